Source: an optimization exercise on an open RTL-to-GDS flow (aim: small area, a short achievable clock period and few clock cycles per item). Production flows keep margins and buffers that such runs may drop.
Only simulation tests tie the RTL to the original design; equivalence was not proved.
Runs are listed by start time; runs that overlapped did not see each other's results, and the first one shown may already differ from the original design.
Not every run is shown, and edits may drop behaviour that the tests do not exercise.
Power and IR drop assume default switching activity.

File: design/flow/config.mk
export PLATFORM = sky130hd
export DESIGN_NAME = dual_window_average_balance
export DESIGN_NICKNAME = dual_window_average_balance
export VERILOG_FILES = /design/flow/design.v
export SDC_FILE = /design/flow/constraint.sdc
export NUM_CORES = 4
export LEC_CHECK = 0
export ABC_CLOCK_PERIOD_IN_PS = 2500
export CAP_MARGIN = 20
export CORE_MARGIN = 2
export CORE_UTILIZATION = 40
export SETUP_SLACK_MARGIN = 3.2
export SLEW_MARGIN = 20
File: design/flow/constraint.sdc
create_clock -name core_clock -period 6.0 [get_ports {clk}]
set_input_delay 1.2000 -clock core_clock [delete_from_list [all_inputs] [get_ports {clk}]]
set_output_delay 1.2000 -clock core_clock [all_outputs]
set_load 0.01 [all_outputs]
File: design/flow/design.v
package dwab_pkg;
    localparam int CFG_BITS       = 7;
    localparam int CFG_INDEX_BITS = 1;
    localparam logic [CFG_BITS-1:0] LONG_WINDOW_RESET  = 7'd42;
    localparam logic [CFG_BITS-1:0] SHORT_WINDOW_RESET = 7'd7;
endpackage
import dwab_pkg::*;
module dwab_back #(
    parameter int STAGES = 6,
    parameter int ITERS  = 2
) (
    input  logic        clk,
    input  logic        rst_n,
    input  logic        en,
    input  logic        valid_c,
    input  logic [17:0] lsum,
    input  logic [17:0] ssum,
    input  logic [6:0]  ld,
    input  logic [6:0]  sd,
    output logic        busy,
    output logic        res_valid,
    output logic [12:0] res
);
    function automatic logic [17:0] div_step(input logic [17:0] w, input logic [6:0] d);
        logic [6:0] t;
        logic [7:0] diff;
        logic       ge;
        t    = w[17:11];
        diff = {1'b0, t} - {1'b0, d};
        ge   = !diff[7];
        div_step = {ge ? diff[5:0] : t[5:0], w[10:0], ge};
    endfunction
    logic [17:0]     wl [STAGES];
    logic [17:0]     ws [STAGES];
    logic [17:0]     nl [STAGES];
    logic [17:0]     ns [STAGES];
    logic [STAGES-1:0] vd;
    always_comb
    begin
        for (int j = 0; j < STAGES; j++)
        begin
            if (j == 0)
            begin
                nl[j] = lsum;
                ns[j] = ssum;
            end
            else
            begin
                nl[j] = wl[j-1];
                ns[j] = ws[j-1];
            end
            for (int i = 0; i < ITERS; i++)
            begin
                nl[j] = div_step(nl[j], ld);
                ns[j] = div_step(ns[j], sd);
            end
        end
    end
    always_ff @(posedge clk or negedge rst_n)
    begin
        if (!rst_n)
            vd <= '0;
        else if (en)
            vd <= {vd[STAGES-2:0], valid_c};
    end
    always_ff @(posedge clk)
    begin
        if (en)
        begin
            for (int j = 0; j < STAGES; j++)
            begin
                wl[j] <= nl[j];
                ws[j] <= ns[j];
            end
        end
    end
    logic [5:0]         rl, rs;
    logic [11:0]        ql, qs;
    logic [11:0]        u_r, v_r;
    logic signed [13:0] dq_r1, dq_r2;
    logic               vr1, vr2;
    logic [12:0]        den;
    logic signed [15:0] g2, t1, t2;
    logic               c1, c1s, c2, c2s, dpos, dneg, inc_r, dec_r;
    assign rl = wl[STAGES-1][17:12];
    assign ql = wl[STAGES-1][11:0];
    assign rs = ws[STAGES-1][17:12];
    assign qs = ws[STAGES-1][11:0];
    assign g2   = $signed({3'b000, u_r, 1'b0}) - $signed({3'b000, v_r, 1'b0});
    assign t1   = g2 - $signed({3'b000, den});
    assign t2   = g2 + $signed({3'b000, den});
    assign c1   = !t1[15];
    assign c1s  = !t1[15] && (t1 != 16'sd0);
    assign c2   = t2[15] || (t2 == 16'sd0);
    assign c2s  = t2[15];
    assign dpos = !dq_r1[13] && (dq_r1 != 14'sd0);
    assign dneg = dq_r1[13];
    always_ff @(posedge clk or negedge rst_n)
    begin
        if (!rst_n)
        begin
            vr1 <= 1'b0;
            vr2 <= 1'b0;
        end
        else if (en)
        begin
            vr1 <= vd[STAGES-1];
            vr2 <= vr1;
        end
    end
    always_ff @(posedge clk)
    begin
        den <= 13'(ld * sd);     
        if (en)
        begin
            u_r   <= 12'({6'd0, rl} * {5'd0, sd});
            v_r   <= 12'({6'd0, rs} * {5'd0, ld});
            dq_r1 <= $signed({2'b00, ql}) - $signed({2'b00, qs});
            dq_r2 <= dq_r1;
            inc_r <= dneg ? c1s : c1;
            dec_r <= dpos ? c2s : c2;
        end
    end
    assign res       = 13'(dq_r2 + (inc_r ? 14'sd1 : dec_r ? -14'sd1 : 14'sd0));
    assign res_valid = vr2;
    assign busy      = valid_c | (|vd) | vr1 | vr2;
endmodule
import dwab_pkg::*;
module dual_window_average_balance (
    input  logic                                clk,
    input  logic                                rst_n,
    input  logic                                in_valid,
    output logic                                in_ready,
    input  logic [11:0]                         in_sample,
    input  logic                                in_last,
    output logic                                out_valid,
    input  logic                                out_ready,
    output logic [12:0]                         out_balance,
    input  logic                                cfg_wen,
    input  logic [dwab_pkg::CFG_INDEX_BITS-1:0] cfg_index,
    input  logic [dwab_pkg::CFG_BITS-1:0]       cfg_data
);
    localparam int DEPTH = 64;
    logic [6:0] long_window_reg, short_window_reg;
    logic [6:0] long_c, short_c, st;
    logic [5:0] lt1, st1;                
    logic       cfg_wen_d;
    function automatic logic [6:0] clamp_len(input logic [6:0] v);
        if (v == 7'd0)
            clamp_len = 7'd1;
        else if (v > 7'd64)
            clamp_len = 7'd64;
        else
            clamp_len = v;
    endfunction
    assign long_c  = clamp_len(long_window_reg);
    assign short_c = clamp_len(short_window_reg);
    assign st      = (short_c > long_c) ? long_c : short_c;
    always_ff @(posedge clk or negedge rst_n)
    begin
        if (!rst_n)
        begin
            long_window_reg  <= LONG_WINDOW_RESET;
            short_window_reg <= SHORT_WINDOW_RESET;
            lt1              <= 6'(LONG_WINDOW_RESET - 7'd1);
            st1              <= 6'(SHORT_WINDOW_RESET - 7'd1);
            cfg_wen_d        <= 1'b0;
        end
        else
        begin
            if (cfg_wen)
            begin
                if (cfg_index == 1'b0)
                    long_window_reg <= cfg_data;
                else
                    short_window_reg <= cfg_data;
            end
            lt1       <= 6'(long_c - 7'd1);
            st1       <= 6'(st - 7'd1);
            cfg_wen_d <= cfg_wen;
        end
    end
    logic        in_ready_reg;
    logic        valid_a, last_a;
    logic [11:0] x_a;
    logic [11:0] hist [DEPTH];
    logic [6:0]  vc;             
    logic [6:0]  fill;           
    logic [5:0]  lm1, sm1;
    logic        pre_l, pre_s;
    logic [6:0]  ld, sd;         
    logic [5:0]  ld1, sd1;
    logic        en;             
    logic        issue, adj;
    logic [11:0] rd_l, rd_s, h_l, h_s;
    logic [6:0]  fill_inc;
    logic        emit;
    logic [1:0]  op_l, op_s;     
    logic [5:0]  lm1_n, sm1_n;
    logic        pre_l_n, pre_s_n;
    assign issue = en && valid_a;
    assign adj   = en && !valid_a;
    assign rd_l = hist[lm1];
    assign rd_s = hist[sm1];
    assign h_l  = ({1'b0, lm1} < vc) ? rd_l : 12'd0;
    assign h_s  = ({1'b0, sm1} < vc) ? rd_s : 12'd0;
    assign fill_inc = (fill < 7'd64) ? fill + 7'd1 : fill;
    assign emit     = (fill_inc > {1'b0, lm1});
    function automatic logic [8:0] adjust(input logic [5:0] m1, input logic pre,
                                          input logic [5:0] t1);
        logic [1:0] op;
        logic       p;
        logic [5:0] m;
        op = 2'd0;
        p  = pre;
        m  = m1;
        if (!pre)
        begin
            if (t1 > m1)
            begin
                m = m1 + 6'd1;
                p = 1'b1;
            end
            else if (t1 < m1)
            begin
                op = 2'd3;
                m  = m1 - 6'd1;
            end
        end
        else
        begin
            if (t1 >= m1)
            begin
                op = 2'd2;
                if (t1 == m1)
                    p = 1'b0;
                else
                    m = m1 + 6'd1;
            end
            else
            begin
                m = m1 - 6'd1;
                p = 1'b0;
            end
        end
        adjust = {op, p, m};
    endfunction
    always_comb
    begin
        op_l    = 2'd0;
        op_s    = 2'd0;
        lm1_n   = lm1;
        sm1_n   = sm1;
        pre_l_n = pre_l;
        pre_s_n = pre_s;
        if (issue)
        begin
            op_l = 2'd1;
            op_s = 2'd1;
        end
        else if (adj)
        begin
            {op_l, pre_l_n, lm1_n} = adjust(lm1, pre_l, lt1);
            {op_s, pre_s_n, sm1_n} = adjust(sm1, pre_s, st1);
        end
    end
    logic [1:0]  op_l_b, op_s_b;
    logic [11:0] x_b, h_l_b, h_s_b;
    logic        valid_b;
    logic [17:0] lsum, ssum;
    logic        valid_c;
    logic [17:0] a_l, b_l, a_s, b_s;
    always_comb
    begin
        a_l = (op_l_b == 2'd1) ? 18'(x_b) : (op_l_b == 2'd2) ? 18'(h_l_b) : 18'd0;
        b_l = (op_l_b == 2'd1 || op_l_b == 2'd3) ? 18'(h_l_b) : 18'd0;
        a_s = (op_s_b == 2'd1) ? 18'(x_b) : (op_s_b == 2'd2) ? 18'(h_s_b) : 18'd0;
        b_s = (op_s_b == 2'd1 || op_s_b == 2'd3) ? 18'(h_s_b) : 18'd0;
    end
    always_ff @(posedge clk or negedge rst_n)
    begin
        if (!rst_n)
        begin
            valid_a <= 1'b0;
            vc      <= '0;
            fill    <= '0;
            lm1     <= 6'(LONG_WINDOW_RESET - 7'd1);
            sm1     <= 6'(SHORT_WINDOW_RESET - 7'd1);
            pre_l   <= 1'b0;
            pre_s   <= 1'b0;
            op_l_b  <= 2'd0;
            op_s_b  <= 2'd0;
            valid_b <= 1'b0;
            lsum    <= '0;
            ssum    <= '0;
            valid_c <= 1'b0;
        end
        else
        begin
            valid_a <= (in_valid && in_ready_reg) || (valid_a && !en);
            if (en)
            begin
                if (issue)
                begin
                    vc   <= (vc < 7'd64) ? vc + 7'd1 : vc;
                    fill <= last_a ? 7'd0 : fill_inc;
                end
                lm1     <= lm1_n;
                sm1     <= sm1_n;
                pre_l   <= pre_l_n;
                pre_s   <= pre_s_n;
                op_l_b  <= op_l;
                op_s_b  <= op_s;
                valid_b <= issue && emit;
                lsum    <= lsum + a_l - b_l;
                ssum    <= ssum + a_s - b_s;
                valid_c <= valid_b;
            end
        end
    end
    always_ff @(posedge clk)
    begin
        if (in_ready_reg)
        begin
            x_a    <= in_sample;
            last_a <= in_last;
        end
        if (issue)
        begin
            hist[0] <= x_a;
            for (int k = 1; k < DEPTH; k++)
                hist[k] <= hist[k-1];
        end
        if (en)
        begin
            x_b   <= x_a;
            h_l_b <= h_l;
            h_s_b <= h_s;
        end
    end
    logic        pipe_busy;
    logic        res_valid;
    logic [12:0] res;
    dwab_back u_back (
        .clk       (clk),
        .rst_n     (rst_n),
        .en        (en),
        .valid_c   (valid_c),
        .lsum      (lsum),
        .ssum      (ssum),
        .ld        (ld),
        .sd        (sd),
        .busy      (pipe_busy),
        .res_valid (res_valid),
        .res       (res)
    );
    logic        valid_o, valid_s;
    logic [12:0] data_o, data_s;
    logic        load_o, valid_s_next, sync;
    assign en          = !valid_s;
    assign load_o      = out_ready || !valid_o;
    assign out_valid   = valid_o;
    assign out_balance = data_o;
    assign in_ready    = in_ready_reg;
    assign valid_s_next = valid_s ? !out_ready : (valid_o && !out_ready && res_valid);
    assign sync = !pre_l && !pre_s && (lm1 == lt1) && (sm1 == st1) && (ld1 == lm1)
               && (sd1 == sm1);
    always_ff @(posedge clk or negedge rst_n)
    begin
        if (!rst_n)
        begin
            in_ready_reg <= 1'b0;
            valid_o      <= 1'b0;
            valid_s      <= 1'b0;
            ld           <= LONG_WINDOW_RESET;
            sd           <= SHORT_WINDOW_RESET;
            ld1          <= 6'(LONG_WINDOW_RESET - 7'd1);
            sd1          <= 6'(SHORT_WINDOW_RESET - 7'd1);
        end
        else
        begin
            valid_s <= valid_s_next;
            if (load_o)
                valid_o <= valid_s || res_valid;
            if (!pipe_busy && !valid_b)
            begin
                ld  <= {1'b0, lm1} + 7'd1;
                sd  <= {1'b0, sm1} + 7'd1;
                ld1 <= lm1;
                sd1 <= sm1;
            end
            in_ready_reg <= !valid_s_next && !cfg_wen && !cfg_wen_d && sync;
        end
    end
    always_ff @(posedge clk)
    begin
        if (load_o)
            data_o <= valid_s ? data_s : res;
        if (!valid_s && !load_o)
            data_s <= res;
    end
endmodule
File: design/flow/run.sh
#!/bin/bash
# synth_recipe.tcl (not shown) runs the flow's synth.tcl, then flattens the netlist and writes it again
# the make line also repeats each setting of config.mk as NAME=value (left out here)
make -C /OpenROAD-flow-scripts/flow DESIGN_CONFIG=/design/flow/config.mk WORK_HOME=/design/flow/orfs CLKGATE_MAP_FILE= SYNTH_SCRIPT=/design/flow/synth_recipe.tcl finish
==> summary.md, run 1 <==
| Metric | Value |
|---|---|
| Largest register FFs | 768 |
| Final setup margin | 1.70 ns |
| CTS clock-pin slew for the worst setup and hold paths | 0.06 ns |
| Top flop regs | hist: 768 flops, u_back.wl: 108 flops, u_back.ws: 108 flops |
| Final non-filler cell total | 8468 |
| Antenna violations before repair | 26 |
| Cell Chain, Critical Path | clkinvlp_4 > buf_12 > buf_6 > ha_4 > a21o_1 > a21o_1 > a21o_1 > a21o_1 > a31oi_4 > mux2_4 > inv_2 > ha_4 > nor2b_4 > o21ai_2 > a21boi_2 > o21ai_1 > nand2b_1 > a21o_1 > a21o_4 > mux2_4 |
| HPWL after DPL | 179000 microns |
| Vias | 55000 |
| Total CTS buffers | 142 |
| Drt drc | 0 |
| Gr busiest metal | met2 |
| Crit path max fanout | 7 |
| Avg Inst Size Synth | 12.3 sq um |
| Comb power frac | 67.2% |
| Sequential power share | 19.9% |
| Sw Pwr | 0.0276 W |
| Yosys top cell by area | edfxtp_1 |
| Power per cell area | 788 nW/um^2 |
| Fin Clk Skew | 0.0625 ns |
| Maximum VDD drop | 0.000741 V |
| Yosys reg bits | 1259 |
| DR WL/cell | 35.2 microns |
| RSZ-0062 raised after global routing | yes |
| Ys Warns | 7 |
| Fin. max-slew vios | 0 |
| FILL cells | 13800 |
| Most common cell in the netlist | edfxtp_1 |
| Power share of the clock group | 12.9% |
| Pleak | 32.7 nW |
| RePlAce Congestion | 1.01 |
| Grt met3 use | 15.1% |
| Antenna viol nets, final | 0 |
| Fin. Hold Viols | 0 |
| CTS hold repair buffers | 0 |
| Async set-reset flop share out of synthesis | 10.7% |
| Layout net count | 6654 |
| First-pass GRT wire length | 403000 microns |
| Core Rows | 149 |
| Synth Flop Type | edfxtp_1 |
| Crit path capture | u_back.ws[2][17] |
| Die ar. | 168000 sq um |
| H-tree level count | 4 |
| End of the worst register-to-register path | u_back.ws[2][17] |
| Mapped Area | 66100 sq um |
| Placed insts | 7558 |
| Vias per cell | 6.50 |
| Total core area | 164000 sq um |
| Critical Path Source | sd[1] |
| WL final | 298000 microns |
| Cells after Synth | 5363 |
| Fin crit period | 4.30 ns |
| Final setup viols | 0 |
| Largest cells by area after synthesis | edfxtp_1 50%, a22oi_1 8.0%, ha_1 7.3% |
| Critical Path Source Type | flop |
| Arr. time, crit path | 4.86 ns |
| Clk buf depth | 3 |
| Relative slew margins | 21.6% |
| GR Util met1 | 41.0% |
| Final Util | 52.5% |
| Setup TNS | 0 ns |
| Largest net degree at the start of global routing | 153 |
| GR Overflow Total | 0 |
| I/O pin total | 41 |
| Top reg by flops | hist |
| Die width | 410 microns |
| Reg2reg setup slack | 1.70 ns |
| Max frequency | 232 MHz |
| Clock sinks | 1259 |
| Period utilization | 71.7% |
| Number of global-route vias before repair | 51800 |
| EDFF count, synth | 1111 |
| IO Port Bufs | 40 |
| Worst min-delay path class | in2async |
| Crit path capture type | flop |
| Ratio of cells with drive above 1 in the final layout | 30.4% |
| Max incr delay on CP | 0.58 ns |
| Clock latency at the later pin of the worst-skew pair | 0.81 ns |
| Synthesis-to-layout area growth | 30.6% |
| Reg-to-Reg Start | sd[1] |
| Slowest CP cell | dfstp_2 |
| Dpl ws | 0.723 ns |
| Sequential share of the synthesized area | 56.0% |
| Met2 usage | 49.9% |
| Switching portion of total power | 40.5% |
| Synth unique cells | 84 |
| Most used cell, CP | a21o_1 |
| CTS tree | built |
| Required @ worst endpoint | 6.55 ns |
| Starting density of the core | 40.2% |
| Root Driver | clkbuf_16 |
| R2r worst-path depth | 20 |
| First-pass detailed-route iteration total | 13 |
| Synth top cells by count | 1111 x edfxtp_1, 707 x a22oi_1, 409 x nand2_1 |
| Outcome | no timing/DRC/antenna violations |
| Slew @ Worst Pin | 1.17 ns |
| Total GRT Usage | 34.3% |
| Max-Cap Viols | 0 |
| Int Pwr | 0.0405 W |
| Die span in y | 410 microns |
| Share of the synthesized area in the top cell type | 50.5% |
| Iteration-0 DRC Markers | 8556 |
| Critical path type | reg2reg |
| Mapped Nets | 5888 |
layout make-up:
class	instances	area, sq um	share of cell area [%]
antenna	36	90.1	0.104
clock buffer	178	3750	4.34
clock inverter	80	855	0.990
inverter	354	1410	1.63
multi-input combinational	3520	31500	36.5
sequential	1259	37100	43.0
tap	2189	2740	3.17
timing repair buffer	851	8910	10.3
timing repair inverter	1	5.00	0.00580
stage by stage:
stage | hold WS (ns) | total power (W) | cell area (sq um)
final | 0.393 | 0.0680 | 86300
after floorplan | 0.400 | 0.0353 | 66300
after global placement | 0.401 | 0.0425 | 70100
after detailed placement | 0.405 | 0.0431 | 70200
after CTS | 0.394 | 0.0631 | 82700
after global routing | 0.412 | 0.0720 | 86200
per-layer routing:
metal / up-vias / share of wire (%)
met5: - / 0.22
met4: 26 / 8.8
met3: 1512 / 13
met2: 4473 / 42
met1: 27100 / 35
li1: 21900 / -
cell families after synthesis:
logic type	Yosys count	share of synthesized area, %
compound gates	1351	14.6
flops	1259	56.0
simple gates	1251	9.04
buf+inv	584	3.42
fa+ha+maj	500	10.8
xor+xnor	226	3.00
mux	192	3.19
power by group through the flow:
stage	Combinational [W]	Clock [W]	Sequential (W)
finish	0.0457	0.00878	0.0135
global route	0.0492	0.00920	0.0136
CTS	0.0407	0.00888	0.0135
detailed placement	0.0293	0	0.0138
global placement	0.0288	0	0.0138
floorplan	0.0222	0	0.0131
cells in the final DEF, fill, tap and decap left out, types with 62 or more instances in the layout:
master and n:
mux2_2 119, buf_6 173, clkbuf_16 155, a21o_1 120, edfxtp_1 1111, buf_12 94, dfrtp_1 91, and2_1 78
inv_1 293, nor2_1 213, buf_4 498, ha_1 280, a22oi_1 645, xor2_1 76, a21oi_1 95, nand4_1 90
nand2_1 382, ha_4 93, fa_1 107, a22oi_2 62, nand3_1 64, o21ai_0 87, xnor2_1 129
critical path: cells and delay by family (launching register included):
kind / cells / cell delay [ns]
AO/OA/AOI/OAI: 10 / 1.77
multiplexers: 2 / 0.64
flip-flops: 1 / 0.58
buffers and inverters: 4 / 0.48
adder cells (fa/ha/maj): 2 / 0.41
AND/OR/NAND/NOR: 2 / 0.21
worst min-delay path by stage:
stage	start	to
finish	rst_n	short_window_reg[3]
floorplan	u_back.wl[0][8]	u_back.wl[1][10]
global route	u_back.wl[0][6]	u_back.wl[1][8]
global placement	u_back.wl[4][8]	u_back.wl[5][10]
CTS	u_back.wl[0][6]	u_back.wl[1][8]
detailed placement	u_back.wl[0][2]	u_back.wl[1][4]
what timing repair did:
item | in CTS | in global routing
setup buffers | 422 | 185
resized for setup | 956 | 394
pin swaps | 340 | 303
gates cloned | 5 | 4
endpoints found under the setup margin | 821 | 553
Testbench counts, summed over its fixed seeds: cycles 22,324, samples 19,200.
==> run 2: changes to the inputs <==
--- a/design/flow/config.mk
+++ b/design/flow/config.mk
@@ -5,9 +5,7 @@
 export SDC_FILE = /design/flow/constraint.sdc
 export NUM_CORES = 4
 export LEC_CHECK = 0
-export ABC_CLOCK_PERIOD_IN_PS = 2500
 export CAP_MARGIN = 20
 export CORE_MARGIN = 2
 export CORE_UTILIZATION = 40
-export SETUP_SLACK_MARGIN = 3.2
 export SLEW_MARGIN = 20
==> run 2 against run 1 <==
Compared with the run above: still clean; sequential share of layout area increased by 6.5 points; maximum frequency decreased by 20%; total power decreased by 24%; setup slack got worse by 1.1 ns; clock-buffer cell count increased by 1; non-clock buffer count decreased by 606; core utilization decreased by 6.9 points; clock power increased by 0.5%; via count decreased by 6.5%; wire length decreased by 10%; combinational power decreased by 35%; critical path type unchanged.
==> summary.md, run 2 <==
| Metric | Value |
|---|---|
| Antenna violations before repair | 30 |
| H-tree level count | 4 |
| First-pass detailed-route iteration total | 11 |
| Cell Chain, Critical Path | clkinvlp_4 > ha_1 > a21o_1 > a21o_1 > a21o_1 > a21o_1 > a31oi_2 > mux2_2 > inv_1 > ha_1 > nor2b_1 > o21ai_0 > a21boi_0 > o21ai_0 > nand2b_1 > a21o_1 > a21o_1 > mux2_2 |
| Share of the synthesized area in the top cell type | 50.5% |
| Yosys top cell by area | edfxtp_1 |
| Comb power frac | 56.9% |
| Layout net count | 6048 |
| Number of global-route vias before repair | 48300 |
| Synthesis-to-layout area growth | 13.4% |
| Most frequent cells in the layout | 1111 x edfxtp_1, 707 x a22oi_1, 408 x nand2_1, 384 x ha_1, 345 x inv_1 |
| Required @ worst endpoint | 6.52 ns |
| Slew @ Worst Pin | 1.41 ns |
| Multi-input logic area | 27000 sq um |
| Drt drc | 0 |
| Period utilization | 89.2% |
| Fin crit period | 5.35 ns |
| Clock sinks | 1259 |
| WL final | 268000 microns |
| Hold path depth | 0 |
| Avg Inst Size Synth | 12.3 sq um |
| Crit path max fanout | 22 |
| Max-Cap Viols | 0 |
| Mapped Area | 66100 sq um |
| EDFF count, synth | 1111 |
| Relative slew margins | 5.47% |
| Int Pwr | 0.0302 W |
| IO Port Bufs | 40 |
| Cells after Synth | 5363 |
| Fin. Hold Viols | 0 |
| Synth top cells by count | 1111 x edfxtp_1, 707 x a22oi_1, 409 x nand2_1 |
| Root Driver | clkbuf_16 |
| Async set-reset flop share out of synthesis | 10.7% |
| Arr. time, crit path | 5.88 ns |
| Top reg by flops | hist |
| Synth unique cells | 84 |
| RePlAce Congestion | 1.03 |
| Vias | 51400 |
| CTS clock-pin slew for the worst setup and hold paths | 0.06 ns |
| Final setup viols | 0 |
| Die span in y | 410 microns |
| Outcome | no timing/DRC/antenna violations |
| I/O pin total | 41 |
| HPWL after DPL | 177000 microns |
| Worst min-delay path class | reg2reg |
| Ys Warns | 7 |
| Maximum VDD drop | 0.000575 V |
| Core Rows | 149 |
| Reg area | 37000 sq um |
| Post-CTS Repair Setup Buffers | 0 |
| Clock latency at the later pin of the worst-skew pair | 0.81 ns |
| Switching portion of total power | 41.8% |
| Sw Pwr | 0.0217 W |
| Sequential power share | 26.1% |
| Largest net degree at the start of global routing | 143 |
| Total CTS buffers | 143 |
| Vias per cell | 6.54 |
| Die ar. | 168000 sq um |
| Top flop regs | hist: 768 flops, u_back.wl: 108 flops, u_back.ws: 108 flops |
| Total GRT Usage | 31.4% |
| Yosys reg bits | 1259 |
| Dpl ws | 0.614 ns |
| GR Overflow Total | 0 |
| CTS tree | built |
| Most common cell after layout, fill and taps aside | edfxtp_1 |
| DR WL/cell | 34.1 microns |
| Starting density of the core | 40.2% |
| First-pass GRT wire length | 371000 microns |
| Ratio of cells with drive above 1 in the final layout | 12.0% |
| Antenna viol nets, final | 0 |
| Mapped Nets | 5888 |
| Most common cell in the netlist | edfxtp_1 |
| Total core area | 164000 sq um |
| Power share of the clock group | 17.0% |
| Pleak | 28.3 nW |
| Fin. max-slew vios | 0 |
| Critical Path Source Type | flop |
| Die width | 410 microns |
| FILL cells | 14800 |
| Iteration-0 DRC Markers | 9069 |
| Clk buf depth | 3 |
| Max incr delay on CP | 0.55 ns |
| R2r worst-path depth | 18 |
| Max frequency | 187 MHz |
| Crit path capture type | flop |
| Reg2reg setup slack | 0.65 ns |
| Sequential share of the synthesized area | 56.0% |
| Power per cell area | 693 nW/um^2 |
| Final setup margin | 0.647 ns |
| Largest cells by area after synthesis | edfxtp_1 50%, a22oi_1 8.0%, ha_1 7.3% |
| Final Util | 45.6% |
| Fin Clk Skew | 0.0377 ns |
| Final Total Pwr | 0.0519 W |
| RSZ-0062 raised after global routing | no |
| Synth Flop Type | edfxtp_1 |
| Most used cell, CP | a21o_1 |
| Critical path type | reg2reg |
| Largest register FFs | 768 |
| Slowest CP cell | dfstp_2 |
-- run 2: worst max-delay path: cells and delay by family, from the launching register on --
| family | cells | cell delay [ns] |
|---|---|---|
| AO/OA/AOI/OAI | 10 | 2.28 |
| multiplexers | 2 | 0.74 |
| adder cells (fa/ha/maj) | 2 | 0.72 |
| buffers and inverters | 2 | 0.56 |
| flip-flops | 1 | 0.55 |
| AND/OR/NAND/NOR | 2 | 0.23 |
-- run 2: cells by family (layout without fill, tap and decap cells) --
group,after synthesis,in the layout,synth area share (%)
muxes,192,192,3.19
DFF,1259,1259,56.0
and+or+nand+nor,1251,1251,9.04
buffers and inverters,584,861,3.42
adders and majority gates,500,500,10.8
other,0,39,0
AOI/OAI and AO/OA,1351,1351,14.6
xor gates and xnor gates,226,226,3.00
-- run 2: metal layers --
metal / track usage (%) / wire length (microns) / vias to the layer above
met1: 37.4 / 95600 / 24900
met4: 19.3 / 21700 / 18
met3: 14.7 / 37700 / 1491
li1: - / - / 20700
met5: 0.977 / 283 / -
met2: 45.7 / 113000 / 4379
-- run 2: layout make-up --
cell class,count,area share [%]
flip-flops and latches,1259,49.4
multi-input cells,3520,36.0
clock buffers,179,5.19
well taps,2189,3.66
repair buffers,245,2.75
inverters,354,1.79
clock inverters,83,1.04
diodes,39,0.130
-- run 2: path summary, 6_finish.rpt --
path / from / end
max reg2reg: ld[1] / u_back.wl[5][14]
min reg2reg: u_back.ws[4][0] / u_back.ws[5][2]
max: ld[1] / u_back.wl[5][14]
min: u_back.ws[4][0] / u_back.ws[5][2]
max in group asynchronous: rst_n / ssum[10]
min in group asynchronous: rst_n / long_window_reg[2]
-- run 2: stage by stage --
stage	instances	area [sq um]	TNS, ns	hold WS [ns]
after floorplan	5363	66100	-5060.26	0.400
after global placement	7566	70100	0	0.401
after detailed placement	7566	70100	0	0.405
after CTS	7828	74800	0	0.417
after global routing	7831	74800	0	0.417
final	7868	74900	0	0.416
-- run 2: repair_timing --
| item | CTS | global route |
|---|---|---|
| hold buffers | 0 | 0 |
| gates resized for setup | 0 | 1 |
| endpoints found under the setup margin | 0 | 23 |
-- run 2: power groups by stage --
stage,Sequential (W),Clock (W),Combinational [W]
3_3_place_gp,0.0137,0,0.0284
4_1_cts,0.0136,0.00892,0.0292
2_1_floorplan,0.0131,0,0.0220
6_report,0.0135,0.00882,0.0296
3_5_place_dp,0.0137,0,0.0290
5_1_grt,0.0137,0.00927,0.0329
==> run 3: changes to the inputs <==
--- a/design/flow/design.v
+++ b/design/flow/design.v
@@ -7,7 +7,7 @@
 import dwab_pkg::*;
 module dwab_back #(
     parameter int STAGES = 6,
-    parameter int ITERS  = 2
+    parameter int ITERS  = 1
 ) (
     input  logic        clk,
     input  logic        rst_n,
@@ -21,15 +21,46 @@
     output logic        res_valid,
     output logic [12:0] res
 );
-    function automatic logic [17:0] div_step(input logic [17:0] w, input logic [6:0] d);
-        logic [6:0] t;
-        logic [7:0] diff;
-        logic       ge;
-        t    = w[17:11];
-        diff = {1'b0, t} - {1'b0, d};
-        ge   = !diff[7];
-        div_step = {ge ? diff[5:0] : t[5:0], w[10:0], ge};
+    function automatic logic [17:0] div_step(input logic [17:0] w, input logic [6:0] d1,
+                                             input logic [7:0] d2, input logic [7:0] d3);
+        logic [7:0] t;
+        logic [8:0] s1, s2, s3;
+        logic [5:0] r;
+        logic [1:0] q;
+        t  = w[17:10];
+        s1 = {1'b0, t} - {2'b00, d1};
+        s2 = {1'b0, t} - {1'b0, d2};
+        s3 = {1'b0, t} - {1'b0, d3};
+        if (!s3[8])
+        begin
+            r = s3[5:0];
+            q = 2'd3;
+        end
+        else if (!s2[8])
+        begin
+            r = s2[5:0];
+            q = 2'd2;
+        end
+        else if (!s1[8])
+        begin
+            r = s1[5:0];
+            q = 2'd1;
+        end
+        else
+        begin
+            r = t[5:0];
+            q = 2'd0;
+        end
+        div_step = {r, w[9:0], q};
     endfunction
+    logic [7:0] l2, l3, s2m, s3m;
+    always_ff @(posedge clk)
+    begin
+        l2  <= {ld, 1'b0};
+        l3  <= 8'({1'b0, ld} + {ld, 1'b0});
+        s2m <= {sd, 1'b0};
+        s3m <= 8'({1'b0, sd} + {sd, 1'b0});
+    end
     logic [17:0]     wl [STAGES];
     logic [17:0]     ws [STAGES];
     logic [17:0]     nl [STAGES];
@@ -51,8 +82,8 @@
             end
             for (int i = 0; i < ITERS; i++)
             begin
-                nl[j] = div_step(nl[j], ld);
-                ns[j] = div_step(ns[j], sd);
+                nl[j] = div_step(nl[j], ld, l2, l3);
+                ns[j] = div_step(ns[j], sd, s2m, s3m);
             end
         end
     end
@@ -74,56 +105,78 @@
             end
         end
     end
+    function automatic logic [12:0] mul6(input logic [5:0] r, input logic [6:0] m1,
+                                         input logic [7:0] m2, input logic [7:0] m3);
+        logic [7:0] p [3];
+        for (int i = 0; i < 3; i++)
+        begin
+            case (r[2*i +: 2])
+                2'd0:    p[i] = 8'd0;
+                2'd1:    p[i] = {1'b0, m1};
+                2'd2:    p[i] = m2;
+                default: p[i] = m3;
+            endcase
+        end
+        mul6 = 13'(p[0]) + (13'(p[1]) << 2) + (13'(p[2]) << 4);
+    endfunction
     logic [5:0]         rl, rs;
     logic [11:0]        ql, qs;
-    logic [11:0]        u_r, v_r;
-    logic signed [13:0] dq_r1, dq_r2;
-    logic               vr1, vr2;
+    logic [12:0]        u_r, v_r;
+    logic signed [13:0] w_r;
+    logic signed [13:0] dq_r1, dq_r2, dq_r3;
+    logic               vr1, vr2, vr3;
+    logic [10:0]        dp_lo;
+    logic [9:0]         dp_hi;
     logic [12:0]        den;
-    logic signed [15:0] g2, t1, t2;
+    logic signed [15:0] t1, t2;
     logic               c1, c1s, c2, c2s, dpos, dneg, inc_r, dec_r;
     assign rl = wl[STAGES-1][17:12];
     assign ql = wl[STAGES-1][11:0];
     assign rs = ws[STAGES-1][17:12];
     assign qs = ws[STAGES-1][11:0];
-    assign g2   = $signed({3'b000, u_r, 1'b0}) - $signed({3'b000, v_r, 1'b0});
-    assign t1   = g2 - $signed({3'b000, den});
-    assign t2   = g2 + $signed({3'b000, den});
+    assign t1   = $signed({w_r, 1'b0}) - $signed({3'b000, den});
+    assign t2   = $signed({w_r, 1'b0}) + $signed({3'b000, den});
     assign c1   = !t1[15];
     assign c1s  = !t1[15] && (t1 != 16'sd0);
     assign c2   = t2[15] || (t2 == 16'sd0);
     assign c2s  = t2[15];
-    assign dpos = !dq_r1[13] && (dq_r1 != 14'sd0);
-    assign dneg = dq_r1[13];
+    assign dpos = !dq_r2[13] && (dq_r2 != 14'sd0);
+    assign dneg = dq_r2[13];
     always_ff @(posedge clk or negedge rst_n)
     begin
         if (!rst_n)
         begin
             vr1 <= 1'b0;
             vr2 <= 1'b0;
+            vr3 <= 1'b0;
         end
         else if (en)
         begin
             vr1 <= vd[STAGES-1];
             vr2 <= vr1;
+            vr3 <= vr2;
         end
     end
     always_ff @(posedge clk)
     begin
-        den <= 13'(ld * sd);     
+        dp_lo <= 11'(ld * sd[3:0]);
+        dp_hi <= 10'(ld * sd[6:4]);
+        den   <= 13'({2'b00, dp_lo} + {dp_hi, 4'd0});
         if (en)
         begin
-            u_r   <= 12'({6'd0, rl} * {5'd0, sd});
-            v_r   <= 12'({6'd0, rs} * {5'd0, ld});
+            u_r   <= mul6(rl, sd, s2m, s3m);
+            v_r   <= mul6(rs, ld, l2, l3);
             dq_r1 <= $signed({2'b00, ql}) - $signed({2'b00, qs});
+            w_r   <= $signed({1'b0, u_r}) - $signed({1'b0, v_r});
             dq_r2 <= dq_r1;
             inc_r <= dneg ? c1s : c1;
             dec_r <= dpos ? c2s : c2;
+            dq_r3 <= dq_r2;
         end
     end
-    assign res       = 13'(dq_r2 + (inc_r ? 14'sd1 : dec_r ? -14'sd1 : 14'sd0));
-    assign res_valid = vr2;
-    assign busy      = valid_c | (|vd) | vr1 | vr2;
+    assign res       = 13'(dq_r3 + (inc_r ? 14'sd1 : dec_r ? -14'sd1 : 14'sd0));
+    assign res_valid = vr3;
+    assign busy      = valid_c | (|vd) | vr1 | vr2 | vr3;
 endmodule
 import dwab_pkg::*;
 module dual_window_average_balance (
@@ -198,12 +251,23 @@
     logic [1:0]  op_l, op_s;     
     logic [5:0]  lm1_n, sm1_n;
     logic        pre_l_n, pre_s_n;
+    logic [7:0]  sel_la, sel_lb, sel_sa, sel_sb;      
+    logic        ok_l, ok_s;                          
+    logic [6:0]  vc_n;
     assign issue = en && valid_a;
     assign adj   = en && !valid_a;
-    assign rd_l = hist[lm1];
-    assign rd_s = hist[sm1];
-    assign h_l  = ({1'b0, lm1} < vc) ? rd_l : 12'd0;
-    assign h_s  = ({1'b0, sm1} < vc) ? rd_s : 12'd0;
+    always_comb
+    begin
+        rd_l = '0;
+        rd_s = '0;
+        for (int k = 0; k < DEPTH; k++)
+        begin
+            rd_l = rd_l | (hist[k] & {12{sel_la[k % 8] & sel_lb[k / 8]}});
+            rd_s = rd_s | (hist[k] & {12{sel_sa[k % 8] & sel_sb[k / 8]}});
+        end
+    end
+    assign h_l = ok_l ? rd_l : 12'd0;
+    assign h_s = ok_s ? rd_s : 12'd0;
     assign fill_inc = (fill < 7'd64) ? fill + 7'd1 : fill;
     assign emit     = (fill_inc > {1'b0, lm1});
     function automatic logic [8:0] adjust(input logic [5:0] m1, input logic pre,
@@ -264,19 +328,15 @@
             {op_s, pre_s_n, sm1_n} = adjust(sm1, pre_s, st1);
         end
     end
-    logic [1:0]  op_l_b, op_s_b;
-    logic [11:0] x_b, h_l_b, h_s_b;
+    logic [11:0] xt_b, hx_l_b, hx_s_b;
+    logic        sub_l_b, sub_s_b;
     logic        valid_b;
     logic [17:0] lsum, ssum;
     logic        valid_c;
-    logic [17:0] a_l, b_l, a_s, b_s;
-    always_comb
-    begin
-        a_l = (op_l_b == 2'd1) ? 18'(x_b) : (op_l_b == 2'd2) ? 18'(h_l_b) : 18'd0;
-        b_l = (op_l_b == 2'd1 || op_l_b == 2'd3) ? 18'(h_l_b) : 18'd0;
-        a_s = (op_s_b == 2'd1) ? 18'(x_b) : (op_s_b == 2'd2) ? 18'(h_s_b) : 18'd0;
-        b_s = (op_s_b == 2'd1 || op_s_b == 2'd3) ? 18'(h_s_b) : 18'd0;
-    end
+    function automatic logic [7:0] onehot8(input logic [2:0] v);
+        onehot8 = 8'd1 << v;
+    endfunction
+    assign vc_n = (issue && vc < 7'd64) ? vc + 7'd1 : vc;
     always_ff @(posedge clk or negedge rst_n)
     begin
         if (!rst_n)
@@ -286,10 +346,19 @@
             fill    <= '0;
             lm1     <= 6'(LONG_WINDOW_RESET - 7'd1);
             sm1     <= 6'(SHORT_WINDOW_RESET - 7'd1);
+            sel_la  <= onehot8(3'(LONG_WINDOW_RESET - 7'd1));
+            sel_lb  <= onehot8(3'((LONG_WINDOW_RESET - 7'd1) >> 3));
+            sel_sa  <= onehot8(3'(SHORT_WINDOW_RESET - 7'd1));
+            sel_sb  <= onehot8(3'((SHORT_WINDOW_RESET - 7'd1) >> 3));
+            ok_l    <= 1'b0;
+            ok_s    <= 1'b0;
             pre_l   <= 1'b0;
             pre_s   <= 1'b0;
-            op_l_b  <= 2'd0;
-            op_s_b  <= 2'd0;
+            xt_b    <= '0;
+            hx_l_b  <= '0;
+            hx_s_b  <= '0;
+            sub_l_b <= 1'b0;
+            sub_s_b <= 1'b0;
             valid_b <= 1'b0;
             lsum    <= '0;
             ssum    <= '0;
@@ -301,19 +370,26 @@
             if (en)
             begin
                 if (issue)
-                begin
-                    vc   <= (vc < 7'd64) ? vc + 7'd1 : vc;
                     fill <= last_a ? 7'd0 : fill_inc;
-                end
+                vc      <= vc_n;
                 lm1     <= lm1_n;
                 sm1     <= sm1_n;
+                sel_la  <= onehot8(lm1_n[2:0]);
+                sel_lb  <= onehot8(lm1_n[5:3]);
+                sel_sa  <= onehot8(sm1_n[2:0]);
+                sel_sb  <= onehot8(sm1_n[5:3]);
+                ok_l    <= {1'b0, lm1_n} < vc_n;
+                ok_s    <= {1'b0, sm1_n} < vc_n;
                 pre_l   <= pre_l_n;
                 pre_s   <= pre_s_n;
-                op_l_b  <= op_l;
-                op_s_b  <= op_s;
+                xt_b    <= issue ? x_a : 12'd0;
+                hx_l_b  <= (op_l == 2'd0) ? 12'd0 : (op_l == 2'd2) ? h_l : ~h_l;
+                hx_s_b  <= (op_s == 2'd0) ? 12'd0 : (op_s == 2'd2) ? h_s : ~h_s;
+                sub_l_b <= op_l[0];
+                sub_s_b <= op_s[0];
                 valid_b <= issue && emit;
-                lsum    <= lsum + a_l - b_l;
-                ssum    <= ssum + a_s - b_s;
+                lsum    <= lsum + {6'd0, xt_b} + {{6{sub_l_b}}, hx_l_b} + {17'd0, sub_l_b};
+                ssum    <= ssum + {6'd0, xt_b} + {{6{sub_s_b}}, hx_s_b} + {17'd0, sub_s_b};
                 valid_c <= valid_b;
             end
         end
@@ -331,12 +407,6 @@
             for (int k = 1; k < DEPTH; k++)
                 hist[k] <= hist[k-1];
         end
-        if (en)
-        begin
-            x_b   <= x_a;
-            h_l_b <= h_l;
-            h_s_b <= h_s;
-        end
     end
     logic        pipe_busy;
     logic        res_valid;
--- a/design/flow/config.mk
+++ b/design/flow/config.mk
@@ -8,4 +8,5 @@
 export CAP_MARGIN = 20
 export CORE_MARGIN = 2
 export CORE_UTILIZATION = 40
+export SETUP_SLACK_MARGIN = 2.6
 export SLEW_MARGIN = 20
==> run 3 against run 2 <==
Compared with the run above: still clean on timing, DRC and antenna; maximum frequency is 49% higher; final area is 14% higher; worst hold slack worse by 0.084 ns; synthesized cell count is 15% higher; global-route usage is 1.7 points lower; register-to-register slack better by 1.8 ns; critical endpoint is now hx_s_b[9]; largest power group unchanged.
==> summary.md, run 3 <==
| Metric | Value |
|---|---|
| CTS clock-pin slew for the worst setup and hold paths | 0.06 ns |
| Critical path type | reg2reg |
| Arr. time, crit path | 4.29 ns |
| Slowest CP cell | inv_1 |
| Top reg by flops | hist |
| Required @ worst endpoint | 6.69 ns |
| Hold Slack | 0.332 ns |
| FILL cells | 16300 |
| Slew @ Worst Pin | 1.28 ns |
| Total CTS buffers | 156 |
| Most common cell in the netlist | edfxtp_1 |
| Async set-reset flop share out of synthesis | 14.9% |
| WL final | 289000 microns |
| Synth unique cells | 86 |
| Drt drc | 0 |
| Starting density of the core | 40.3% |
| Number of global-route vias before repair | 56300 |
| Reg area | 39600 sq um |
| Reg2reg setup slack | 2.40 ns |
| Die span in y | 434 microns |
| Vias | 58500 |
| Crit path capture type | flop |
| Most frequent cells in the layout | 1104 x edfxtp_1, 469 x ha_1, 329 x inv_1, 326 x nand2_1, 305 x o21ai_0 |
| Total core area | 183000 sq um |
| Fin Clk Skew | 0.0583 ns |
| Antenna viol nets, final | 0 |
| Fin. Hold Viols | 0 |
| Maximum VDD drop | 0.000434 V |
| Antenna violations before repair | 22 |
| Multi-input logic area | 32600 sq um |
| IO Port Bufs | 40 |
| Core Rows | 157 |
| Largest cells by area after synthesis | edfxtp_1 45%, ha_1 8.1%, dfrtp_1 5.9% |
| Clk buf depth | 3 |
| Cell Chain, Critical Path | inv_1 > buf_4 > o22a_1 > nand4_1 > o41ai_4 > mux2i_1 > a21o_1 |
| CTS tree | built |
| Fin. max-slew vios | 0 |
| Most common cell after layout, fill and taps aside | edfxtp_1 |
| HPWL after DPL | 191000 microns |
| CTS hold repair buffers | 0 |
| First-pass detailed-route iteration total | 13 |
| Die width | 434 microns |
| Setup TNS | 0 ns |
| Mapped Nets | 6758 |
| Vias per cell | 6.56 |
| Fin crit period | 3.60 ns |
| Iteration-0 DRC Markers | 9125 |
| Dpl ws | 1.86 ns |
| Synthesis-to-layout area growth | 15.4% |
| Critical Path Source Type | flop |
| Clock sinks | 1369 |
| Largest net degree at the start of global routing | 140 |
| RSZ-0062 raised after global routing | yes |
| Yosys reg bits | 1369 |
| H-tree level count | 4 |
| EDFF count, synth | 1104 |
| Die ar. | 188000 sq um |
| Share of the synthesized area in the top cell type | 44.8% |
| Final setup viols | 0 |
| Largest register FFs | 768 |
| Layout net count | 6900 |
| Ratio of cells with drive above 1 in the final layout | 14.9% |
| Final setup margin | 2.40 ns |
| Max frequency | 278 MHz |
| Top flop regs | hist: 768 flops, u_back.wl: 108 flops, u_back.ws: 108 flops |
| First-pass GRT wire length | 403000 microns |
| GR Overflow Total | 0 |
| Mapped Area | 73900 sq um |
| Pleak | 32.1 nW |
| Max incr delay on CP | 1.03 ns |
| Sequential share of the synthesized area | 53.4% |
| Max-Cap Viols | 0 |
| I/O pin total | 41 |
| Synth Flop Type | edfxtp_1 |
| Worst min-delay path class | reg2reg |
| Clock latency at the later pin of the worst-skew pair | 0.83 ns |
| DR WL/cell | 32.4 microns |
| Root Driver | clkbuf_16 |
| Ys Warns | 9 |
| Outcome | no timing/DRC/antenna violations |
| Relative slew margins | 14.4% |
| Avg Inst Size Synth | 12.0 sq um |
| Yosys top cell by area | edfxtp_1 |
| Synth top cells by count | 1104 x edfxtp_1, 480 x ha_1, 371 x inv_1 |
| Power per cell area | 638 nW/um^2 |
| RePlAce Congestion | 1.02 |
| Cells after Synth | 6163 |
| Total GRT Usage | 29.7% |
| Crit path max fanout | 16 |
| Period utilization | 60.0% |
## run 3: final cells by class
type	count	area share [%]
timing repair buffer	337	3.49
multi-input combinational	4060	38.2
inverter	381	1.81
antenna	19	0.0557
tap	2464	3.61
clock inverter	85	1.24
sequential	1369	46.5
clock buffer	206	5.10
## run 3: worst max-delay path: cells and delay by family (launching register included)
kind            cells  cell delay (ns)
compound gates      3             1.16
buf+inv             2             1.37
flops               1             0.57
mux                 1             0.17
simple gates        1             0.17
## run 3: worst paths after layout
path	depth (start not counted)	to	from
setup / recovery	7	hx_s_b[9]	sel_sa[6]
hold / removal	0	u_back.den[0]	u_back.dp_lo[0]
setup reg to reg	7	hx_s_b[9]	sel_sa[6]
hold reg to reg	0	u_back.den[0]	u_back.dp_lo[0]
max in group asynchronous	2	xt_b[0]	rst_n
min in group asynchronous	1	valid_o	rst_n
## run 3: logic make-up after synthesis
logic type,after synthesis,synth area share (%)
adders and majority gates,569,10.5
muxes,157,2.23
and+or+nand+nor,1193,8.16
AOI/OAI and AO/OA,1907,19.0
buffers and inverters,734,3.82
xor gates and xnor gates,234,2.77
DFF,1369,53.4
## run 3: routing by layer
layer	up-vias	part of all wire [%]	GRT usage [%]
li1	24300	-	-
met1	28500	36	35.7
met2	4309	43	45.1
met3	1419	12	10.7
met4	24	7.9	18.4
met5	-	0.12	0
## run 3: report_power, final
part | internal [W] | total, W | switching [W]
Sequential | 0.0130 | 0.0151 | 0.00207
Combinational | 0.0123 | 0.0292 | 0.0169
Clock | 0.00585 | 0.0101 | 0.00421
Total | 0.0312 | 0.0544 | 0.0232
## run 3: timing repair
item                                    4_1_cts  5_1_grt
pin swaps                                    24       83
gates cloned                                  0        0
resized for setup                           126      207
setup buffers                                70       90
endpoints found under the setup margin      153      120
## run 3: through the flow
step           utilization, %  instance area, sq um  instances  total power, W
3_5_place_dp             42.2                 77300       8450          0.0410
6_report                 46.6                 85300       8921          0.0544
5_1_grt                  46.5                 85300       8903          0.0576
3_3_place_gp             42.1                 77200       8449          0.0405
2_1_floorplan               -                 74000       6163          0.0329
4_1_cts                  45.7                 83700       8811          0.0523
Testbench counts for the RTL of run 3, summed over its fixed seeds: cycles 22,349, samples 19,200.
==> run 4: changes to the inputs <==
--- a/design/flow/design.v
+++ b/design/flow/design.v
@@ -106,27 +106,39 @@
         end
     end
     function automatic logic [12:0] mul6(input logic [5:0] r, input logic [6:0] m1,
-                                         input logic [7:0] m2, input logic [7:0] m3);
-        logic [7:0] p [3];
-        for (int i = 0; i < 3; i++)
-        begin
-            case (r[2*i +: 2])
-                2'd0:    p[i] = 8'd0;
-                2'd1:    p[i] = {1'b0, m1};
-                2'd2:    p[i] = m2;
-                default: p[i] = m3;
+                                         input logic [7:0] m3, input logic [9:0] m5,
+                                         input logic [9:0] m7);
+        logic [9:0] p [2];
+        for (int i = 0; i < 2; i++)
+        begin
+            case (r[3*i +: 3])
+                3'd0:    p[i] = 10'd0;
+                3'd1:    p[i] = {3'b000, m1};
+                3'd2:    p[i] = {2'b00, m1, 1'b0};
+                3'd3:    p[i] = {2'b00, m3};
+                3'd4:    p[i] = {1'b0, m1, 2'b00};
+                3'd5:    p[i] = m5;
+                3'd6:    p[i] = {1'b0, m3, 1'b0};
+                default: p[i] = m7;
             endcase
         end
-        mul6 = 13'(p[0]) + (13'(p[1]) << 2) + (13'(p[2]) << 4);
+        mul6 = 13'(p[0]) + (13'(p[1]) << 3);
     endfunction
+    logic [9:0] l5, l7, s5m, s7m;
+    always_ff @(posedge clk)
+    begin
+        l5  <= 10'({ld, 2'b00} + {3'b000, ld});
+        l7  <= 10'({ld, 3'b000} - {3'b000, ld});
+        s5m <= 10'({sd, 2'b00} + {3'b000, sd});
+        s7m <= 10'({sd, 3'b000} - {3'b000, sd});
+    end
     logic [5:0]         rl, rs;
     logic [11:0]        ql, qs;
     logic [12:0]        u_r, v_r;
     logic signed [13:0] w_r;
     logic signed [13:0] dq_r1, dq_r2, dq_r3;
     logic               vr1, vr2, vr3;
-    logic [10:0]        dp_lo;
-    logic [9:0]         dp_hi;
+    logic [12:0]        dp_lo, dp_hi;
     logic [12:0]        den;
     logic signed [15:0] t1, t2;
     logic               c1, c1s, c2, c2s, dpos, dneg, inc_r, dec_r;
@@ -159,13 +171,13 @@
     end
     always_ff @(posedge clk)
     begin
-        dp_lo <= 11'(ld * sd[3:0]);
-        dp_hi <= 10'(ld * sd[6:4]);
-        den   <= 13'({2'b00, dp_lo} + {dp_hi, 4'd0});
+        dp_lo <= mul6(sd[5:0], ld, l3, l5, l7);
+        dp_hi <= sd[6] ? {ld, 6'd0} : 13'd0;
+        den   <= dp_lo + dp_hi;
         if (en)
         begin
-            u_r   <= mul6(rl, sd, s2m, s3m);
-            v_r   <= mul6(rs, ld, l2, l3);
+            u_r   <= mul6(rl, sd, s3m, s5m, s7m);
+            v_r   <= mul6(rs, ld, l3, l5, l7);
             dq_r1 <= $signed({2'b00, ql}) - $signed({2'b00, qs});
             w_r   <= $signed({1'b0, u_r}) - $signed({1'b0, v_r});
             dq_r2 <= dq_r1;
@@ -266,8 +278,8 @@
             rd_s = rd_s | (hist[k] & {12{sel_sa[k % 8] & sel_sb[k / 8]}});
         end
     end
-    assign h_l = ok_l ? rd_l : 12'd0;
-    assign h_s = ok_s ? rd_s : 12'd0;
+    assign h_l = rd_l;       
+    assign h_s = rd_s;
     assign fill_inc = (fill < 7'd64) ? fill + 7'd1 : fill;
     assign emit     = (fill_inc > {1'b0, lm1});
     function automatic logic [8:0] adjust(input logic [5:0] m1, input logic pre,
@@ -328,11 +340,30 @@
             {op_s, pre_s_n, sm1_n} = adjust(sm1, pre_s, st1);
         end
     end
-    logic [11:0] xt_b, hx_l_b, hx_s_b;
-    logic        sub_l_b, sub_s_b;
+    logic [11:0] x_b, h_l_b, h_s_b;
+    logic [1:0]  op_l_b, op_s_b;
     logic        valid_b;
+    logic signed [13:0] d_l, d_s;        
+    logic        valid_c1;
+    logic        ok_l_n, ok_s_n;
+    logic        c_iss_l, c_iss_s;
     logic [17:0] lsum, ssum;
     logic        valid_c;
+    function automatic logic signed [13:0] delta(input logic [1:0] op, input logic [11:0] x,
+                                                 input logic [11:0] h);
+        case (op)
+            2'd1:    delta = $signed({2'b00, x}) - $signed({2'b00, h});
+            2'd2:    delta = $signed({2'b00, h});
+            2'd3:    delta = -$signed({2'b00, h});
+            default: delta = 14'sd0;
+        endcase
+    endfunction
+    assign c_iss_l = {1'b0, lm1} < vc_n;
+    assign c_iss_s = {1'b0, sm1} < vc_n;
+    assign ok_l_n  = (adj && lt1 > lm1) ? ({1'b0, lm1} + 7'd1 < vc)
+                   : (adj && lt1 < lm1) ? ({1'b0, lm1} - 7'd1 < vc) : c_iss_l;
+    assign ok_s_n  = (adj && st1 > sm1) ? ({1'b0, sm1} + 7'd1 < vc)
+                   : (adj && st1 < sm1) ? ({1'b0, sm1} - 7'd1 < vc) : c_iss_s;
     function automatic logic [7:0] onehot8(input logic [2:0] v);
         onehot8 = 8'd1 << v;
     endfunction
@@ -347,18 +378,18 @@
             lm1     <= 6'(LONG_WINDOW_RESET - 7'd1);
             sm1     <= 6'(SHORT_WINDOW_RESET - 7'd1);
             sel_la  <= onehot8(3'(LONG_WINDOW_RESET - 7'd1));
-            sel_lb  <= onehot8(3'((LONG_WINDOW_RESET - 7'd1) >> 3));
+            sel_lb  <= 8'd0;
             sel_sa  <= onehot8(3'(SHORT_WINDOW_RESET - 7'd1));
-            sel_sb  <= onehot8(3'((SHORT_WINDOW_RESET - 7'd1) >> 3));
+            sel_sb  <= 8'd0;
             ok_l    <= 1'b0;
             ok_s    <= 1'b0;
+            op_l_b  <= 2'd0;
+            op_s_b  <= 2'd0;
+            d_l     <= '0;
+            d_s     <= '0;
+            valid_c1 <= 1'b0;
             pre_l   <= 1'b0;
             pre_s   <= 1'b0;
-            xt_b    <= '0;
-            hx_l_b  <= '0;
-            hx_s_b  <= '0;
-            sub_l_b <= 1'b0;
-            sub_s_b <= 1'b0;
             valid_b <= 1'b0;
             lsum    <= '0;
             ssum    <= '0;
@@ -375,22 +406,22 @@
                 lm1     <= lm1_n;
                 sm1     <= sm1_n;
                 sel_la  <= onehot8(lm1_n[2:0]);
-                sel_lb  <= onehot8(lm1_n[5:3]);
+                sel_lb  <= onehot8(lm1_n[5:3]) & {8{ok_l_n}};
                 sel_sa  <= onehot8(sm1_n[2:0]);
-                sel_sb  <= onehot8(sm1_n[5:3]);
-                ok_l    <= {1'b0, lm1_n} < vc_n;
-                ok_s    <= {1'b0, sm1_n} < vc_n;
+                sel_sb  <= onehot8(sm1_n[5:3]) & {8{ok_s_n}};
+                ok_l    <= ok_l_n;
+                ok_s    <= ok_s_n;
                 pre_l   <= pre_l_n;
                 pre_s   <= pre_s_n;
-                xt_b    <= issue ? x_a : 12'd0;
-                hx_l_b  <= (op_l == 2'd0) ? 12'd0 : (op_l == 2'd2) ? h_l : ~h_l;
-                hx_s_b  <= (op_s == 2'd0) ? 12'd0 : (op_s == 2'd2) ? h_s : ~h_s;
-                sub_l_b <= op_l[0];
-                sub_s_b <= op_s[0];
+                op_l_b  <= op_l;
+                op_s_b  <= op_s;
                 valid_b <= issue && emit;
-                lsum    <= lsum + {6'd0, xt_b} + {{6{sub_l_b}}, hx_l_b} + {17'd0, sub_l_b};
-                ssum    <= ssum + {6'd0, xt_b} + {{6{sub_s_b}}, hx_s_b} + {17'd0, sub_s_b};
-                valid_c <= valid_b;
+                d_l     <= delta(op_l_b, x_b, h_l_b);
+                d_s     <= delta(op_s_b, x_b, h_s_b);
+                valid_c1 <= valid_b;
+                lsum    <= lsum + 18'(d_l);
+                ssum    <= ssum + 18'(d_s);
+                valid_c <= valid_c1;
             end
         end
     end
@@ -401,6 +432,12 @@
             x_a    <= in_sample;
             last_a <= in_last;
         end
+        if (en)
+        begin
+            x_b   <= x_a;
+            h_l_b <= h_l;
+            h_s_b <= h_s;
+        end
         if (issue)
         begin
             hist[0] <= x_a;
@@ -452,7 +489,7 @@
             valid_s <= valid_s_next;
             if (load_o)
                 valid_o <= valid_s || res_valid;
-            if (!pipe_busy && !valid_b)
+            if (!pipe_busy && !valid_b && !valid_c1)
             begin
                 ld  <= {1'b0, lm1} + 7'd1;
                 sd  <= {1'b0, sm1} + 7'd1;
--- a/design/flow/config.mk
+++ b/design/flow/config.mk
@@ -8,5 +8,7 @@
 export CAP_MARGIN = 20
 export CORE_MARGIN = 2
 export CORE_UTILIZATION = 40
-export SETUP_SLACK_MARGIN = 2.6
+export CTS_CLUSTER_DIAMETER = 100
+export CTS_CLUSTER_SIZE = 22
+export SETUP_SLACK_MARGIN = 2.7
 export SLEW_MARGIN = 20
==> run 4 against run 3 <==
Compared with the run above: sequential cell count up 61; via count up 5.9%; maximum frequency down 1.6%; die area up 4.5%; largest power group unchanged; synthesized cell count up 5.5%; first-iteration DRC count up 4.9%; critical endpoint is now u_back.dp_lo[12]; global-route usage up 0.95 points; highest routed layer unchanged; largest cell class unchanged; clock power down 38%.
==> summary.md, run 4 <==
| Metric | Value |
|---|---|
| Iteration-0 DRC Markers | 9574 |
| Antenna viol nets, final | 0 |
| Mapped Nets | 7104 |
| Maximum VDD drop | 0.000277 V |
| Power per cell area | 566 nW/um^2 |
| Ratio of cells with drive above 1 in the final layout | 11.9% |
| Placed insts | 8892 |
| Total GRT Usage | 30.6% |
| Required @ worst endpoint | 6.66 ns |
| Starting density of the core | 40.2% |
| WL final | 311000 microns |
| Slew @ Worst Pin | 1.23 ns |
| Synth unique cells | 92 |
| Crit path capture type | flop |
| Clk buf depth | 3 |
| Largest register FFs | 768 |
| Crit path max fanout | 5 |
| Most common cell in the netlist | edfxtp_1 |
| Slowest CP cell | dfstp_4 |
| Period utilization | 60.9% |
| Max incr delay on CP | 0.67 ns |
| Yosys reg bits | 1430 |
| Dpl ws | 1.25 ns |
| Final non-filler cell total | 9224 |
| Post-Layout Inst Area | 85700 sq um |
| Die span in y | 444 microns |
| Pleak | 31.6 nW |
| Core Rows | 161 |
| Synthesis-to-layout area growth | 10.9% |
| Die width | 444 microns |
| Ys Warns | 10 |
| Async set-reset flop share out of synthesis | 13.8% |
| CTS clock-pin slew for the worst setup and hold paths | 0.09 ns |
| Clock sinks | 1430 |
| Drt drc | 0 |
| Clock latency at the later pin of the worst-skew pair | 0.77 ns |
| Share of the synthesized area in the top cell type | 44.3% |
| Synth top cells by count | 1140 x edfxtp_1, 523 x ha_1, 382 x inv_1 |
| EDFF count, synth | 1140 |
| Cell Chain, Critical Path | clkinvlp_4 > ha_4 > ha_4 > nor3_4 > o211ai_1 > buf_4 > mux2_4 > ha_4 > a21o_1 > a21oi_2 > o21ai_2 > a21oi_2 > o21bai_1 > a21oi_2 > nor3b_2 > xnor2_1 |
| Total CTS buffers | 81 |
| Max frequency | 274 MHz |
| Final setup margin | 2.34 ns |
| GR Overflow Total | 0 |
| Worst min-delay path class | reg2reg |
| Fin Clk Skew | 0.0597 ns |
| HPWL after DPL | 209000 microns |
| Cells after Synth | 6503 |
| IO Port Bufs | 40 |
| Top flop regs | hist: 768 flops, u_back.wl: 108 flops, u_back.ws: 108 flops |
| Most common cell after layout, fill and taps aside | edfxtp_1 |
| Total core area | 192000 sq um |
| Most frequent cells in the layout | 1140 x edfxtp_1, 509 x ha_1, 361 x inv_1, 343 x nand2_1, 305 x o21ai_0 |
| Fin. max-slew vios | 0 |
| Reg area | 41100 sq um |
| Yosys top cell by area | edfxtp_1 |
| Final setup viols | 0 |
| Top reg by flops | hist |
| DR WL/cell | 33.8 microns |
| Relative slew margins | 17.8% |
| Avg Inst Size Synth | 11.9 sq um |
| Vias | 61900 |
| CTS hold repair buffers | 0 |
| Buf/Inv on CP | 2 |
| RePlAce Congestion | 1.06 |
| Critical path type | reg2reg |
| Antenna violations before repair | 32 |
| Number of global-route vias before repair | 58300 |
| Critical Path Source Type | flop |
| Multi-input logic area | 34300 sq um |
| Max-Cap Viols | 0 |
| Die ar. | 197000 sq um |
| H-tree level count | 3 |
| Layout net count | 7197 |
| Largest cells by area after synthesis | edfxtp_1 44%, ha_1 8.5%, dfrtp_1 5.4% |
| I/O pin total | 41 |
| Hold Slack | 0.332 ns |
| Root Driver | clkbuf_16 |
| Synth Flop Type | edfxtp_1 |
| Fin crit period | 3.66 ns |
| Mapped Area | 77300 sq um |
| RSZ-0062 raised after global routing | yes |
| Fin. Hold Viols | 0 |
| FILL cells | 17500 |
| Sequential share of the synthesized area | 53.1% |
| First-pass GRT wire length | 434000 microns |
| Arr. time, crit path | 4.32 ns |
| Placed inst area | 81000 sq um |
| Largest net degree at the start of global routing | 177 |
| Vias per cell | 6.72 |
| CTS tree | built |
| First-pass detailed-route iteration total | 11 |
| Top delay family on crit path | compound AO/OA/AOI/OAI gates |
| Outcome | no timing/DRC/antenna violations |
## run 4: final cells by class
type	instances	share of cell area (%)
sequential	1430	48.0
tap	2526	3.69
clock buffer	114	2.56
antenna	46	0.134
clock inverter	25	0.334
multi-input combinational	4345	40.0
timing repair buffer	344	3.46
inverter	394	1.83
## run 4: cell families (layout without fill, tap and decap cells)
family	count (synthesis)	in the layout	synth area share [%]
AOI/OAI and AO/OA	2019	2023	19.1
buffers and inverters	732	877	3.59
muxes	168	168	2.54
adders and majority gates	575	575	9.81
xor gates and xnor gates	283	283	3.22
and+or+nand+nor	1296	1296	8.58
other	0	46	0
DFF	1430	1430	53.1
## run 4: worst reg2reg max path, stage by stage (launching register included)
cell	delay [ns]
dfstp_4	0.67
clkinvlp_4	0.19
ha_4	0.23
ha_4	0.16
nor3_4	0.16
o211ai_1	0.23
buf_4	0.21
mux2_4	0.31
ha_4	0.21
a21o_1	0.19
a21oi_2	0.18
o21ai_2	0.09
a21oi_2	0.17
o21bai_1	0.11
a21oi_2	0.20
nor3b_2	0.07
xnor2_1	0.20
## run 4: worst paths after layout
check	from	end	slack, ns	cells past startpoint
worst max-delay path	sd[0]	u_back.dp_lo[12]	2.34	16
worst min-delay path	u_back.dp_lo[0]	u_back.den[0]	0.33	0
worst max register to register	sd[0]	u_back.dp_lo[12]	2.34	16
worst min register to register	u_back.dp_lo[0]	u_back.den[0]	0.33	0
max in group asynchronous	rst_n	ld[2]	4.42	2
min in group asynchronous	rst_n	u_back.vd[3]	0.37	1
## run 4: what timing repair did
item | in CTS | in global routing
pin swaps | 17 | 51
endpoints found under the hold margin | 0 | 0
endpoints found under the setup margin | 834 | 628
cloned | 1 | 6
gates resized for setup | 110 | 160
setup buffers | 79 | 61
## run 4: power by group
part | switching (W) | leakage, nW | total, W | internal [W]
sequential | 0.00223 | 13.3 | 0.0158 | 0.0135
combinational | 0.0152 | 17.1 | 0.0265 | 0.0113
clock | 0.00355 | 1.21 | 0.00623 | 0.00269
total | 0.0210 | 31.6 | 0.0485 | 0.0275
## run 4: per-stage QoR
step | utilization, % | TNS, ns | total power, W
global route | 44.6 | 0 | 0.0517
detailed placement | 42.1 | 0 | 0.0398
floorplan | - | -5144.74 | 0.0328
finish | 44.6 | 0 | 0.0485
global placement | 42.1 | 0 | 0.0394
CTS | 43.9 | 0 | 0.0470
## run 4: metal layers
layer / track usage, % / vias up / wire (microns)
met5: 1.34 / - / 422
met4: 19.6 / 24 / 27500
met3: 11.7 / 1676 / 38900
met2: 46.1 / 4856 / 133000
met1: 36.5 / 29900 / 112000
li1: - / 25500 / -
Testbench counts for the RTL of run 4, summed over its fixed seeds: cycles 22,380, samples 19,200.
==> run 5: changes to the inputs <==
==> design/flow/design.v: back to that of run 3 <==
--- a/design/flow/config.mk
+++ b/design/flow/config.mk
@@ -10,5 +10,5 @@
 export CORE_UTILIZATION = 40
 export CTS_CLUSTER_DIAMETER = 100
 export CTS_CLUSTER_SIZE = 22
-export SETUP_SLACK_MARGIN = 2.7
+export SETUP_SLACK_MARGIN = 2.6
 export SLEW_MARGIN = 20
==> run 5 against run 4 <==
Compared with the run above: sequential cell count is 61 lower; still clean; critical endpoint is now hx_s_b[9]; critical path type unchanged; combinational power up about 10%; global-route usage fell by 1.1 points; final area decreased by 4.1%.
==> summary.md, run 5 <==
| Metric | Value |
|---|---|
| Top delay family on crit path | buffers and inverters |
| EDFF count, synth | 1104 |
| Clk buf depth | 3 |
| Most common cell after layout, fill and taps aside | edfxtp_1 |
| WL final | 287000 microns |
| Mapped Nets | 6758 |
| Buf/Inv on CP | 2 |
| Final setup viols | 0 |
| HP Start | u_back.dp_lo[0] |
| Most common cell in the netlist | edfxtp_1 |
| FILL cells | 16700 |
| Reg2reg setup slack | 2.37 ns |
| H-tree level count | 3 |
| Iteration-0 DRC Markers | 8951 |
| Relative slew margins | 16.3% |
| Total core area | 183000 sq um |
| CTS hold repair buffers | 0 |
| Drt drc | 0 |
| Core Rows | 157 |
| Die width | 434 microns |
| Ys Warns | 9 |
| First-pass detailed-route iteration total | 13 |
| R2r worst-path depth | 7 |
| End of the worst register-to-register path | hx_s_b[9] |
| Setup TNS | 0 ns |
| Multi-input logic area | 32600 sq um |
| Final Util | 44.9% |
| Total GRT Usage | 29.5% |
| Final Total Pwr | 0.0503 W |
| Sequential share of the synthesized area | 53.4% |
| Root Driver | clkbuf_16 |
| Fin Clk Skew | 0.0616 ns |
| Vias per cell | 6.62 |
| Fin. Hold Viols | 0 |
| Period utilization | 60.6% |
| Slowest CP cell | inv_1 |
| Total CTS buffers | 77 |
| Vias | 58000 |
| Hold Slack | 0.342 ns |
| Worst min-delay path class | reg2reg |
| Layout net count | 6815 |
| Mapped Area | 73900 sq um |
| Yosys top cell by area | edfxtp_1 |
| Synth top cells by count | 1104 x edfxtp_1, 480 x ha_1, 371 x inv_1 |
| HPWL after DPL | 191000 microns |
| Fin crit period | 3.63 ns |
| Max incr delay on CP | 1.01 ns |
| Maximum VDD drop | 0.000463 V |
| Levels on crit path | 7 |
| Arr. time, crit path | 4.27 ns |
| CTS clock-pin slew for the worst setup and hold paths | 0.10 ns |
| Reg area | 39600 sq um |
| Required @ worst endpoint | 6.64 ns |
| Antenna violations before repair | 25 |
| Critical path type | reg2reg |
| Critical Path Source Type | flop |
| Die span in y | 434 microns |
| Share of the synthesized area in the top cell type | 44.8% |
| Crit path capture type | flop |
| Fin. max-slew vios | 0 |
| Avg Inst Size Synth | 12.0 sq um |
| I/O pin total | 41 |
| Reg-to-Reg Start | sel_sa[6] |
| Top reg by flops | hist |
| GR Overflow Total | 0 |
| Clock latency at the later pin of the worst-skew pair | 0.80 ns |
| Synthesis-to-layout area growth | 11.2% |
| Synth Flop Type | edfxtp_1 |
| Ratio of cells with drive above 1 in the final layout | 12.9% |
| Pleak | 30.6 nW |
| Outcome | no timing/DRC/antenna violations |
| Die ar. | 188000 sq um |
| Starting density of the core | 40.3% |
| Async set-reset flop share out of synthesis | 14.9% |
| Most frequent cells in the layout | 1104 x edfxtp_1, 470 x ha_1, 327 x inv_1, 324 x nand2_1, 304 x o21ai_0 |
| Critical Path Source | sel_sa[6] |
| Largest cells by area after synthesis | edfxtp_1 45%, ha_1 8.1%, dfrtp_1 5.9% |
| DR WL/cell | 32.7 microns |
| Cells after Synth | 6163 |
| First-pass GRT wire length | 400000 microns |
| IO Port Bufs | 40 |
| Number of global-route vias before repair | 55500 |
| RePlAce Congestion | 1.02 |
| Max-Cap Viols | 0 |
| CTS tree | built |
| Synth unique cells | 86 |
| Worst Hold End | u_back.den[0] |
| Top flop regs | hist: 768 flops, u_back.wl: 108 flops, u_back.ws: 108 flops |
| Cell Chain, Critical Path | inv_1 > buf_4 > o22a_1 > nand4_1 > o41ai_4 > mux2i_1 > a21o_1 |
| RSZ-0062 raised after global routing | yes |
| Power per cell area | 612 nW/um^2 |
| Crit path max fanout | 16 |
| Hold path depth | 0 |
| Largest net degree at the start of global routing | 140 |
| Largest register FFs | 768 |
| Max frequency | 275 MHz |
| Antenna viol nets, final | 0 |
| Slew @ Worst Pin | 1.25 ns |
| Yosys reg bits | 1369 |
| Clock sinks | 1369 |
run 5: cell count changes after synthesis, sizes merged, moves of 34 or more:
cell / delta
a22oi: -68
ha: -43
and2: -37
a221oi: -89
nand3: +49
xnor2: -50
edfxtp: -36
buf: +59
clkbuf: -44
a21oi: -43
a32oi: +71
fa: +37
o22ai: +34
run 5: where the power goes:
part	leakage (nW)	switching (W)	total [W]	internal, W
Sequential	12.7	0.00208	0.0151	0.0130
Combinational	16.7	0.0169	0.0292	0.0123
Clock	1.17	0.00345	0.00609	0.00263
run 5: layout make-up:
class	instances	share of cell area, %
clock buffer	118	2.63
inverter	381	1.89
sequential	1369	48.2
tap	2464	3.75
multi-input combinational	4061	39.6
timing repair buffer	330	3.53
antenna	19	0.0578
clock inverter	21	0.338
run 5: worst max-delay path by stage:
stage	to	slack, ns
finish	hx_s_b[9]	2.37
global route	lsum[16]	2.48
CTS	hx_l_b[1]	2.50
detailed placement	hx_l_b[1]	1.86
global placement	sel_sb[6]	1.62
floorplan	ok_s	2.60
run 5: worst reg2reg max path, stage by stage (launching register included):
cell     delay [ns]
dfstp_2        0.59
inv_1          1.02
buf_4          0.34
o22a_1         0.20
nand4_1        0.19
o41ai_4        0.78
mux2i_1        0.17
a21o_1         0.19
run 5: logic make-up after synthesis:
kind of cell | after synthesis | share of synthesized area, %
XOR/XNOR | 234 | 2.77
buffers and inverters | 734 | 3.82
AND/OR/NAND/NOR | 1193 | 8.16
flip-flops | 1369 | 53.4
adder cells (fa/ha/maj) | 569 | 10.5
AO/OA/AOI/OAI | 1907 | 19.0
multiplexers | 157 | 2.23
run 5: per-stage QoR:
stage          std cells  worst slack [ns]  cell area (sq um)
2_1_floorplan       6163              2.60              74000
6_report            8763              2.37              82200
5_1_grt             8747              2.48              82200
4_1_cts             8661              2.50              80700
3_3_place_gp        8449              1.62              77200
3_5_place_dp        8450              1.86              77300
run 5: repair_timing:
item | CTS | global route
gates cloned | 0 | 1
gates resized for setup | 134 | 191
setup buffers | 72 | 82
pin swaps | 25 | 80
setup endpoints to repair | 155 | 126
endpoints found under the hold margin | 0 | 0
run 5: metal layers:
layer	wire length, microns	GRT usage [%]
met2	125000	45.2
met5	417	0.651
met1	105000	35.7
met4	22000	17.7
met3	34800	10.2
Testbench counts for the RTL of run 5, summed over its fixed seeds: cycles 22,349, samples 19,200.
==> run 6: changes to the inputs <==
--- a/design/flow/design.v
+++ b/design/flow/design.v
@@ -245,6 +245,8 @@
     logic [5:0]  ld1, sd1;
     logic        en;             
     logic        issue, adj;
+    logic        en_f, hold, stale, upd, upd_d, newpend;
+    logic        new_b, new_c, hold_n;
     logic [11:0] rd_l, rd_s, h_l, h_s;
     logic [6:0]  fill_inc;
     logic        emit;
@@ -254,8 +256,8 @@
     logic [7:0]  sel_la, sel_lb, sel_sa, sel_sb;      
     logic        ok_l, ok_s;                          
     logic [6:0]  vc_n;
-    assign issue = en && valid_a;
-    assign adj   = en && !valid_a;
+    assign issue = en_f && valid_a;
+    assign adj   = en_f && !valid_a && !newpend;
     always_comb
     begin
         rd_l = '0;
@@ -366,8 +368,8 @@
         end
         else
         begin
-            valid_a <= (in_valid && in_ready_reg) || (valid_a && !en);
-            if (en)
+            valid_a <= (in_valid && in_ready_reg) || (valid_a && !en_f);
+            if (en_f)
             begin
                 if (issue)
                     fill <= last_a ? 7'd0 : fill_inc;
@@ -415,7 +417,7 @@
         .clk       (clk),
         .rst_n     (rst_n),
         .en        (en),
-        .valid_c   (valid_c),
+        .valid_c   (valid_c && !hold),
         .lsum      (lsum),
         .ssum      (ssum),
         .ld        (ld),
@@ -433,8 +435,13 @@
     assign out_balance = data_o;
     assign in_ready    = in_ready_reg;
     assign valid_s_next = valid_s ? !out_ready : (valid_o && !out_ready && res_valid);
-    assign sync = !pre_l && !pre_s && (lm1 == lt1) && (sm1 == st1) && (ld1 == lm1)
-               && (sd1 == sm1);
+    assign sync = !pre_l && !pre_s && (lm1 == lt1) && (sm1 == st1);
+    assign stale   = (ld1 != lm1) || (sd1 != sm1);
+    assign newpend = (valid_b && new_b) || (valid_c && new_c);
+    assign hold    = valid_c && (new_c || upd_d);
+    assign en_f    = en && !hold;
+    assign upd     = stale && !pipe_busy && !(valid_b && !new_b) && !(valid_c && !new_c);
+    assign hold_n  = (en_f ? valid_b : valid_c) && (((en_f ? new_b : new_c) && !upd) || upd);
     always_ff @(posedge clk or negedge rst_n)
     begin
         if (!rst_n)
@@ -446,20 +453,26 @@
             sd           <= SHORT_WINDOW_RESET;
             ld1          <= 6'(LONG_WINDOW_RESET - 7'd1);
             sd1          <= 6'(SHORT_WINDOW_RESET - 7'd1);
+            upd_d        <= 1'b0;
+            new_b        <= 1'b0;
+            new_c        <= 1'b0;
         end
         else
         begin
             valid_s <= valid_s_next;
             if (load_o)
                 valid_o <= valid_s || res_valid;
-            if (!pipe_busy && !valid_b)
+            upd_d <= upd;
+            new_b <= (en_f ? (issue && stale) : new_b) && !upd;
+            new_c <= (en_f ? new_b : new_c) && !upd;
+            if (upd)
             begin
                 ld  <= {1'b0, lm1} + 7'd1;
                 sd  <= {1'b0, sm1} + 7'd1;
                 ld1 <= lm1;
                 sd1 <= sm1;
             end
-            in_ready_reg <= !valid_s_next && !cfg_wen && !cfg_wen_d && sync;
+            in_ready_reg <= !valid_s_next && !hold_n && !cfg_wen && !cfg_wen_d && sync;
         end
     end
     always_ff @(posedge clk)
==> run 6 against run 5 <==
Compared with the run above: final area decreased by 1.2%; largest power group unchanged; still clean on timing, DRC and antenna; highest routed layer unchanged; first-iteration DRC count rose by 1.7%; core utilization shrank 0.44 points; clock power fell by 3%.
==> summary.md, run 6 <==
| Metric | Value |
|---|---|
| Final non-filler cell total | 8593 |
| Avg Inst Size Synth | 12.2 sq um |
| Largest net degree at the start of global routing | 141 |
| HPWL after DPL | 183000 microns |
| Top flop regs | hist: 768 flops, u_back.wl: 108 flops, u_back.ws: 108 flops |
| Yosys reg bits | 1372 |
| Antenna violations before repair | 28 |
| Ratio of cells with drive above 1 in the final layout | 12.2% |
| Total GRT Usage | 28.6% |
| Sequential share of the synthesized area | 53.8% |
| Crit path capture type | flop |
| WL final | 275000 microns |
| Final setup viols | 0 |
| Mapped Nets | 6607 |
| Fin. max-slew vios | 0 |
| Most used cell, CP | buf_4 |
| IO Port Bufs | 40 |
| Ys Warns | 9 |
| Period utilization | 58.5% |
| Vias per cell | 6.55 |
| Iteration-0 DRC Markers | 9101 |
| Most frequent cells in the layout | 1104 x edfxtp_1, 470 x ha_1, 334 x inv_1, 316 x nand2_1, 247 x o21ai_0 |
| Fin Clk Skew | 0.0793 ns |
| Cells after Synth | 6012 |
| Arr. time, crit path | 4.25 ns |
| Die ar. | 187000 sq um |
| EDFF count, synth | 1104 |
| First-pass GRT wire length | 389000 microns |
| CTS tree | built |
| Critical path type | reg2reg |
| Comb power frac | 58.2% |
| Final setup margin | 2.49 ns |
| CTS hold repair buffers | 0 |
| Top delay family on crit path | buffers and inverters |
| GR Overflow Total | 0 |
| Drt drc | 0 |
| Relative slew margins | 16.6% |
| Share of the synthesized area in the top cell type | 45.1% |
| Antenna viol nets, final | 0 |
| Buf/Inv on CP | 3 |
| Pleak | 30.4 nW |
| Top reg by flops | hist |
| Yosys top cell by area | edfxtp_1 |
| Most common cell in the netlist | edfxtp_1 |
| Levels on crit path | 8 |
| Max frequency | 285 MHz |
| Largest cells by area after synthesis | edfxtp_1 45%, ha_1 8.2%, dfrtp_1 6.0% |
| Layout net count | 6654 |
| Power share of the clock group | 11.7% |
| Worst min-delay path class | reg2reg |
| Crit path max fanout | 23 |
| Total core area | 183000 sq um |
| Most common cell after layout, fill and taps aside | edfxtp_1 |
| Reg area | 39700 sq um |
| Outcome | no timing/DRC/antenna violations |
| Total CTS buffers | 76 |
| Fin crit period | 3.51 ns |
| Synth Flop Type | edfxtp_1 |
| Post-Layout Inst Area | 81300 sq um |
| Multi-input logic area | 32000 sq um |
| Synth unique cells | 79 |
| Core Rows | 157 |
| Clock sinks | 1372 |
| Largest register FFs | 768 |
| Sequential power share | 30.1% |
| Root Driver | clkbuf_16 |
| R2r worst-path depth | 8 |
| Power per cell area | 622 nW/um^2 |
| Int Pwr | 0.0285 W |
| Fin. Hold Viols | 0 |
| Slew @ Worst Pin | 1.25 ns |
| Clock latency at the later pin of the worst-skew pair | 0.79 ns |
| Mapped Area | 73500 sq um |
| Switching portion of total power | 43.7% |
| Final Util | 44.4% |
| Dpl ws | 1.73 ns |
| FILL cells | 16600 |
| Critical Path Source Type | flop |
| Die width | 433 microns |
| Hold path depth | 0 |
| Die span in y | 433 microns |
| Starting density of the core | 40.2% |
| Synthesis-to-layout area growth | 10.5% |
| Reg2reg setup slack | 2.49 ns |
| H-tree level count | 3 |
| Slowest CP cell | inv_1 |
| Async set-reset flop share out of synthesis | 15.1% |
| Number of global-route vias before repair | 54200 |
| Max-Cap Viols | 0 |
| CTS clock-pin slew for the worst setup and hold paths | 0.11 ns |
| Placed insts | 8319 |
| Vias | 56300 |
| Max incr delay on CP | 0.77 ns |
| Required @ worst endpoint | 6.74 ns |
| Cell Chain, Critical Path | buf_4 > inv_1 > buf_4 > o221ai_1 > or4_1 > o21ai_1 > mux2i_1 > a21o_1 |
| DR WL/cell | 32.0 microns |
| Reg-to-Reg Start | sel_sa[2] |
| Clk buf depth | 3 |
| Placed inst area | 77000 sq um |
| First-pass detailed-route iteration total | 12 |
| Maximum VDD drop | 0.000428 V |
| Critical Path Source | sel_sa[2] |
| End of the worst register-to-register path | hx_s_b[6] |
| Setup TNS | 0 ns |
| I/O pin total | 41 |
| Sw Pwr | 0.0221 W |
| RSZ-0062 raised after global routing | yes |
| Crit path capture | hx_s_b[6] |
| RePlAce Congestion | 1.05 |
| Synth top cells by count | 1104 x edfxtp_1, 480 x ha_1, 366 x inv_1 |
run 6: cell types whose count changed after synthesis, moves of 23 or more:
cell	delta
a211oi_1	-55
a21oi_1	+46
or2_2	-25
o31ai_1	-63
nand2b_1	+36
xor2_1	-23
a21boi_0	-33
o21bai_1	+24
mux2_2	+38
o21ai_0	-65
and3_1	-66
xnor2_1	+71
mux2i_1	+83
run 6: logic make-up after synthesis:
| kind of cell | count (synthesis) | synth area share [%] |
|---|---|---|
| AO/OA/AOI/OAI | 1734 | 17.4 |
| flip-flops | 1372 | 53.8 |
| AND/OR/NAND/NOR | 1065 | 7.21 |
| buffers and inverters | 713 | 3.67 |
| adder cells (fa/ha/maj) | 569 | 10.6 |
| XOR/XNOR | 282 | 3.36 |
| multiplexers | 277 | 3.94 |
run 6: power by group through the flow:
stage | Clock, W | Combinational, W | Sequential [W]
after floorplan | 0 | 0.0197 | 0.0141
after global placement | 0 | 0.0259 | 0.0155
after detailed placement | 0 | 0.0263 | 0.0155
after CTS | 0.00600 | 0.0275 | 0.0152
after global routing | 0.00632 | 0.0322 | 0.0154
final | 0.00592 | 0.0294 | 0.0152
run 6: metrics by stage:
step,hold WS (ns),power [W]
detailed placement,0.317,0.0418
global placement,0.315,0.0414
global route,0.349,0.0539
CTS,0.343,0.0487
floorplan,0.310,0.0339
finish,0.339,0.0506
run 6: how the worst min path moves through the flow:
stage	startpoint	to
final	u_back.dp_lo[2]	u_back.den[2]
after CTS	u_back.dp_lo[2]	u_back.den[2]
after global placement	u_back.dp_lo[1]	u_back.den[1]
after detailed placement	u_back.dp_lo[0]	u_back.den[0]
after global routing	u_back.dp_lo[2]	u_back.den[2]
after floorplan	u_back.dp_lo[0]	u_back.den[0]
run 6: routing by layer:
metal,GRT usage [%],wire (microns),vias up
met5,0,263,-
met4,16.9,20900,30
met3,9.58,34900,1335
met2,42.4,116000,4226
met1,36.2,103000,27400
li1,-,-,23200
run 6: final cells by class:
type                            instances  share of cell area, %
Clock buffer                          107                   2.52
Clock inverter                         20                  0.319
Timing Repair Buffer                  298                   3.16
Sequential cell                      1372                   48.8
Timing Repair inverter                  2                 0.0169
Inverter                              381                   1.88
Antenna cell                           21                 0.0647
Tap cell                             2464                   3.79
Multi-Input combinational cell       3928                   39.4
run 6: timing repair:
item	4_1_cts	5_1_grt
cloned	1	2
gates resized for setup	124	164
setup buffers	58	64
pin swaps	30	83
endpoints found under the hold margin	0	0
endpoints found under the setup margin	742	173
Testbench counts for the RTL of run 6, summed over its fixed seeds: cycles 22,243, samples 19,200.
==> run 7: changes to the inputs <==
--- a/design/flow/config.mk
+++ b/design/flow/config.mk
@@ -10,5 +10,6 @@
 export CORE_UTILIZATION = 40
 export CTS_CLUSTER_DIAMETER = 100
 export CTS_CLUSTER_SIZE = 22
+export PLACE_DENSITY = 0.75
 export SETUP_SLACK_MARGIN = 2.6
 export SLEW_MARGIN = 20
==> run 7 against run 6 <==
Compared with the run above: first-iteration DRC count is 7.5% higher; synthesized area did not move; register-to-register slack got worse by 0.08 ns; via count up 0.79%; final area grew 0.24%; critical endpoint is now hx_s_b[5]; largest power group unchanged.
==> summary.md, run 7 <==
| Metric | Value |
|---|---|
| Most frequent cells in the layout | 1104 x edfxtp_1, 469 x ha_1, 334 x inv_1, 317 x nand2_1, 261 x buf_4 |
| Max frequency | 279 MHz |
| Final Total Pwr | 0.0509 W |
| Critical Path Source Type | flop |
| Mapped Nets | 6607 |
| Relative slew margins | 11.7% |
| End of the worst register-to-register path | hx_s_b[5] |
| Final Util | 44.5% |
| Sequential share of the synthesized area | 53.8% |
| Fin. Hold Viols | 0 |
| Avg Inst Size Synth | 12.2 sq um |
| Sw Pwr | 0.0223 W |
| Sequential power share | 29.9% |
| Ratio of cells with drive above 1 in the final layout | 12.6% |
| Synthesis-to-layout area growth | 10.8% |
| GR Overflow Total | 0 |
| Clk buf depth | 3 |
| Root Driver | clkbuf_16 |
| Total CTS buffers | 77 |
| Arr. time, crit path | 4.29 ns |
| Synth Flop Type | edfxtp_1 |
| H-tree level count | 3 |
| EDFF count, synth | 1104 |
| Vias per cell | 6.59 |
| Critical Path Source | sel_sa[2] |
| Vias | 56700 |
| Top flop regs | hist: 768 flops, u_back.wl: 108 flops, u_back.ws: 108 flops |
| Reg2reg setup slack | 2.41 ns |
| Comb power frac | 58.4% |
| DR WL/cell | 31.6 microns |
| Crit path max fanout | 16 |
| Largest net degree at the start of global routing | 166 |
| CTS clock-pin slew for the worst setup and hold paths | 0.09 ns |
| Slew @ Worst Pin | 1.32 ns |
| Most common cell in the netlist | edfxtp_1 |
| Clock sinks | 1372 |
| Top reg by flops | hist |
| Core Rows | 157 |
| Layout net count | 6673 |
| Largest family of logic cells by synthesized area | compound AO/OA/AOI/OAI gates |
| Drt drc | 0 |
| Power share of the clock group | 11.7% |
| CTS tree | built |
| Dpl ws | 1.79 ns |
| Mapped Area | 73500 sq um |
| Post-Layout Inst Area | 81500 sq um |
| Total GRT Usage | 28.2% |
| RePlAce Congestion | 1.07 |
| WL final | 272000 microns |
| Max-Cap Viols | 0 |
| Final setup viols | 0 |
| Slowest CP cell | dfrtp_2 |
| IO Port Bufs | 40 |
| Compound-Gate Fraction of Synth Area | 17.4% |
| Largest register FFs | 768 |
| Fin crit period | 3.59 ns |
| Simple-gate share of the synthesized area | 7.21% |
| First-pass GRT wire length | 384000 microns |
| Die width | 433 microns |
| Maximum VDD drop | 0.000361 V |
| Synth unique cells | 79 |
| Async set-reset flop share out of synthesis | 15.1% |
| Number of global-route vias before repair | 54500 |
| Starting density of the core | 40.2% |
| Antenna violations before repair | 17 |
| Critical path type | reg2reg |
| Reg-to-Reg Start | sel_sa[2] |
| Crit path capture | hx_s_b[5] |
| I/O pin total | 41 |
| Largest cells by area after synthesis | edfxtp_1 45%, ha_1 8.2%, dfrtp_1 6.0% |
| Max incr delay on CP | 0.71 ns |
| Share of the synthesized area in the top cell type | 45.1% |
| Crit path capture type | flop |
| RSZ-0062 raised after global routing | yes |
| Antenna viol nets, final | 0 |
| Ys Warns | 9 |
| Yosys top cell by area | edfxtp_1 |
| Cells after Synth | 6012 |
| Placed inst area | 77000 sq um |
| Synth top cells by count | 1104 x edfxtp_1, 480 x ha_1, 366 x inv_1 |
| Adder-cell share of the synthesized area | 10.6% |
| Total core area | 183000 sq um |
| Fin. max-slew vios | 0 |
| R2r worst-path depth | 7 |
| Hold path depth | 0 |
| Die ar. | 187000 sq um |
| Iteration-0 DRC Markers | 9786 |
| Fin Clk Skew | 0.0577 ns |
| Pleak | 30.5 nW |
| Period utilization | 59.8% |
| HPWL after DPL | 184000 microns |
| Power per cell area | 624 nW/um^2 |
| Required @ worst endpoint | 6.70 ns |
| Switching portion of total power | 43.8% |
| Worst min-delay path class | reg2reg |
| Outcome | no timing/DRC/antenna violations |
| Multiplexer share of the synthesized area | 3.94% |
| Final setup margin | 2.41 ns |
| Int Pwr | 0.0286 W |
| Xor-xnor portion of the synthesized cell area | 3.36% |
| First-pass detailed-route iteration total | 14 |
| Yosys reg bits | 1372 |
| Clock latency at the later pin of the worst-skew pair | 0.79 ns |
| Most common cell after layout, fill and taps aside | edfxtp_1 |
| Cell Chain, Critical Path | and2_1 > a22oi_1 > o2111ai_1 > or4b_1 > o21ai_1 > mux2i_2 > a21o_1 |
| Die span in y | 433 microns |
## run 7: cell count changes in the layout (fill, tap and decap cells not counted), sizes merged
cell,before,now
buf,257,278
clkbuf,109,108
clkinv,18,22
clkinvlp,21,16
diode,21,18
## run 7: how the worst min path moves through the flow
stage / end / startpoint / slack [ns]
2_1_floorplan: u_back.den[0] / u_back.dp_lo[0] / 0.31
3_3_place_gp: u_back.den[1] / u_back.dp_lo[1] / 0.31
3_5_place_dp: u_back.den[1] / u_back.dp_lo[1] / 0.32
4_1_cts: u_back.den[1] / u_back.dp_lo[1] / 0.35
5_1_grt: u_back.den[1] / u_back.dp_lo[1] / 0.34
6_report: u_back.den[1] / u_back.dp_lo[1] / 0.35
## run 7: critical path: cells and delay by family (launching register included)
kind             cells  cell delay, ns
multiplexers         1            0.50
AO/OA/AOI/OAI        4            1.06
AND/OR/NAND/NOR      2            1.21
flip-flops           1            0.71
## run 7: repair_timing
| action | CTS | global route |
|---|---|---|
| pin swaps | 24 | 77 |
| endpoints found under the setup margin | 676 | 82 |
| setup buffers | 59 | 81 |
| hold buffers | 0 | 0 |
| gates cloned | 2 | 0 |
| resized for setup | 115 | 178 |
## run 7: per-stage QoR
| step | hold WS (ns) | TNS (ns) | std cells |
|---|---|---|---|
| after detailed placement | 0.323 | 0 | 8320 |
| after global routing | 0.342 | 0 | 8593 |
| final | 0.345 | 0 | 8609 |
| after floorplan | 0.310 | -6457.87 | 6012 |
| after CTS | 0.345 | 0 | 8509 |
| after global placement | 0.314 | 0 | 8319 |
## run 7: cells by family (layout without fill, tap and decap cells)
group / after synthesis / in the layout
AOI/OAI and AO/OA: 1734 / 1734
DFF: 1372 / 1372
and+or+nand+nor: 1065 / 1066
buffers and inverters: 713 / 827
adders and majority gates: 569 / 569
xor gates and xnor gates: 282 / 282
muxes: 277 / 277
other: 0 / 18
## run 7: layer usage
layer | global-route usage [%] | vias up | share of wire (%)
met5 | 0.703 | - | 0.19
met4 | 18.0 | 26 | 8.5
met3 | 10.2 | 1464 | 13
met2 | 42.2 | 4529 | 43
met1 | 34.2 | 27400 | 35
li1 | - | 23300 | -
## run 7: power by group through the flow
| stage | logic (W) | registers [W] | clock network, W |
|---|---|---|---|
| after global placement | 0.0256 | 0.0154 | 0 |
| after detailed placement | 0.0263 | 0.0154 | 0 |
| after floorplan | 0.0197 | 0.0141 | 0 |
| after CTS | 0.0275 | 0.0151 | 0.00601 |
| after global routing | 0.0322 | 0.0153 | 0.00632 |
| final | 0.0297 | 0.0152 | 0.00596 |
## run 7: layout make-up
cell class	count	area, sq um
fillers	16300	101000
flip-flops and latches	1372	39700
multi-input cells	3928	32100
well taps	2464	3080
repair buffers	317	2620
clock buffers	108	2110
inverters	381	1530
clock inverters	20	273
diodes	18	45.0
repair inverters	1	8.76
==> run 8: changes to the inputs <==
--- a/design/flow/design.v
+++ b/design/flow/design.v
@@ -197,7 +197,6 @@
     logic [6:0] long_window_reg, short_window_reg;
     logic [6:0] long_c, short_c, st;
     logic [5:0] lt1, st1;                
-    logic       cfg_wen_d;
     function automatic logic [6:0] clamp_len(input logic [6:0] v);
         if (v == 7'd0)
             clamp_len = 7'd1;
@@ -217,7 +216,6 @@
             short_window_reg <= SHORT_WINDOW_RESET;
             lt1              <= 6'(LONG_WINDOW_RESET - 7'd1);
             st1              <= 6'(SHORT_WINDOW_RESET - 7'd1);
-            cfg_wen_d        <= 1'b0;
         end
         else
         begin
@@ -230,7 +228,6 @@
             end
             lt1       <= 6'(long_c - 7'd1);
             st1       <= 6'(st - 7'd1);
-            cfg_wen_d <= cfg_wen;
         end
     end
     logic        in_ready_reg;
@@ -435,7 +432,8 @@
     assign out_balance = data_o;
     assign in_ready    = in_ready_reg;
     assign valid_s_next = valid_s ? !out_ready : (valid_o && !out_ready && res_valid);
-    assign sync = !pre_l && !pre_s && (lm1 == lt1) && (sm1 == st1);
+    assign sync = !pre_l_n && !pre_s_n && (lm1_n == 6'(long_c - 7'd1))
+               && (sm1_n == 6'(st - 7'd1));
     assign stale   = (ld1 != lm1) || (sd1 != sm1);
     assign newpend = (valid_b && new_b) || (valid_c && new_c);
     assign hold    = valid_c && (new_c || upd_d);
@@ -472,7 +470,7 @@
                 ld1 <= lm1;
                 sd1 <= sm1;
             end
-            in_ready_reg <= !valid_s_next && !hold_n && !cfg_wen && !cfg_wen_d && sync;
+            in_ready_reg <= !valid_s_next && !hold_n && !cfg_wen && sync;
         end
     end
     always_ff @(posedge clk)
--- a/design/flow/config.mk
+++ b/design/flow/config.mk
@@ -10,6 +10,5 @@
 export CORE_UTILIZATION = 40
 export CTS_CLUSTER_DIAMETER = 100
 export CTS_CLUSTER_SIZE = 22
-export PLACE_DENSITY = 0.75
 export SETUP_SLACK_MARGIN = 2.6
 export SLEW_MARGIN = 20
==> run 8 against run 7 <==
Compared with the run above: still clean; final area increased by 0.22%; first-iteration DRC count decreased by 7.8%; clock-buffer cell count increased by 6; non-clock buffer count increased by 9; sequential share of layout area decreased by 0.14 points; wire length increased by 5.8%; critical path depth increased by 3; total power increased by 0.62%; combinational power about the same; sequential cell count decreased by 1.
==> summary.md, run 8 <==
| Metric | Value |
|---|---|
| Mapped Nets | 6676 |
| Max-Cap Viols | 0 |
| Max incr delay on CP | 0.64 ns |
| Clock latency at the later pin of the worst-skew pair | 0.79 ns |
| Async set-reset flop share out of synthesis | 15.0% |
| Most common cell in the netlist | edfxtp_1 |
| H-tree level count | 3 |
| Root Driver | clkbuf_16 |
| Share of the synthesized area in the top cell type | 45.0% |
| Sequential share of the synthesized area | 53.7% |
| Slowest CP cell | dfstp_4 |
| Ys Warns | 9 |
| Synth top cells by count | 1104 x edfxtp_1, 480 x ha_1, 369 x nand2_1 |
| Vias | 56900 |
| Clock sinks | 1371 |
| Number of global-route vias before repair | 54700 |
| Most frequent cells in the layout | 1104 x edfxtp_1, 466 x ha_1, 364 x nand2_1, 333 x inv_1, 270 x a22oi_1 |
| Starting density of the core | 40.2% |
| First-pass detailed-route iteration total | 12 |
| Synth unique cells | 93 |
| Required @ worst endpoint | 6.69 ns |
| Maximum VDD drop | 0.000428 V |
| DR WL/cell | 33.2 microns |
| Top flop regs | hist: 768 flops, u_back.wl: 108 flops, u_back.ws: 108 flops |
| Final setup viols | 0 |
| Largest net degree at the start of global routing | 175 |
| Hold Slack | 0.337 ns |
| HPWL after DPL | 197000 microns |
| CTS tree | built |
| Iteration-0 DRC Markers | 9018 |
| FILL cells | 16600 |
| Total CTS buffers | 77 |
| R2r worst-path depth | 10 |
| Worst min-delay path class | reg2reg |
| HP Start | u_back.dp_lo[1] |
| Reg2reg setup slack | 2.47 ns |
| Top delay family on crit path | compound AO/OA/AOI/OAI gates |
| Final non-filler cell total | 8688 |
| Die span in y | 433 microns |
| Buf/Inv on CP | 2 |
| Avg Inst Size Synth | 12.1 sq um |
| Setup TNS | 0 ns |
| Largest cells by area after synthesis | edfxtp_1 45%, ha_1 8.2%, dfrtp_1 5.9% |
| Layout net count | 6743 |
| Critical Path Source Type | flop |
| Fin. max-slew vios | 0 |
| Yosys top cell by area | edfxtp_1 |
| Levels on crit path | 10 |
| Synth Flop Type | edfxtp_1 |
| Total core area | 183000 sq um |
| Drt drc | 0 |
| Final Util | 44.6% |
| Crit path max fanout | 21 |
| Fin crit period | 3.53 ns |
| RePlAce Congestion | 1.05 |
| Antenna viol nets, final | 0 |
| Slew @ Worst Pin | 1.29 ns |
| Power per cell area | 627 nW/um^2 |
| Mapped Area | 73600 sq um |
| Largest register FFs | 768 |
| Reg-to-Reg Start | sel_sa[6] |
| Final Total Pwr | 0.0512 W |
| Die ar. | 188000 sq um |
| Outcome | no timing/DRC/antenna violations |
| Critical path type | reg2reg |
| Max frequency | 284 MHz |
| Vias per cell | 6.55 |
| I/O pin total | 41 |
| Period utilization | 58.8% |
| Hold path depth | 0 |
| Synthesis-to-layout area growth | 10.9% |
| Fin Clk Skew | 0.0622 ns |
| CTS clock-pin slew for the worst setup and hold paths | 0.10 ns |
| Cells after Synth | 6081 |
| WL final | 288000 microns |
| Ratio of cells with drive above 1 in the final layout | 12.2% |
| Die width | 433 microns |
| Fin. Hold Viols | 0 |
| Pleak | 31.0 nW |
| IO Port Bufs | 40 |
| First-pass GRT wire length | 403000 microns |
| Relative slew margins | 14.2% |
| Yosys reg bits | 1371 |
| EDFF count, synth | 1104 |
| Top reg by flops | hist |
| RSZ-0062 raised after global routing | yes |
| Most common cell after layout, fill and taps aside | edfxtp_1 |
| Arr. time, crit path | 4.21 ns |
| Core Rows | 157 |
| Clk buf depth | 3 |
| Total GRT Usage | 30.0% |
| Cell Chain, Critical Path | buf_12 > and2_2 > a22oi_1 > nand2_1 > a221oi_1 > o211ai_1 > o41ai_4 > buf_4 > mux2i_1 > a21o_1 |
| GR Overflow Total | 0 |
| Antenna violations before repair | 16 |
| Critical Path Source | sel_sa[6] |
| CTS hold repair buffers | 0 |
| Placed insts | 8409 |
| Crit path capture type | flop |
-- run 8: path summary, 6_finish.rpt --
| check | endpoint |
|---|---|
| setup / recovery | hx_s_b[7] |
| hold / removal | u_back.den[1] |
| setup reg to reg | hx_s_b[7] |
| hold reg to reg | u_back.den[1] |
| max in group asynchronous | sd[3] |
| min in group asynchronous | valid_s |
-- run 8: timing repair --
action / CTS / global route
cloned: 1 / 0
pin swaps: 47 / 87
resized for setup: 134 / 156
setup buffers: 67 / 55
setup endpoints to repair: 356 / 73
-- run 8: cells by family after synthesis --
| group | synth area share (%) |
|---|---|
| buffers and inverters | 3.65 |
| adder cells (fa/ha/maj) | 10.6 |
| multiplexers | 2.86 |
| XOR/XNOR | 3.34 |
| flip-flops | 53.7 |
| AND/OR/NAND/NOR | 7.74 |
| AO/OA/AOI/OAI | 18.1 |
-- run 8: final cells by class --
class,instances,area [sq um],area share (%)
Antenna cell,23,57.6,0.0705
Clock buffer,114,2160,2.65
Clock inverter,18,238,0.291
Inverter,364,1450,1.77
Multi-Input combinational cell,4007,32200,39.5
Sequential cell,1371,39700,48.6
Tap cell,2464,3080,3.78
Timing Repair Buffer,326,2770,3.39
Timing Repair inverter,1,8.76,0.0107
-- run 8: layer usage --
| layer | GRT usage (%) | vias up | share of wire (%) |
|---|---|---|---|
| met3 | 11.1 | 1308 | 13 |
| met5 | 0.520 | - | 0.026 |
| met1 | 37.5 | 27900 | 37 |
| met4 | 18.2 | 12 | 8.0 |
| li1 | - | 23500 | - |
| met2 | 44.1 | 4146 | 42 |
-- run 8: through the flow --
step / cell area (sq um) / setup WS, ns
floorplan: 73700 / -6.89
global placement: 77200 / 1.93
detailed placement: 77200 / 1.90
CTS: 80600 / 2.48
global route: 81600 / 2.38
finish: 81600 / 2.47
-- run 8: power by group --
group	total (W)	switching, W	internal, W
sequential	0.0152	0.00212	0.0131
clock	0.00603	0.00337	0.00266
combinational	0.0299	0.0168	0.0132
total	0.0512	0.0223	0.0289
Testbench counts for the RTL of run 8, summed over its fixed seeds: cycles 22,131, samples 19,200.

==> separate check: timing with driven ports <==
How much do the figures lean on ideal ports? The routed layouts below were timed once more, with nothing changed but the port constraints. Step 1 (the two cells are an assumption about what drives the block):
set clk [get_ports {clk}]
set_driving_cell -lib_cell sky130_fd_sc_hd__clkbuf_16 $clk
set_driving_cell -lib_cell sky130_fd_sc_hd__buf_2 [delete_from_list [all_inputs] $clk]
Step 2 times the ports against the registers' clock, not the clock port: input delays grow and output delays shrink by t, the midpoint of the rising clock arrivals with the driver on. a / b / c = no drivers / after step 1 / after step 2; a / b = the first two.
| run | shift t [ns] | setup WS [ns] | worst setup path after step 2 | cell pins on the clock port's net |
|---|---|---|---|---|
| run 1 | 0.863 | 1.697 / 1.697 / 1.697 | register to register | 1 |
| run 2 | 0.865 | 0.647 / 0.647 / 0.647 | register to register | 1 |
| run 3 | 0.901 | 2.401 / 2.401 / 2.401 | register to register | 1 |
| run 4 | 0.843 | 2.344 / 2.344 / 2.344 | register to register | 1 |
| run 5 | 0.858 | 2.366 / 2.366 / 2.366 | register to register | 1 |
| run 6 | 0.838 | 2.490 / 2.490 / 2.490 | register to register | 1 |
| run 7 | 0.853 | 2.411 / 2.411 / 2.411 | register to register | 1 |
| run 8 | 0.837 | 2.473 / 2.473 / 2.473 | register to register | 1 |
After both steps setup and hold are still met in every run listed.
